Context: an optimization exercise on an open-source flow, tuned for small area. The choices shown serve that exercise and are no tape-out recipe. At most, simulation tests tie the RTL to the original design; equivalence was not proved. Runs are listed by start time; runs that overlapped did not see each other's results, and the first one shown may already differ from the original design. Not every run is shown, and edits may drop behaviour that the tests do not exercise. Function not checked in runs 1 to 7, 9, 10, 13 and 14: the RTL went through the layout flow alone. Power and IR drop assume default switching activity.

==> design.v <==
`default_nettype none
package tlc_pkg;
    localparam int LANES = 30;
    localparam int FC_BITS = 48;
    localparam int SEGMENT_LAST = 512;
    localparam int MUX_ROWS = 8;
    localparam int FCWRTEN_LEN = 15;
    localparam int READFC_LEN = 11;
    localparam int WRTFC_LEN = 5;
    localparam int WRTGS_LEN = 1;
    localparam int LATGS_LEN = 3;
    localparam int DUMP_PAUSE = 5;
    typedef logic [LANES-1:0] gs_word_t;
    typedef logic [FC_BITS-1:0] fc_config_t;
    typedef struct packed {
        logic sclk;
        logic gclk;
        logic lat;
        logic [LANES-1:0] sin;
    } driver_pins_t;
    typedef enum logic [3:0] {
        STALL = 4'd0,
        PREPARE_CONFIG = 4'd1,
        CONFIG = 4'd2,
        STREAM = 4'd3,
        LOD = 4'd4,
        PREPARE_DUMP_CONFIG = 4'd5,
        DUMP_CONFIG = 4'd6,
        WRTFC_TIMING = 4'd7,
        WAIT_FOR_NEXT_SLICE = 4'd8
    } drv_state_t;
endpackage
`default_nettype wire
`timescale 1ns/1ps
`default_nettype none
module tlc_driver_top (
    input  logic                  clk,
    input  logic                  nrst,
    input  logic                  clk_enable,
    input  logic                  gs_valid,
    input  tlc_pkg::gs_word_t     gs_word,
    output logic                  gs_credit,
    input  logic                  cfg_valid,
    input  tlc_pkg::fc_config_t   cfg_word,
    output logic                  cfg_credit,
    input  logic                  position_sync,
    input  logic                  driver_sout,
    output tlc_pkg::driver_pins_t pins,
    output logic                  column_ready,
    output logic                  config_match,
    output logic                  underrun
);
    localparam int LANES = tlc_pkg::LANES;
    localparam int FC_BITS = tlc_pkg::FC_BITS;
    localparam int GS_DEPTH = 16;
    localparam logic [3:0] S_STALL  = 4'd0;
    localparam logic [3:0] S_PC     = 4'd1;   
    localparam logic [3:0] S_CFG    = 4'd2;   
    localparam logic [3:0] S_WRT    = 4'd3;   
    localparam logic [3:0] S_PDC    = 4'd4;   
    localparam logic [3:0] S_DUMP   = 4'd5;   
    localparam logic [3:0] S_LOD    = 4'd6;
    localparam logic [3:0] S_WAIT   = 4'd7;
    localparam logic [3:0] S_STREAM = 4'd8;
    localparam logic [5:0] C_PC    = 6'd49;
    localparam logic [5:0] C_DATA  = 6'd15;
    localparam logic [5:0] C_WRT   = 6'd58;
    localparam logic [5:0] C_PDC   = 6'd53;
    localparam logic [5:0] C_DUMP  = 6'd11;
    localparam logic [5:0] C_BLANK = 6'd56;   
    logic [3:0] state;
    logic [5:0] cnt;
    logic [3:0] wcnt;    
    logic [2:0] row;
    tlc_pkg::gs_word_t gs_mem [GS_DEPTH];
    logic [4:0] gs_cnt;
    logic gs_present;
    logic gs_pop;
    always_ff @(posedge clk) begin
        if (gs_valid) begin
            gs_mem[0] <= gs_word;
            for (int i = 1; i < GS_DEPTH; i++) begin
                gs_mem[i] <= gs_mem[i-1];
            end
        end
    end
    assign gs_present = (gs_cnt != '0);
    tlc_pkg::fc_config_t cfg_e0, cfg_e1, cfg_head;
    logic [1:0] cfg_cnt;
    logic cfg_present;
    logic cfg_pop;
    always_ff @(posedge clk) begin
        if (cfg_valid) begin
            cfg_e0 <= cfg_word;
            cfg_e1 <= cfg_e0;
        end
    end
    assign cfg_present = (cfg_cnt != '0);
    assign cfg_head = cfg_cnt[1] ? cfg_e1 : cfg_e0;
    logic [FC_BITS-1:0] act;
    always_ff @(posedge clk) begin
        if (cfg_pop) begin
            for (int k = 0; k < FC_BITS; k++) begin
                act[k] <= cfg_head[FC_BITS-1-k];
            end
        end
    end
    logic is_stall, is_pc, is_cfg, is_pdc, is_dump, is_lod, is_wait, is_stream;
    assign is_stall  = (state == S_STALL);
    assign is_pc     = (state == S_PC);
    assign is_cfg    = (state == S_CFG);
    assign is_pdc    = (state == S_PDC);
    assign is_dump   = (state == S_DUMP);
    assign is_lod    = (state == S_LOD);
    assign is_wait   = (state == S_WAIT);
    assign is_stream = (state == S_STREAM);
    logic cend;
    logic data;
    logic word;
    logic last_word;
    logic load;
    assign cend = &cnt;
    assign data = cnt[5] | cnt[4];
    assign word = (wcnt >= 4'd2);
    assign last_word = (wcnt == 4'd10);
    assign load = cfg_present && (is_stall || is_stream || is_wait);
    assign cfg_pop = clk_enable && load;
    always_ff @(posedge clk or negedge nrst) begin
        if (!nrst) begin
            state <= S_STALL;
        end else if (clk_enable) begin
            if (load) begin
                state <= S_PC;
            end else begin
                case (state)
                    S_PC:     if (cend) state <= S_CFG;
                    S_CFG:    if (cend) state <= S_WRT;
                    S_WRT:    if (cend) state <= S_PDC;
                    S_PDC:    if (cend) state <= S_DUMP;
                    S_DUMP:   if (cend) state <= S_LOD;
                    S_LOD:    state <= S_WAIT;
                    S_WAIT:   if (position_sync) state <= S_STREAM;
                    S_STREAM: if (cend && last_word && row == 3'd7) state <= S_WAIT;
                    default:  state <= S_STALL;
                endcase
            end
        end
    end
    always_ff @(posedge clk) begin
        if (clk_enable) begin
            cnt <= cnt + 1'b1;
            if (load) begin
                cnt <= C_PC;
            end else begin
                case (state)
                    S_PC:  if (cend) cnt <= C_DATA;
                    S_CFG: if (cend) cnt <= C_WRT;
                    S_WRT: if (cend) cnt <= C_PDC;
                    S_PDC: if (cend) cnt <= C_DUMP;
                    S_WAIT: begin
                        cnt <= C_BLANK;
                        wcnt <= '0;
                        row <= '0;
                    end
                    S_STREAM: begin
                        if (cend) begin
                            if (last_word) begin
                                cnt <= C_BLANK;
                                wcnt <= '0;
                                row <= row + 1'b1;
                            end else begin
                                if (wcnt != '0) cnt <= C_DATA;
                                wcnt <= wcnt + 1'b1;
                            end
                        end
                    end
                    default: begin
                    end
                endcase
            end
        end
    end
    logic [63:0] sel_vec;
    logic cfg_bit;
    logic mism;
    assign sel_vec = {act, 16'b0};
    assign cfg_bit = sel_vec[cnt];
    always_ff @(posedge clk) begin
        if (clk_enable && is_dump && data) begin
            mism <= ((cnt == 6'd16) ? 1'b0 : mism) | (cfg_bit ^ driver_sout);
        end
    end
    always_ff @(posedge clk or negedge nrst) begin
        if (!nrst) begin
            config_match <= 1'b0;
        end else if (cfg_pop) begin
            config_match <= 1'b0;
        end else if (is_lod) begin
            config_match <= !mism;
        end
    end
    logic sclk_en;
    logic gclk_en;
    logic lat_req;
    logic take;
    assign take = is_stream && word && data;
    assign sclk_en = is_pc || is_pdc || ((is_cfg || is_dump) && data) || take;
    assign gclk_en = is_stream && !(wcnt == 4'd0 && cnt == C_BLANK);
    assign lat_req = is_pc || is_pdc
                     || (is_cfg && cnt >= 6'd59)
                     || (is_stream && word && cend)
                     || (is_stream && last_word && cnt >= 6'd61);
    assign gs_pop = clk_enable && take && gs_present;
    logic [GS_DEPTH:0] gs_oh;
    always_ff @(posedge clk or negedge nrst) begin
        if (!nrst) begin
            gs_oh <= 17'd1;
        end else if (gs_valid && !gs_pop) begin
            gs_oh <= {gs_oh[GS_DEPTH-1:0], 1'b0};
        end else if (gs_pop && !gs_valid) begin
            gs_oh <= {1'b0, gs_oh[GS_DEPTH:1]};
        end
    end
    tlc_pkg::gs_word_t gs_sel;
    tlc_pkg::gs_word_t gs_out;
    always_comb begin
        gs_sel = '0;
        for (int i = 0; i < GS_DEPTH; i++) begin
            if (gs_oh[i + 1]) begin
                gs_sel = gs_sel | gs_mem[i];
            end
        end
    end
    assign gs_out = take ? gs_sel : '0;
    assign pins.sclk = sclk_en && clk_enable;
    assign pins.gclk = gclk_en && clk_enable;
    assign pins.lat = lat_req;
    assign pins.sin = gs_out | {LANES{is_cfg && cfg_bit}};
    assign column_ready = clk_enable && is_stream && last_word && cend;
    always_ff @(posedge clk or negedge nrst) begin
        if (!nrst) begin
            gs_cnt <= '0;
            cfg_cnt <= '0;
            gs_credit <= 1'b0;
            cfg_credit <= 1'b0;
            underrun <= 1'b0;
        end else begin
            gs_cnt <= gs_cnt + 5'(gs_valid) - 5'(gs_pop);
            cfg_cnt <= cfg_cnt + 2'(cfg_valid) - 2'(cfg_pop);
            gs_credit <= gs_pop;
            cfg_credit <= cfg_pop;
            if (clk_enable && take && !gs_present) begin
                underrun <= 1'b1;
            end
        end
    end
endmodule
`default_nettype wire
==> run.sh <==
#!/bin/bash
# synth_recipe.tcl (not shown) runs the flow's synth.tcl, then flattens the netlist and writes it again
# the make line also repeats each setting of config.mk as NAME=value (left out here)
make -C /OpenROAD-flow-scripts/flow DESIGN_CONFIG=/design/flow/config.mk WORK_HOME=/design/flow/orfs CLKGATE_MAP_FILE= SYNTH_SCRIPT=/design/flow/synth_recipe.tcl finish
==> config.mk <==
export PLATFORM = sky130hd
export DESIGN_NAME = tlc_driver_top
export DESIGN_NICKNAME = tlc_driver_top
export VERILOG_FILES = /design/flow/design.v
export SDC_FILE = /design/flow/constraint.sdc
export NUM_CORES = 4
export LEC_CHECK = 0
export CAP_MARGIN = 20
export CORE_MARGIN = 2
export CORE_UTILIZATION = 40
export SLEW_MARGIN = 20
==> constraint.sdc <==
create_clock -name core_clock -period 10.0 [get_ports {clk}]
set_input_delay 2.0000 -clock core_clock [delete_from_list [all_inputs] [get_ports {clk}]]
set_output_delay 2.0000 -clock core_clock [all_outputs]
set_load 0.01 [all_outputs]
==> run notes, run 1 <==
status=complete, no violations; layout cell share with drive strength beyond 1=12.9%; clk buf depth=3; vias per inst=5.58; fin crit period=6060 ps; Iter 0 DRT Violations=1261; WL/cell=22.7 um; vias in the first global route=14.1k; setup TNS=0 ps; Max Slew Vio Count=0; Final period util=60.6%; Syn Nets=1575; commonest register cell after synthesis=edfxtp_1; via count=14.0k; largest net degree at the start of global routing=185; GPL Wtd Cong=0.836; post-route ant nets=0; syn_area_per_cell=17.3 um^2; area leader, netlist=edfxtp_1; CTS clk-pin slew, worst paths=60 ps; Storage cell area=0.0200 mm^2; final wirelength=57.0 mm; clk_skew=32.9 ps; root buffer cell=clkbuf_16; Worst slew margin=25.6%; Multi-input gate area=0.00503 mm^2; Crit Path Category=flip-flop to output pin; chip height=256 um; ant diodes=0; worst-margin pin slew=1120 ps; arrival time at the worst endpoint=4060 ps; post-CTS sizing=0; core area=0.0630 mm^2; Gate Count Post-Synth=1472; Worst-Skew Late Latency=610 ps; total congestion overflow=0; row cnt=92; Num CTS Buffers=72; final setup margin=3940 ps; worst min path class=flip-flop to flip-flop; Hold Buf Count CTS=0; # IOs=123; WP data required=8000 ps; GRT Util Overall=17.1%; H-tree Lvls=3; Cell variety after synth=58; startpoint types=flip-flop; synthesized cell area=0.0255 mm^2; Reg2Reg Depth=16; Setup WS pre-CTS=3980 ps; Yosys reg bits=670; Yosys top cell area share=75.2%; sequential area share after synthesis=78.4%; clk sinks=670; Final Setup Violations=0; RSZ-0062 raised after global routing=no; area grow syn2layout=17.8%; f_max=165 MHz; hold path depth=0; DIE WIDTH=256 um; routed wl met3=4.40 mm; max layer used=met5; Post CTS Setup Buffer Count=0; drt first pass iters=5; detailed placement HPWL=32.3 mm; Power Total=7.15 mW; Leak=10.1 nW; count leader, synth=edfxtp_1; DR WL met2=27.3 mm; first-pass GRT wire length=86.1 mm; pwr/cell area=239 mW/mm^2; final net count=1708; M1 WL=24.1 mm; Synth Warn #=2; CTS tree=done; # DRC=0; Fillers=5295; Die ar.=0.0657 mm^2; initial antenna violation count=1; Area contributors post-synth=edfxtp_1, a22oi_1, dfrtp_1, mux2_2, a221oi_1; number of synthesized flops with an enable pin=638; Post-synth top cells=edfxtp_1, a22oi_1, clkbuf_1, nor2_1; Maximum Capacitance Violations=0; Critical Path End Type=output pin; # port buffers=122; asr flop ratio synth=4.78%; Critical Path Fanout Max=26; final hold viol count=0; Initial Util=40.4%; maximum VDD drop=0.163 mV
critical path: stages, from the launching register on:
cell and delay [ps]:
edfxtp_1 720, mux4_2 390, and3b_1 200, o41ai_2 410, a32oi_1 290, nand4_2 260
buf_4 500, o21ai_0 180, clkdlybuf4s50_1 510
power breakdown:
| group | internal, mW | total (mW) | switching [mW] | leakage, nW |
|---|---|---|---|---|
| registers | 3.37 | 3.56 | 0.191 | 6.62 |
| clock network | 1.62 | 2.70 | 1.09 | 1.17 |
| logic | 0.413 | 0.886 | 0.474 | 2.35 |
cells in the final DEF, fill, tap and decap left out, drive strengths merged, types with 39 or more instances in the layout:
| cell type | n |
|---|---|
| a221oi | 39 |
| o21ai | 63 |
| clkbuf | 95 |
| nor2 | 59 |
| edfxtp | 638 |
| nand3 | 49 |
| a22oi | 167 |
| nand2 | 43 |
| clkdlybuf4s50 | 119 |
| mux2 | 49 |
final timing paths:
| kind | from | endpoint | slack [ps] |
|---|---|---|---|
| worst min register to register | gs_mem[14][29] | gs_mem[15][29] | 430 |
| worst min-delay path | gs_mem[14][29] | gs_mem[15][29] | 430 |
| min in group asynchronous | nrst | gs_cnt[0] | 1470 |
| worst max-delay path | cnt[1] | pins[20] | 3940 |
| worst max register to register | state[3] | gs_cnt[4] | 6370 |
| max in group asynchronous | nrst | cfg_cnt[1] | 7960 |
stage by stage:
step                      instances  area [um^2]  hold slack [ps]  util, %
after detailed placement       2377        27600              433     43.8
after global placement         2377        27600              429     43.8
after floorplan                1472        25500              422        -
after CTS                      2509        30000              427     47.6
after global routing           2509        30000              440     47.6
final                          2509        30000              431     47.6
layer usage:
metal  global-route usage (%)  up-vias
li1                         -     6203
met1                     23.6     7100
met2                     27.5      590
met3                     3.51      101
met4                     5.07        2
met5                        0        -
cells by family after synthesis:
logic type | Yosys count | synth area share, %
DFF | 670 | 78.4
AOI/OAI and AO/OA | 357 | 10.4
and+or+nand+nor | 216 | 4.13
buffers and inverters | 113 | 1.86
muxes | 84 | 3.84
adders and majority gates | 18 | 0.914
xor gates and xnor gates | 14 | 0.481
registers in the layout, summed over array words and instances, names as in the netlist, 2 cells and up:
signal   count
gs_mem     480
state        4
act         48
cnt          6
gs_oh       17
wcnt         4
gs_cnt       5
cfg_cnt      2
cfg_e1      48
row          3
cfg_e0      48
cell type report:
cell class	instances	area share, %
inverters	25	0.313
clock inverters	37	1.43
flip-flops and latches	670	66.6
multi-input cells	689	16.8
clock buffers	95	6.64
well taps	846	3.53
repair buffers	147	4.74
==> run 2, diff against run 1 <==
--- a/config.mk
+++ b/config.mk
@@ -8,4 +8,4 @@
 export CAP_MARGIN = 20
 export CORE_MARGIN = 2
-export CORE_UTILIZATION = 40
+export CORE_UTILIZATION = 70
 export SLEW_MARGIN = 20
==> run notes, run 2 <==
row cnt=69; delay-heaviest family, CP=buffers and inverters; area grow syn2layout=14.5%; WL/cell=26.2 um; final hold viol count=0; most flop-heavy register=gs_mem; Fillers=1769; GRT Util Overall=29.4%; largest net degree at the start of global routing=177; worst min path class=flip-flop to flip-flop; Die ar.=0.0379 mm^2; slowest stage delay, CP=570 ps; Hold Buf Count CTS=0; sequential area share after synthesis=78.4%; clk sinks=670; commonest register cell after synthesis=edfxtp_1; clk buf depth=3; Crit Path Category=flip-flop to output pin; hold slack final=438 ps; Gate Count Post-Synth=1472; Critical Path Start=cnt[0]; CTS clk-pin slew, worst paths=60 ps; Worst-Skew Late Latency=570 ps; Post CTS Setup Buffer Count=0; layout cell share with drive strength beyond 1=12.5%; post-CTS sizing=0; initial antenna violation count=0; area leader, netlist=edfxtp_1; worst-margin pin slew=1080 ps; most frequent cell on the critical path=buf_4; CP cell instances=buf_4 > mux4_2 > and3b_1 > o41ai_2 > a32oi_1 > nand4_2 > buf_4 > o21ai_0 > clkdlybuf4s50_1; Area contributors post-synth=edfxtp_1, a22oi_1, dfrtp_1, mux2_2, a221oi_1; status=complete, no violations; # DRC=0; # port buffers=122; Critical Path End Type=output pin; pwr/cell area=237 mW/mm^2; Hold Startpoint=cfg_e0[25]; number of flip-flops in the largest register=480; Critical Path Fanout Max=30; # IOs=123; count leader, synth=edfxtp_1; detailed placement HPWL=30.1 mm; DIE WIDTH=195 um; fin crit period=6390 ps; startpoint types=flip-flop; f_max=156 MHz; arrival time at the worst endpoint=4390 ps; vias per inst=6.84; Final period util=63.9%; total congestion overflow=0; Yosys top cell area share=75.2%; chip height=195 um; Max Slew Vio Count=0; CP max-delay cell=mux4_2; Yosys reg bits=670; Cell variety after synth=58; Final Setup Violations=0; final wirelength=55.2 mm; synthesized cell area=0.0255 mm^2; most frequent cells in the layout=edfxtp_1, a22oi_1, clkdlybuf4s50_1, clkbuf_16, nor2_1; Buffers & Inverters on Critical Path=3; post-route ant nets=0; RR Startpoint=state[3]; Post-synth top cells=edfxtp_1, a22oi_1, clkbuf_1, nor2_1; syn_area_per_cell=17.3 um^2; Worst slew margin=28.1%; first-pass GRT wire length=83.3 mm; Num CTS Buffers=66; number of synthesized flops with an enable pin=638; core area=0.0357 mm^2; Synth Warn #=2; drt first pass iters=7; Maximum Capacitance Violations=0; via count=14.4k; maximum VDD drop=0.190 mV; H-tree Lvls=3; WP data required=8000 ps; ant diodes=0; CTS tree=done; vias in the first global route=14.5k; final net count=1694; root buffer cell=clkbuf_16; asr flop ratio synth=4.78%; GPL Wtd Cong=0.924; Iter 0 DRT Violations=1504; Initial Util=71.4%; clk_skew=15.0 ps; setup TNS=0 ps; RSZ-0062 raised after global routing=no; Leak=9.94 nW; leading cell type in the layout, fill and taps excluded=edfxtp_1; Syn Nets=1575
[run 2: cell families after synthesis]
logic type,count (synthesis),share of synthesized area (%)
flops,670,78.4
mux,84,3.84
xor+xnor,14,0.481
simple gates,216,4.13
compound gates,357,10.4
buf+inv,113,1.86
fa+ha+maj,18,0.914
[run 2: power by group]
group          total, mW  internal [mW]  switching [mW]
clock network       2.42           1.41            1.01
registers           3.56           3.37           0.183
logic              0.917          0.418           0.500
total               6.90           5.20            1.70
[run 2: worst paths after layout]
| kind | end | slack, ps | cells after the start |
|---|---|---|---|
| worst max-delay path | pins[28] | 3610 | 9 |
| worst min-delay path | cfg_e1[25] | 440 | 0 |
| worst max register to register | gs_cnt[4] | 6460 | 16 |
| worst min register to register | cfg_e1[25] | 440 | 0 |
| max in group asynchronous | cfg_cnt[1] | 7850 | 1 |
| min in group asynchronous | gs_cnt[1] | 1540 | 1 |
[run 2: cell type report]
class / count / area (um^2) / area share [%]
repair buffers: 139 / 1370 / 4.70
clock buffers: 90 / 1860 / 6.37
clock inverters: 28 / 240 / 0.824
well taps: 461 / 577 / 1.98
flip-flops and latches: 670 / 20000 / 68.5
inverters: 25 / 93.8 / 0.322
multi-input cells: 689 / 5030 / 17.3
[run 2: per-stage QoR]
step                area (um^2)  utilization (%)  total power, mW  setup WS (ps)  std cells
finish                    29100             81.7             6.90           3610       2102
global route              29100             81.7             7.12           3430       2102
CTS                       29100             81.7             6.92           3540       2101
detailed placement        27000             75.8             4.51           4200       1983
global placement          27000             75.8             4.48           4320       1983
floorplan                 25500                -             4.15           5710       1472
[run 2: routing by layer]
layer	global-route usage, %	share of wire, %
met1	39.8	38
met4	12.3	3.9
met2	47.8	49
met5	0	0
met3	5.54	9.1
[run 2: worst reg2reg max path, delay by kind of cell (launching register included)]
kind	cells	cell delay, ps
xor gates and xnor gates	1	120
adders and majority gates	3	820
and+or+nand+nor	7	1330
DFF	1	720
AOI/OAI and AO/OA	1	60
buffers and inverters	4	350
==> run 3, diff against run 2 <==
--- a/design.v
+++ b/design.v
@@ -74,6 +74,6 @@
     logic [2:0] row;
     tlc_pkg::gs_word_t gs_mem [GS_DEPTH];
-    logic [4:0] gs_cnt;
     logic gs_present;
+    logic [GS_DEPTH:0] gs_oh;
     logic gs_pop;
     always_ff @(posedge clk) begin
@@ -85,5 +85,4 @@
         end
     end
-    assign gs_present = (gs_cnt != '0);
     tlc_pkg::fc_config_t cfg_e0, cfg_e1, cfg_head;
     logic [1:0] cfg_cnt;
@@ -212,5 +211,5 @@
                      || (is_stream && last_word && cnt >= 6'd61);
     assign gs_pop = clk_enable && take && gs_present;
-    logic [GS_DEPTH:0] gs_oh;
+    assign gs_present = !gs_oh[0];
     always_ff @(posedge clk or negedge nrst) begin
         if (!nrst) begin
@@ -240,5 +239,4 @@
     always_ff @(posedge clk or negedge nrst) begin
         if (!nrst) begin
-            gs_cnt <= '0;
             cfg_cnt <= '0;
             gs_credit <= 1'b0;
@@ -246,5 +244,4 @@
             underrun <= 1'b0;
         end else begin
-            gs_cnt <= gs_cnt + 5'(gs_valid) - 5'(gs_pop);
             cfg_cnt <= cfg_cnt + 2'(cfg_valid) - 2'(cfg_pop);
             gs_credit <= gs_pop;
--- a/config.mk
+++ b/config.mk
@@ -9,3 +9,6 @@
 export CORE_MARGIN = 2
 export CORE_UTILIZATION = 70
+export CTS_BUF_LIST = sky130_fd_sc_hd__clkbuf_8
+export CTS_CLUSTER_DIAMETER = 60
+export CTS_CLUSTER_SIZE = 20
 export SLEW_MARGIN = 20
==> run notes, run 3 <==
vias per inst=6.79; syn_area_per_cell=17.5 um^2; Final period util=62.6%; hold slack final=445 ps; Yosys reg bits=665; Hold Crit Endpoint=gs_mem[4][0]; Worst slew margin=26.2%; area leader, netlist=edfxtp_1; setup TNS=0 ps; via count=13.7k; total congestion overflow=0; fin crit period=6260 ps; Maximum Capacitance Violations=0; # port buffers=122; Critical Path End Type=output pin; final wirelength=52.8 mm; core area=0.0354 mm^2; first-pass GRT wire length=79.0 mm; Crit Path Category=flip-flop to output pin; Storage cell area=0.0198 mm^2; hold path depth=0; WP data required=8000 ps; Iter 0 DRT Violations=1539; GRT Util Overall=28.8%; final setup margin=3740 ps; pwr/cell area=199 mW/mm^2; drt first pass iters=8; Area contributors post-synth=edfxtp_1, a22oi_1, dfrtp_1, mux2_2, a22o_1; Num CTS Buffers=42; most flop-heavy register=gs_mem; clk buf depth=3; Post-synth top cells=edfxtp_1, a22oi_1, clkbuf_1, nand3_1, nor2_1; Die ar.=0.0373 mm^2; Worst-Skew Late Latency=640 ps; commonest register cell after synthesis=edfxtp_1; leading cell type in the layout, fill and taps excluded=edfxtp_1; Syn Nets=1527; chip height=193 um; status=complete, no violations; Initial Util=70.7%; Reg2Reg Depth=6; worst min path class=flip-flop to flip-flop; cell count after placement=1947; f_max=160 MHz; startpoint types=flip-flop; largest net degree at the start of global routing=185; area grow syn2layout=9.67%; maximum VDD drop=0.167 mV; CTS clk-pin slew, worst paths=120 ps; CTS tree=done; sequential area share after synthesis=79.3%; Fillers=2062; ant diodes=0; worst-margin pin slew=1110 ps; synthesized cell area=0.0250 mm^2; initial antenna violation count=1; final hold viol count=0; FF-to-FF End=gs_oh[9]; detailed placement HPWL=30.9 mm; count leader, synth=edfxtp_1; Yosys top cell area share=76.6%; GPL Wtd Cong=0.961; layout cell share with drive strength beyond 1=9.46%; final net count=1626; # IOs=123; DIE WIDTH=193 um; clk sinks=665; RR Startpoint=state[2]; Cell variety after synth=57; RSZ-0062 raised after global routing=no; Synth Warn #=2; Gate Count Post-Synth=1431; post-CTS sizing=0; number of synthesized flops with an enable pin=638; Hold Buf Count CTS=0; final std cells w/o fill=2015; root buffer cell=clkbuf_8; arrival time at the worst endpoint=4260 ps; # DRC=0; number of flip-flops in the largest register=480; WL/cell=26.2 um; Leak=9.16 nW; Hold Startpoint=gs_mem[3][0]; Post CTS Setup Buffer Count=0; Setup WS pre-CTS=4070 ps; Multi-input gate area=0.00477 mm^2; Critical Path Fanout Max=30; asr flop ratio synth=4.06%; slack of the worst reg-to-reg path=6660 ps; most frequent cells in the layout=edfxtp_1, a22oi_1, clkdlybuf4s50_1, nand3_1, nor2_1; Final Setup Violations=0; Max Slew Vio Count=0; row cnt=69; post-route ant nets=0; vias in the first global route=13.5k; clk_skew=26.8 ps; H-tree Lvls=2
==> run 3: cell types whose count changed after synthesis, sizes merged, moves of 5 or more <==
cell / before / now
nand3: 49 / 54
nor2: 59 / 53
a21oi: 22 / 14
ha: 17 / 11
inv: 25 / 10
dfrtp: 31 / 26
clkbuf: 59 / 64
==> run 3: worst max path at each step <==
stage	startpoint	endpoint	slack, ps	cells after the start
after floorplan	clk_enable	cfg_cnt[1]	4720	7
after global placement	clk_enable	column_ready	4140	4
after detailed placement	clk_enable	column_ready	4070	4
after CTS	cnt[0]	pins[16]	3640	8
after global routing	cnt[0]	pins[16]	3530	8
final	cnt[0]	pins[16]	3740	8
==> run 3: worst max-delay path, cell delays in order (launching register included) <==
cell	delay [ps]
edfxtp_1	340
buf_4	350
mux4_2	570
and3b_1	200
o41ai_2	480
a32oi_1	230
nand2_2	630
o21ai_0	250
clkdlybuf4s50_1	540
==> run 3: where the power goes <==
group	switching, mW	internal [mW]	total (mW)
Combinational	0.350	0.303	0.653
Sequential	0.170	3.32	3.49
Clock	0.832	0.476	1.31
==> run 3: metal layers <==
layer,GRT usage [%],up-vias,wire length (um)
li1,-,5976,-
met3,4.25,115,4400
met4,10.3,0,1660
met2,46.5,727,25900
met1,41.0,6873,20900
met5,0,-,0
==> run 3: area by class of cell <==
class / count / area share, %
Sequential cell: 665 / 72.3
Timing Repair Buffer: 145 / 5.13
Tap cell: 461 / 2.10
Clock buffer: 44 / 2.21
Multi-Input combinational cell: 665 / 17.4
Inverter: 11 / 0.150
Clock inverter: 24 / 0.711
==> run 3: logic make-up (layout without fill, tap and decap cells) <==
kind of cell / count (synthesis) / count (layout) / share of synthesized area, %
compound gates: 342 / 342 / 9.96
xor+xnor: 10 / 10 / 0.350
fa+ha+maj: 11 / 11 / 0.550
buf+inv: 101 / 224 / 1.69
flops: 665 / 665 / 79.3
mux: 84 / 84 / 3.92
simple gates: 218 / 218 / 4.27
==> run 3: per-stage QoR <==
stage	utilization, %	total power [mW]	instance area (um^2)
2_1_floorplan	-	3.93	25000
3_3_place_gp	75.3	4.18	26600
3_5_place_dp	75.3	4.19	26600
4_1_cts	77.5	5.47	27400
5_1_grt	77.5	5.65	27400
6_report	77.5	5.45	27400
==> run 4, diff against run 3 <==
==> flow/run.sh (new file) <==
#!/bin/bash
# Standard ORFS layout with smaller port buffers and no CTS dummy loads.
set -euo pipefail
bash standard.sh \
  'BUFFER_PORTS_ARGS=-buffer_cell sky130_fd_sc_hd__buf_1' \
  'CTS_ARGS=-sink_clustering_enable -repair_clock_nets -dont_use_dummy_load -buf_list sky130_fd_sc_hd__clkbuf_8 -sink_clustering_size 20 -sink_clustering_max_diameter 60' \
  finish > standard_flow.log 2>&1
==> standard.sh (new file) <==
#!/bin/bash
# synth_recipe.tcl (not shown) runs the flow's synth.tcl, then flattens the netlist and writes it again
# the make line also repeats each setting of config.mk as NAME=value (left out here)
make -C /OpenROAD-flow-scripts/flow DESIGN_CONFIG=/design/flow/config.mk WORK_HOME=/design/flow/orfs CLKGATE_MAP_FILE= SYNTH_SCRIPT=/design/flow/synth_recipe.tcl "${@:-finish}"
--- a/config.mk
+++ b/config.mk
@@ -9,6 +9,3 @@
 export CORE_MARGIN = 2
 export CORE_UTILIZATION = 70
-export CTS_BUF_LIST = sky130_fd_sc_hd__clkbuf_8
-export CTS_CLUSTER_DIAMETER = 60
-export CTS_CLUSTER_SIZE = 20
 export SLEW_MARGIN = 20
removed: run.sh
==> run notes, run 4 <==
status=complete, no violations; via count=13.5k; chip height=193 um; commonest register cell after synthesis=edfxtp_1; f_max=171 MHz; Finished Core Util=74.8%; clk buf depth=3; final hold viol count=0; Leak=8.73 nW; core area=0.0354 mm^2; largest net degree at the start of global routing=190; clk sinks=665; syn_area_per_cell=17.5 um^2; hold slack final=381 ps; Crit Path Category=flip-flop to output pin; Yosys reg bits=665; Hold Crit Endpoint=gs_mem[15][29]; area leader, netlist=edfxtp_1; final setup margin=4170 ps; FF-to-FF End=cfg_cnt[1]; layout cell share with drive strength beyond 1=8.69%; Critical Path End Type=output pin; WP data required=8000 ps; Gate Count Post-Synth=1431; vias in the first global route=13.1k; initial antenna violation count=1; Hold Buf Count CTS=0; worst min path class=flip-flop to flip-flop; GRT Util Overall=27.9%; pwr/cell area=197 mW/mm^2; Setup WS pre-CTS=4780 ps; Initial Util=70.7%; hold path depth=0; Yosys top cell area share=76.6%; clk_skew=64.9 ps; Fillers=2100; sequential area share after synthesis=79.3%; number of synthesized flops with an enable pin=638; Syn Nets=1527; post-route ant nets=0; count leader, synth=edfxtp_1; synthesized cell area=0.0250 mm^2; Area contributors post-synth=edfxtp_1, a22oi_1, dfrtp_1, mux2_2, a22o_1; CTS clk-pin slew, worst paths=110 ps; Cell variety after synth=57; Synth Warn #=2; number of flip-flops in the largest register=480; Final Setup Violations=0; Iter 0 DRT Violations=1579; Maximum Capacitance Violations=0; WL/cell=25.9 um; row cnt=69; worst-margin pin slew=1050 ps; H-tree Lvls=2; Post-synth top cells=edfxtp_1, a22oi_1, clkbuf_1, nand3_1, nor2_1; Critical Path Fanout Max=30; total congestion overflow=0; Num CTS Buffers=41; most flop-heavy register=gs_mem; # IOs=123; fin crit period=5830 ps; CTS tree=done; # port buffers=122; root buffer cell=clkbuf_8; area grow syn2layout=5.86%; drt first pass iters=6; Max Slew Vio Count=0; leading cell type in the layout, fill and taps excluded=edfxtp_1; Die ar.=0.0373 mm^2; RSZ-0062 raised after global routing=no; final wirelength=51.7 mm; Post CTS Setup Buffer Count=0; post-CTS sizing=0; GPL Wtd Cong=0.959; slack of the worst reg-to-reg path=6470 ps; detailed placement HPWL=30.4 mm; Power Total=5.22 mW; Hold Startpoint=gs_mem[14][29]; Final period util=58.3%; most frequent cells in the layout=edfxtp_1, a22oi_1, buf_1, nand3_1, nor2_1; Worst slew margin=30.0%; # DRC=0; first-pass GRT wire length=76.8 mm; arrival time at the worst endpoint=3830 ps; final net count=1629; asr flop ratio synth=4.06%; Reg2Reg Depth=9; setup TNS=0 ps; DIE WIDTH=193 um; maximum VDD drop=0.175 mV; RR Startpoint=state[2]; Worst-Skew Late Latency=610 ps; startpoint types=flip-flop; vias per inst=6.79
-- run 4: cell types whose count changed in the layout (fill, tap and decap cells not counted), sizes merged --
cell	before	now
buf	25	147
clkbuf	44	43
diode	0	1
clkinvlp	3	0
inv	27	10
bufinv	2	0
clkdlybuf4s50	120	0
clkinv	3	1
-- run 4: layer usage --
| metal | global-route usage, % | wire length, um |
|---|---|---|
| met5 | 0 | 0 |
| met4 | 9.03 | 1630 |
| met3 | 4.49 | 4320 |
| met2 | 44.4 | 25000 |
| met1 | 40.7 | 20800 |
-- run 4: final cells by class --
cell class / count / area, um^2 / area share, %
Antenna cell: 1 / 2.50 / 0.00945
Clock buffer: 41 / 564 / 2.13
Inverter: 11 / 41.3 / 0.156
Multi-Input combinational cell: 665 / 4770 / 18.0
Sequential cell: 665 / 19800 / 74.9
Tap cell: 461 / 577 / 2.18
Timing Repair Buffer: 149 / 693 / 2.62
-- run 4: kinds of logic after synthesis --
kind of cell | after synthesis | share of synthesized area, %
compound gates | 342 | 9.96
xor+xnor | 10 | 0.350
fa+ha+maj | 11 | 0.550
buf+inv | 101 | 1.69
flops | 665 | 79.3
mux | 84 | 3.92
simple gates | 218 | 4.27
-- run 4: worst max-delay path: stages, from the launching register on --
cell	delay, ps
edfxtp_1	320
buf_4	340
mux4_2	550
and3b_1	200
o41ai_2	520
a32oi_1	240
nand2_2	660
o21ai_0	250
buf_1	190
-- run 4: worst max-delay path by stage --
stage                          start          to  slack (ps)  cells past startpoint
after floorplan           clk_enable  cfg_cnt[1]        4720                      7
after global placement        cnt[0]    pins[24]        4860                      8
after detailed placement      cnt[0]    pins[10]        4780                      8
after CTS                     cnt[0]    pins[26]        4180                      8
after global routing          cnt[0]    pins[26]        4010                      8
final                         cnt[0]    pins[26]        4170                      8
-- run 4: report_power, final --
group	internal, mW	total, mW	leakage (nW)	switching, mW
combinational	0.260	0.614	1.87	0.353
clock	0.372	1.12	0.295	0.752
sequential	3.32	3.49	6.56	0.168
total	3.95	5.22	8.73	1.27
-- run 4: per-stage QoR --
stage	instances	instance area, um^2
4_1_cts	1992	26500
5_1_grt	1992	26500
3_3_place_gp	1951	25900
2_1_floorplan	1431	25000
3_5_place_dp	1951	25900
6_report	1993	26500
==> run 5, diff against run 4 <==
==> flow/run.sh (replaced) <==
#!/bin/bash
# Standard ORFS layout with smaller port buffers and no CTS dummy loads.
set -euo pipefail
bash standard.sh \
  'BUFFER_PORTS_ARGS=-buffer_cell sky130_fd_sc_hd__buf_1' \
  'CTS_ARGS=-sink_clustering_enable -repair_clock_nets -dont_use_dummy_load -buf_list sky130_fd_sc_hd__clkbuf_16 -sink_clustering_size 25 -sink_clustering_max_diameter 50' \
  finish > standard_flow.log 2>&1
--- a/config.mk
+++ b/config.mk
@@ -8,4 +8,4 @@
 export CAP_MARGIN = 20
 export CORE_MARGIN = 2
-export CORE_UTILIZATION = 70
+export CORE_UTILIZATION = 80
 export SLEW_MARGIN = 20
==> run notes, run 5 <==
status=complete, no violations; Area contributors post-synth=edfxtp_1, a22oi_1, dfrtp_1, mux2_2, a22o_1; # IOs=123; Reg2Reg Depth=7; post-CTS sizing=0; synthesized cell area=0.0250 mm^2; most frequent cells in the layout=edfxtp_1, a22oi_1, buf_1, nand3_1, nor2_1; Iter 0 DRT Violations=2297; Max Slew Vio Count=0; number of flip-flops in the largest register=480; f_max=171 MHz; largest net degree at the start of global routing=204; number of synthesized flops with an enable pin=638; pwr/cell area=213 mW/mm^2; Hold Crit Endpoint=gs_mem[10][26]; initial antenna violation count=0; clk sinks=665; total congestion overflow=0; worst min path class=flip-flop to flip-flop; Leak=8.95 nW; asr flop ratio synth=4.06%; Yosys reg bits=665; DIE WIDTH=181 um; ant diodes=0; Post-synth top cells=edfxtp_1, a22oi_1, clkbuf_1, nand3_1, nor2_1; Worst slew margin=28.5%; maximum VDD drop=0.209 mV; RR Startpoint=cnt[0]; area grow syn2layout=7.57%; final wirelength=55.7 mm; Final Setup Violations=0; CTS clk-pin slew, worst paths=80 ps; FF-to-FF End=row[1]; CTS tree=done; hold path depth=0; chip height=181 um; Final period util=58.6%; startpoint types=flip-flop; Cell variety after synth=57; Crit Path Category=flip-flop to output pin; RSZ-0062 raised after global routing=no; area leader, netlist=edfxtp_1; Initial Util=81.6%; clk buf depth=3; core area=0.0307 mm^2; layout cell share with drive strength beyond 1=8.89%; via count=14.4k; Gate Count Post-Synth=1431; root buffer cell=clkbuf_16; worst-margin pin slew=1070 ps; final instance area=0.0269 mm^2; Num CTS Buffers=44; WP data required=8000 ps; Syn Nets=1527; # port buffers=122; Post CTS Setup Buffer Count=0; post-route ant nets=0; WL/cell=28.9 um; final net count=1628; arrival time at the worst endpoint=3860 ps; GRT Util Overall=34.2%; setup TNS=0 ps; Hold Startpoint=gs_mem[9][26]; commonest register cell after synthesis=edfxtp_1; fin crit period=5860 ps; slack of the worst reg-to-reg path=6640 ps; leading cell type in the layout, fill and taps excluded=edfxtp_1; syn_area_per_cell=17.5 um^2; final setup margin=4140 ps; Synth Warn #=2; count leader, synth=edfxtp_1; GPL Wtd Cong=0.935; Hold Buf Count CTS=0; Critical Path End Type=output pin; Critical Path Fanout Max=30; most flop-heavy register=gs_mem; vias per inst=7.46; Yosys top cell area share=76.6%; Die ar.=0.0327 mm^2; Worst-Skew Late Latency=580 ps; final hold viol count=0; Setup WS pre-CTS=4770 ps; row cnt=64; sequential area share after synthesis=79.3%; drt first pass iters=7; # DRC=0; Post-DP Area=0.0258 mm^2; vias in the first global route=14.5k; first-pass GRT wire length=83.6 mm; H-tree Lvls=2; clk_skew=66.4 ps; detailed placement HPWL=31.2 mm; Maximum Capacitance Violations=0; Power Total=5.73 mW
## run 5: power by group
group,internal (mW),switching (mW),total (mW)
registers,3.32,0.204,3.53
logic,0.263,0.340,0.603
clock network,0.779,0.827,1.61
## run 5: through the flow
step	utilization [%]	std cells	hold slack (ps)
CTS	87.8	1926	423
global route	87.8	1926	428
global placement	84.2	1882	430
floorplan	-	1431	422
detailed placement	84.2	1882	432
finish	87.8	1926	408
## run 5: final cells by class
cell class / instances / area, um^2
fill: 1168 / 3750
tap: 396 / 495
clock buffer: 44 / 1100
sequential: 665 / 19800
multi-input combinational: 665 / 4770
timing repair buffer: 145 / 663
inverter: 11 / 41.3
## run 5: logic make-up after synthesis
group / Yosys count / share of synthesized area (%)
DFF: 665 / 79.3
muxes: 84 / 3.92
AOI/OAI and AO/OA: 342 / 9.96
and+or+nand+nor: 218 / 4.27
xor gates and xnor gates: 10 / 0.350
buffers and inverters: 101 / 1.69
adders and majority gates: 11 / 0.550
## run 5: how the worst max path moves through the flow
| stage | to | cells past startpoint | startpoint |
|---|---|---|---|
| after floorplan | cfg_cnt[1] | 7 | clk_enable |
| after global placement | pins[26] | 7 | cnt[0] |
| after detailed placement | pins[26] | 7 | cnt[0] |
| after CTS | pins[26] | 7 | cnt[0] |
| after global routing | pins[26] | 7 | cnt[0] |
| final | pins[26] | 7 | cnt[0] |
## run 5: per-layer routing
| metal | track usage, % | part of all wire (%) | vias up |
|---|---|---|---|
| met5 | 0 | 0 | - |
| li1 | - | - | 5975 |
| met3 | 7.01 | 13 | 210 |
| met4 | 15.2 | 4.5 | 0 |
| met1 | 46.4 | 34 | 6981 |
| met2 | 55.1 | 48 | 1208 |
## run 5: critical path, stage by stage, from the launching register on
cell and delay [ps]:
edfxtp_1 620, mux4_2 560, and3b_1 200, o41ai_2 480
a32oi_1 230, nand2_2 600, o21ai_0 410, buf_1 220
==> run 6, diff against run 5 <==
--- a/design.v
+++ b/design.v
@@ -75,5 +75,6 @@
     tlc_pkg::gs_word_t gs_mem [GS_DEPTH];
     logic gs_present;
-    logic [GS_DEPTH:0] gs_oh;
+    logic [8:0] gs_jc;
+    logic [GS_DEPTH:0] gs_oh;    
     logic gs_pop;
     always_ff @(posedge clk) begin
@@ -211,12 +212,22 @@
                      || (is_stream && last_word && cnt >= 6'd61);
     assign gs_pop = clk_enable && take && gs_present;
-    assign gs_present = !gs_oh[0];
-    always_ff @(posedge clk or negedge nrst) begin
-        if (!nrst) begin
-            gs_oh <= 17'd1;
+    always_comb begin
+        gs_oh[0] = !gs_jc[0] && !gs_jc[8];
+        for (int k = 1; k <= 8; k++) begin
+            gs_oh[k] = gs_jc[k-1] && !gs_jc[k];
+        end
+        gs_oh[9] = gs_jc[0] && gs_jc[8];
+        for (int m = 1; m <= 7; m++) begin
+            gs_oh[9+m] = !gs_jc[m-1] && gs_jc[m];
+        end
+    end
+    assign gs_present = gs_jc[0] || gs_jc[8];
+    always_ff @(posedge clk or negedge nrst) begin
+        if (!nrst) begin
+            gs_jc <= '0;
         end else if (gs_valid && !gs_pop) begin
-            gs_oh <= {gs_oh[GS_DEPTH-1:0], 1'b0};
+            gs_jc <= {gs_jc[7:0], !gs_jc[8]};
         end else if (gs_pop && !gs_valid) begin
-            gs_oh <= {1'b0, gs_oh[GS_DEPTH:1]};
+            gs_jc <= {!gs_jc[0], gs_jc[8:1]};
         end
     end
==> flow/run.sh (replaced) <==
#!/bin/bash
# Standard ORFS layout with smaller port buffers and no CTS dummy loads.
set -euo pipefail
bash standard.sh \
  'BUFFER_PORTS_ARGS=-buffer_cell sky130_fd_sc_hd__buf_1' \
  'CTS_ARGS=-sink_clustering_enable -repair_clock_nets -dont_use_dummy_load -buf_list sky130_fd_sc_hd__clkbuf_8 -sink_clustering_size 16 -sink_clustering_max_diameter 50' \
  finish > standard_flow.log 2>&1
--- a/config.mk
+++ b/config.mk
@@ -8,4 +8,4 @@
 export CAP_MARGIN = 20
 export CORE_MARGIN = 2
-export CORE_UTILIZATION = 80
+export CORE_UTILIZATION = 75
 export SLEW_MARGIN = 20
==> run notes, run 6 <==
status=complete, no violations; Post-synth top cells=edfxtp_1, a22oi_1, clkbuf_1, a221oi_1, a22o_1; number of flip-flops in the largest register=480; # IOs=123; worst-margin pin slew=1150 ps; Final Setup Violations=0; first-pass GRT wire length=80.4 mm; Critical Path End Type=output pin; Worst slew margin=23.2%; chip height=186 um; Leak=9.00 nW; Power Total=6.38 mW; sequential area share after synthesis=78.7%; Finished Core Util=81.4%; largest net degree at the start of global routing=204; Max Slew Vio Count=0; Yosys top cell area share=76.8%; initial antenna violation count=1; final setup margin=3890 ps; clk_skew=59.6 ps; Yosys reg bits=657; Die ar.=0.0348 mm^2; vias in the first global route=13.7k; Crit Path Category=flip-flop to output pin; Synth Warn #=2; Maximum Capacitance Violations=0; fin crit period=6110 ps; arrival time at the worst endpoint=4110 ps; area leader, netlist=edfxtp_1; via count=14.0k; most flop-heavy register=gs_mem; clk sinks=657; Critical Path Fanout Max=21; Area contributors post-synth=edfxtp_1, a22oi_1, mux2_2, a221oi_1, a22o_1; most frequent cells in the layout=edfxtp_1, buf_1, a22oi_1, a221oi_1, a22o_1; Worst-Skew Late Latency=660 ps; asr flop ratio synth=2.89%; WP data required=8000 ps; total congestion overflow=0; Hold Buf Count CTS=0; clk buf depth=3; final hold viol count=0; DIE WIDTH=186 um; row cnt=66; Syn Nets=1504; Fillers=1637; commonest register cell after synthesis=edfxtp_1; worst min path class=flip-flop to flip-flop; number of synthesized flops with an enable pin=638; Iter 0 DRT Violations=1960; Post CTS Setup Buffer Count=0; # DRC=0; final wirelength=53.9 mm; GRT Util Overall=31.0%; maximum VDD drop=0.184 mV; Cell variety after synth=60; layout cell share with drive strength beyond 1=10.1%; area grow syn2layout=6.37%; cell count after placement=1902; Gate Count Post-Synth=1408; post-route ant nets=0; syn_area_per_cell=17.7 um^2; startpoint types=flip-flop; WL/cell=27.6 um; RSZ-0062 raised after global routing=no; Setup WS pre-CTS=4700 ps; synthesized cell area=0.0250 mm^2; final net count=1607; pwr/cell area=240 mW/mm^2; root buffer cell=clkbuf_8; final std cells w/o fill=1952; CTS clk-pin slew, worst paths=100 ps; setup TNS=0 ps; f_max=164 MHz; vias per inst=7.16; Initial Util=76.5%; leading cell type in the layout, fill and taps excluded=edfxtp_1; Num CTS Buffers=49; detailed placement HPWL=32.0 mm; count leader, synth=edfxtp_1; core area=0.0326 mm^2; GPL Wtd Cong=0.879; drt first pass iters=7; H-tree Lvls=2; Final period util=61.1%; post-CTS sizing=0; CTS tree=done; # port buffers=122
-- run 6: kinds of logic after synthesis --
family / synth area share (%)
adder cells (fa/ha/maj): 0.551
AO/OA/AOI/OAI: 11.6
buffers and inverters: 1.78
flip-flops: 78.7
XOR/XNOR: 0.316
multiplexers: 3.55
AND/OR/NAND/NOR: 3.57
-- run 6: layout make-up --
cell class / count / area [um^2] / share of cell area (%)
Antenna cell: 1 / 2.50 / 0.00942
Clock buffer: 49 / 674 / 2.54
Inverter: 21 / 78.8 / 0.297
Multi-Input combinational cell: 639 / 4970 / 18.7
Sequential cell: 657 / 19600 / 74.0
Tap cell: 442 / 553 / 2.08
Timing Repair Buffer: 143 / 636 / 2.39
-- run 6: power by group --
part	total [mW]	switching [mW]	internal [mW]
Clock	1.22	0.781	0.440
Sequential	3.54	0.227	3.32
Combinational	1.62	1.00	0.613
Total	6.38	2.01	4.37
-- run 6: routing by layer --
| metal | track usage [%] | routed length [um] |
|---|---|---|
| met1 | 43.0 | 20200 |
| met2 | 49.0 | 25800 |
| met3 | 6.47 | 5580 |
| met4 | 13.7 | 2280 |
| met5 | 0 | 0 |
-- run 6: through the flow --
stage | area [um^2] | hold WS (ps)
after global routing | 26500 | 410
after CTS | 26500 | 396
after floorplan | 25000 | 422
after detailed placement | 25900 | 431
final | 26600 | 398
after global placement | 25900 | 428
-- run 6: final timing paths --
kind	startpoint	endpoint	slack [ps]	cells past startpoint
max	gs_jc[2]	pins[20]	3890	7
min	gs_mem[11][13]	gs_mem[12][13]	400	0
max reg2reg	state[1]	gs_jc[8]	6430	9
min reg2reg	gs_mem[11][13]	gs_mem[12][13]	400	0
max in group asynchronous	nrst	cfg_cnt[1]	8380	2
min in group asynchronous	nrst	gs_jc[3]	1310	2
-- run 6: critical path, cell delays in order, from the launching register on --
cell and delay (ps):
dfrtp_1 840, clkinv_1 790, nor2_4 1000, a22oi_1 210
and3_1 230, nand4_1 90, a21o_1 130, buf_1 140
==> run 7, diff against run 6 <==
==> flow/run.sh (replaced) <==
#!/bin/bash
# Standard ORFS layout with smaller port buffers and no CTS dummy loads.
set -euo pipefail
bash standard.sh \
  'BUFFER_PORTS_ARGS=-buffer_cell sky130_fd_sc_hd__buf_1' \
  'CTS_ARGS=-sink_clustering_enable -repair_clock_nets -dont_use_dummy_load -buf_list {sky130_fd_sc_hd__clkbuf_4 sky130_fd_sc_hd__clkbuf_8} -sink_clustering_size 12 -sink_clustering_max_diameter 40' \
  finish > standard_flow.log 2>&1
--- a/config.mk
+++ b/config.mk
@@ -8,4 +8,4 @@
 export CAP_MARGIN = 20
 export CORE_MARGIN = 2
-export CORE_UTILIZATION = 75
+export CORE_UTILIZATION = 80
 export SLEW_MARGIN = 20
==> run notes, run 7 <==
status=complete, no violations; Critical Path Fanout Max=17; syn_area_per_cell=17.7 um^2; XOR/XNOR share of the synthesized area=0.316%; largest net degree at the start of global routing=184; commonest register cell after synthesis=edfxtp_1; most frequent cells in the layout=edfxtp_1, buf_1, a22oi_1, clkbuf_8, a221oi_1; ant diodes=0; GRT Util Overall=34.5%; sequential area share after synthesis=78.7%; clk sinks=657; detailed placement HPWL=33.0 mm; Yosys top cell area share=76.8%; Area contributors post-synth=edfxtp_1, a22oi_1, mux2_2, a221oi_1, a22o_1; maximum VDD drop=0.229 mV; total internal power=4.54 mW; worst-margin pin slew=1130 ps; Worst-Skew Late Latency=610 ps; vias in the first global route=14.4k; drt first pass iters=6; final setup margin=3670 ps; GPL Wtd Cong=0.887; asr flop ratio synth=2.89%; routed wl met3=7.02 mm; Critical Path Stages=8; most flop-heavy register=gs_mem; Power Total=6.64 mW; number of synthesized flops with an enable pin=638; CP max-delay cell=nor2_2; post-synthesis mux area share=3.55%; Die ar.=0.0326 mm^2; initial antenna violation count=0; area grow syn2layout=7.24%; setup TNS=0 ps; Initial Util=81.4%; DIE WIDTH=181 um; max layer used=met4; clk_skew=66.4 ps; pwr/cell area=248 mW/mm^2; root buffer cell=clkbuf_8; Gate Count Post-Synth=1408; CTS tree=done; Adder-Cell Fraction of Synth Area=0.551%; Finished Core Util=87.3%; f_max=158 MHz; Critical Path End Type=output pin; hold slack final=406 ps; Hold Buf Count CTS=0; slowest stage delay, CP=1010 ps; final wirelength=56.1 mm; Leak=9.15 nW; switching share of power=31.5%; Worst slew margin=24.7%; CP cell instances=clkinv_1 > nor2_2 > buf_4 > a22oi_1 > and3_1 > o2111ai_1 > a21o_1 > buf_1; # port buffers=122; leading cell type in the layout, fill and taps excluded=edfxtp_1; clk buf depth=3; hold path depth=0; final std cells w/o fill=1925; via count=14.4k; M1 WL=19.3 mm; RSZ-0062 raised after global routing=no; final instance area=0.0268 mm^2; fin crit period=6330 ps; post-synthesis compound-gate area fraction=11.6%; arrival time at the worst endpoint=4330 ps; post-synthesis simple-gate area fraction=3.57%; post-CTS sizing=0; switching power=2.09 mW; area leader, netlist=edfxtp_1; first-pass GRT wire length=84.0 mm; Num CTS Buffers=68; Iter 0 DRT Violations=2339; Reg2Reg Depth=9; Buffers & Inverters on Critical Path=3; core area=0.0307 mm^2; Yosys reg bits=657; chip height=181 um; FF-to-FF End=gs_jc[8]; count leader, synth=edfxtp_1; startpoint types=flip-flop; layout cell share with drive strength beyond 1=11.2%; row cnt=64; Final period util=63.3%; # DRC=0; Final Setup Violations=0; WP data required=8000 ps; Maximum Capacitance Violations=0; synthesized cell area=0.0250 mm^2; vias per inst=7.50; delay-heaviest family, CP=buffers and inverters; DR WL met2=26.9 mm; Synth Warn #=2; clock share of power=21.5%; Combinational Power Share=25.2%; Crit Path Category=flip-flop to output pin; Post-synth top cells=edfxtp_1, a22oi_1, clkbuf_1, a221oi_1, a22o_1; cell count after placement=1857; post-route ant nets=0; total congestion overflow=0; RR Startpoint=state[1]; number of flip-flops in the largest register=480; WL/cell=29.1 um; Seq pwr share=53.3%; Post-DP Area=0.0258 mm^2; Hold Crit Endpoint=gs_mem[14][6]; slack of the worst reg-to-reg path=6730 ps; Max Slew Vio Count=0; H-tree Lvls=3; Setup WS pre-CTS=4510 ps; Hold Startpoint=gs_mem[13][6]; Cell variety after synth=60; final hold viol count=0; Post CTS Setup Buffer Count=0; # IOs=123; largest family of logic cells by synthesized area=compound AO/OA/AOI/OAI gates; CTS clk-pin slew, worst paths=80 ps; final net count=1627; worst min path class=flip-flop to flip-flop; Syn Nets=1504
-- run 7: routing by layer --
| metal | vias up | global-route usage, % |
|---|---|---|
| met5 | - | 0 |
| met4 | 0 | 16.7 |
| met3 | 213 | 6.75 |
| met2 | 1229 | 54.1 |
| met1 | 7020 | 48.1 |
| li1 | 5979 | - |
-- run 7: worst register-to-register path, stage by stage, from the launching register on --
cell	delay [ps]
dfrtp_1	590
nor2_1	310
nand3_1	310
nor3_4	250
buf_4	440
nand2_1	90
or2_2	330
ha_1	490
a211oi_1	280
a21oi_1	60
-- run 7: kinds of logic after synthesis --
family                   after synthesis
buffers and inverters                112
flip-flops                           657
AO/OA/AOI/OAI                        370
multiplexers                          80
XOR/XNOR                               9
adder cells (fa/ha/maj)               11
AND/OR/NAND/NOR                      169
-- run 7: layout make-up --
| class | instances | area (um^2) |
|---|---|---|
| flip-flops and latches | 657 | 19600 |
| well taps | 396 | 495 |
| repair buffers | 144 | 656 |
| multi-input cells | 639 | 4970 |
| clock buffers | 68 | 936 |
| inverters | 21 | 78.8 |
| fillers | 1264 | 3900 |
-- run 7: how the worst max path moves through the flow --
stage | from | to
CTS | gs_jc[2] | pins[19]
global placement | gs_jc[2] | pins[19]
global route | gs_jc[2] | pins[19]
floorplan | clk_enable | pins[31]
detailed placement | gs_jc[2] | pins[19]
finish | gs_jc[2] | pins[19]
-- run 7: power groups by stage --
stage	clock, mW	sequential, mW	combinational (mW)
2_1_floorplan	0	3.45	1.14
4_1_cts	1.44	3.53	1.64
5_1_grt	1.53	3.55	1.77
3_5_place_dp	0	3.58	1.63
3_3_place_gp	0	3.56	1.57
6_report	1.43	3.54	1.67
==> run 8, diff against run 7 <==
--- a/design.v
+++ b/design.v
@@ -31,4 +31,51 @@
     } drv_state_t;
 endpackage
+`default_nettype wire
+`timescale 1ns/1ps
+`default_nettype none
+module tlc_lane_sel (
+    input  logic [15:0] sel,
+    input  logic [15:0] d,
+    input  logic        c,
+    output logic        y
+);
+    logic [5:0] yn;
+    logic y012;
+    for (genvar k = 0; k < 5; k++) begin : g_aoi
+        tlc_aoi222 u_aoi (
+            .a1(sel[3*k]),   .b1(d[3*k]),
+            .a2(sel[3*k+1]), .b2(d[3*k+1]),
+            .a3(sel[3*k+2]), .b3(d[3*k+2]),
+            .y(yn[k])
+        );
+    end
+    tlc_aoi21 u_last (.a1(sel[15]), .a2(d[15]), .b1(c), .y(yn[5]));
+    tlc_and3 u_and (.a(yn[0]), .b(yn[1]), .c(yn[2]), .y(y012));
+    tlc_nand4 u_nand (.a(y012), .b(yn[3]), .c(yn[4]), .d(yn[5]), .y(y));
+endmodule
+module tlc_aoi222 (
+    input  logic a1, b1, a2, b2, a3, b3,
+    output logic y
+);
+    assign y = !((a1 && b1) || (a2 && b2) || (a3 && b3));
+endmodule
+module tlc_aoi21 (
+    input  logic a1, a2, b1,
+    output logic y
+);
+    assign y = !((a1 && a2) || b1);
+endmodule
+module tlc_and3 (
+    input  logic a, b, c,
+    output logic y
+);
+    assign y = a && b && c;
+endmodule
+module tlc_nand4 (
+    input  logic a, b, c, d,
+    output logic y
+);
+    assign y = !(a && b && c && d);
+endmodule
 `default_nettype wire
 `timescale 1ns/1ps
@@ -232,19 +279,20 @@
         end
     end
-    tlc_pkg::gs_word_t gs_sel;
-    tlc_pkg::gs_word_t gs_out;
-    always_comb begin
-        gs_sel = '0;
-        for (int i = 0; i < GS_DEPTH; i++) begin
-            if (gs_oh[i + 1]) begin
-                gs_sel = gs_sel | gs_mem[i];
-            end
-        end
-    end
-    assign gs_out = take ? gs_sel : '0;
+    logic [GS_DEPTH-1:0] gs_rd;
+    logic cfg_out;
+    tlc_pkg::gs_word_t lanes;
+    assign gs_rd = take ? gs_oh[GS_DEPTH:1] : '0;
+    assign cfg_out = is_cfg && cfg_bit;
+    for (genvar j = 0; j < LANES; j++) begin : g_lane
+        logic [GS_DEPTH-1:0] col;
+        for (genvar i = 0; i < GS_DEPTH; i++) begin : g_col
+            assign col[i] = gs_mem[i][j];
+        end
+        tlc_lane_sel u_sel (.sel(gs_rd), .d(col), .c(cfg_out), .y(lanes[j]));
+    end
     assign pins.sclk = sclk_en && clk_enable;
     assign pins.gclk = gclk_en && clk_enable;
     assign pins.lat = lat_req;
-    assign pins.sin = gs_out | {LANES{is_cfg && cfg_bit}};
+    assign pins.sin = lanes;
     assign column_ready = clk_enable && is_stream && last_word && cend;
     always_ff @(posedge clk or negedge nrst) begin
==> flow/run.sh (replaced) <==
#!/bin/bash
# Standard ORFS layout with smaller port buffers and no CTS dummy loads.
set -euo pipefail
bash standard.sh \
  'BUFFER_PORTS_ARGS=-buffer_cell sky130_fd_sc_hd__buf_1' \
  'CTS_ARGS=-sink_clustering_enable -repair_clock_nets -dont_use_dummy_load -buf_list sky130_fd_sc_hd__clkbuf_8 -sink_clustering_size 16 -sink_clustering_max_diameter 50' \
  finish > standard_flow.log 2>&1
--- a/config.mk
+++ b/config.mk
@@ -8,4 +8,5 @@
 export CAP_MARGIN = 20
 export CORE_MARGIN = 2
-export CORE_UTILIZATION = 80
+export CORE_UTILIZATION = 75
 export SLEW_MARGIN = 20
+export SYNTH_HIERARCHICAL = 1
==> run notes, run 8 <==
count leader, synth=edfxtp_1; RSZ-0062 raised after global routing=no; GPL Wtd Cong=0.844; initial antenna violation count=1; setup TNS=0 ps; number of flip-flops in the largest register=480; # IOs=123; # port buffers=122; DIE WIDTH=184 um; Final Setup Violations=0; WP data required=8000 ps; vias per inst=7.25; Post CTS Setup Buffer Count=0; Buffers & Inverters on Critical Path=2; final setup margin=3850 ps; arrival time at the worst endpoint=4150 ps; detailed placement HPWL=28.4 mm; Area contributors post-synth=edfxtp_1, a222oi_1, mux2_2, dfrtp_1, a21oi_2; Worst slew margin=30.3%; fin crit period=6150 ps; pwr/cell area=214 mW/mm^2; drt first pass iters=8; Setup WS pre-CTS=4460 ps; sequential area share after synthesis=81.1%; area leader, netlist=edfxtp_1; CTS tree=done; clk buf depth=3; post-CTS sizing=0; Max Slew Vio Count=0; status=complete, no violations; Maximum Capacitance Violations=0; clk sinks=657; maximum VDD drop=0.176 mV; slowest stage delay, CP=660 ps; Crit Path Category=flip-flop to output pin; Final period util=61.5%; vias in the first global route=12.7k; Gate Count Post-Synth=1231; Iter 0 DRT Violations=2194; Yosys reg bits=657; clk_skew=42.5 ps; Hold Buf Count CTS=0; final net count=1502; Worst-Skew Late Latency=590 ps; most flop-heavy register=gs_mem; asr flop ratio synth=2.89%; Critical Path Fanout Max=21; Reg2Reg Depth=10; Synth Warn #=8; final wirelength=48.2 mm; Critical Path End Type=output pin; H-tree Lvls=2; synthesized cell area=0.0242 mm^2; row cnt=65; post-route ant nets=0; Post-DP Area=0.0253 mm^2; f_max=163 MHz; Multi-input gate area=0.00448 mm^2; Storage cell area=0.0196 mm^2; number of synthesized flops with an enable pin=638; commonest register cell after synthesis=edfxtp_1; Fillers=1540; worst-margin pin slew=1050 ps; CP cell instances=or4b_4 > or3_1 > nor3b_2 > buf_4 > a222oi_1 > and3_1 > nand4_1 > buf_1; hold path depth=0; Num CTS Buffers=49; leading cell type in the layout, fill and taps excluded=edfxtp_1; CP max-delay cell=or4b_4; Syn Nets=1327; total congestion overflow=0; startpoint types=flip-flop; Critical Path Stages=8; most frequent cells in the layout=edfxtp_1, a222oi_1, buf_1, mux2_2, clkbuf_8; root buffer cell=clkbuf_8; layout cell share with drive strength beyond 1=14.0%; WL/cell=26.7 um; chip height=184 um; final instance area=0.0260 mm^2; core area=0.0317 mm^2; Die ar.=0.0337 mm^2; worst min path class=flip-flop to flip-flop; Initial Util=76.4%; delay-heaviest family, CP=simple AND/OR/NAND/NOR gates; # DRC=0; Yosys top cell area share=79.1%; Leak=8.45 nW; Post-synth top cells=edfxtp_1, a222oi_1, mux2_2, nand2_1, nor2_1; largest net degree at the start of global routing=99; area grow syn2layout=7.43%; first-pass GRT wire length=73.3 mm; CTS clk-pin slew, worst paths=100 ps; via count=13.1k; GRT Util Overall=29.0%; syn_area_per_cell=19.7 um^2; Cell variety after synth=62; final hold viol count=0
==> run 8: cell types whose count changed after synthesis, moves of 11 or more <==
cell,delta
clkbuf_1,-57
a22o_1,-55
a222oi_1,+136
and3_1,+26
a21oi_1,-12
a22oi_1,-114
nand3_1,-14
a221oi_1,-56
nor2b_1,-11
a21oi_2,+31
a21o_1,-24
==> run 8: per-stage QoR <==
stage	cells	total power [mW]	util [%]	hold slack, ps
2_1_floorplan	1231	4.11	-	422
3_3_place_gp	1757	4.39	79.9	427
3_5_place_dp	1757	4.42	79.9	432
4_1_cts	1806	5.58	82.0	436
5_1_grt	1806	5.77	82.0	438
6_report	1807	5.57	82.0	438
==> run 8: metal layers <==
| layer | GRT usage [%] | share of wire [%] | vias up |
|---|---|---|---|
| met2 | 44.9 | 47 | 851 |
| met3 | 5.29 | 11 | 99 |
| met5 | 0 | 0.027 | - |
| met1 | 43.7 | 39 | 6495 |
| met4 | 8.51 | 2.4 | 2 |
| li1 | - | - | 5662 |
==> run 8: Yosys stat by module, one instance, submodules excluded, a selection <==
| module | flip-flops and latches | copies in the design | cells |
|---|---|---|---|
| tlc_aoi21 | 0 | 30 | 1 |
| tlc_nand4 | 0 | 30 | 1 |
| tlc_driver_top | 657 | 1 | 991 |
| tlc_and3 | 0 | 30 | 1 |
| tlc_aoi222 | 0 | 150 | 1 |
==> run 8: area by class of cell <==
cell class | instances | area share [%]
flip-flops and latches | 657 | 75.5
multi-input cells | 536 | 17.2
well taps | 402 | 1.93
diodes | 1 | 0.00962
repair buffers | 150 | 2.61
clock buffers | 49 | 2.59
inverters | 12 | 0.173
==> run 8: worst register-to-register path: cells and delay by family, from the launching register on <==
kind,cells,cell delay (ps)
xor gates and xnor gates,2,300
adders and majority gates,2,520
buffers and inverters,2,580
DFF,1,720
and+or+nand+nor,4,1040
==> run 8: final timing paths <==
check	startpoint	endpoint	slack [ps]
setup / recovery	state[0]	pins[13]	3850
hold / removal	gs_mem[6][21]	gs_mem[7][21]	440
setup reg to reg	state[0]	cfg_cnt[1]	6760
hold reg to reg	gs_mem[6][21]	gs_mem[7][21]	440
max in group asynchronous	nrst	cfg_cnt[1]	8370
min in group asynchronous	nrst	gs_jc[3]	1400
==> run 8: report_power, final <==
part | internal (mW) | switching, mW
Sequential | 3.32 | 0.200
Clock | 0.439 | 0.755
Combinational | 0.352 | 0.506
==> run 8: cells by family after synthesis <==
logic type      Yosys count  share of synthesized area (%)
flops                   657                           81.1
compound gates          254                           9.33
simple gates            184                           4.20
mux                      78                           3.79
buf+inv                  38                          0.718
fa+ha+maj                11                          0.568
xor+xnor                  9                          0.325
==> run 9, diff against run 8 <==
--- a/design.v
+++ b/design.v
@@ -133,5 +133,5 @@
         end
     end
-    tlc_pkg::fc_config_t cfg_e0, cfg_e1, cfg_head;
+    tlc_pkg::fc_config_t cfg_e0, cfg_e1;
     logic [1:0] cfg_cnt;
     logic cfg_present;
@@ -144,12 +144,22 @@
     end
     assign cfg_present = (cfg_cnt != '0);
-    assign cfg_head = cfg_cnt[1] ? cfg_e1 : cfg_e0;
     logic [FC_BITS-1:0] act;
+    logic [FC_BITS-1:0] act_n;
+    logic [FC_BITS-1:0] act_n_d;
+    logic ld1, ld0, hold;
+    assign ld1 = cfg_pop && cfg_cnt[1];
+    assign ld0 = cfg_pop && !cfg_cnt[1];
+    assign hold = !cfg_pop;
+    assign act = ~act_n;
+    for (genvar k = 0; k < FC_BITS; k++) begin : g_act
+        tlc_aoi222 u_act (
+            .a1(ld1),  .b1(cfg_e1[FC_BITS-1-k]),
+            .a2(ld0),  .b2(cfg_e0[FC_BITS-1-k]),
+            .a3(hold), .b3(act[k]),
+            .y(act_n_d[k])
+        );
+    end
     always_ff @(posedge clk) begin
-        if (cfg_pop) begin
-            for (int k = 0; k < FC_BITS; k++) begin
-                act[k] <= cfg_head[FC_BITS-1-k];
-            end
-        end
+        act_n <= act_n_d;
     end
     logic is_stall, is_pc, is_cfg, is_pdc, is_dump, is_lod, is_wait, is_stream;
==> run notes, run 9 <==
status=complete, no violations; Critical Path Start=state[3]; ant diodes=0; number of synthesized flops with an enable pin=590; syn_area_per_cell=18.6 um^2; Gate Count Post-Synth=1278; Cell variety after synth=63; drt first pass iters=9; Yosys top cell area share=74.4%; post-CTS sizing=0; clk sinks=657; synthesized cell area=0.0238 mm^2; Area contributors post-synth=edfxtp_1, a222oi_1, dfxtp_1, dfrtp_1, a21oi_2; most flop-heavy register=gs_mem; area leader, netlist=edfxtp_1; sequential area share after synthesis=80.4%; initial antenna violation count=0; clk_skew=49.7 ps; most frequent cell on the critical path=nand2_1; vias in the first global route=13.2k; root buffer cell=clkbuf_8; Initial Util=75.9%; Max Slew Vio Count=0; Iter 0 DRT Violations=2575; Synth Warn #=8; Worst-Skew Late Latency=600 ps; Worst slew margin=28.9%; # IOs=123; hold slack final=420 ps; Maximum Capacitance Violations=0; FF-to-FF End=row[0]; GRT Util Overall=30.1%; number of flip-flops in the largest register=480; final net count=1545; worst min path class=flip-flop to flip-flop; CP cell instances=nor2b_2 > nand2_1 > nor3_2 > nand2_1 > nor2_4 > a222oi_1 > and3_1 > nand4_1 > buf_1; via count=13.6k; Crit Path Category=flip-flop to output pin; Final period util=65.6%; Final Setup Violations=0; clk buf depth=3; Critical Path Fanout Max=30; Hold Buf Count CTS=0; Multi-input gate area=0.00447 mm^2; met2 Track Usage GR=45.9%; CP max-delay cell=nor2_4; detailed placement HPWL=28.0 mm; Die ar.=0.0332 mm^2; Fillers=1586; DIE WIDTH=182 um; leading cell type in the layout, fill and taps excluded=edfxtp_1; asr flop ratio synth=2.89%; met1 Use GR=44.8%; row cnt=65; count leader, synth=edfxtp_1; slowest stage delay, CP=850 ps; pwr/cell area=217 mW/mm^2; first-pass GRT wire length=75.7 mm; Num CTS Buffers=51; layout cell share with drive strength beyond 1=9.54%; vias per inst=7.37; GR Util met3=6.07%; Reg2Reg Depth=7; Yosys reg bits=657; CTS tree=done; Buffers & Inverters on Critical Path=1; f_max=152 MHz; final hold viol count=0; most frequent cells in the layout=edfxtp_1, a222oi_1, buf_1, inv_1, clkbuf_8; # DRC=0; Hold Crit Endpoint=gs_mem[7][26]; fin crit period=6560 ps; Post-synth top cells=edfxtp_1, a222oi_1, inv_1, dfxtp_1, nand2_1; commonest register cell after synthesis=edfxtp_1; largest net degree at the start of global routing=192; Critical Path End Type=output pin; RSZ-0062 raised after global routing=no; busiest grt layer=met2; maximum VDD drop=0.162 mV; setup TNS=0 ps; worst-margin pin slew=1060 ps; arrival time at the worst endpoint=4560 ps; Finished Core Util=82.2%; hold path depth=0; Syn Nets=1374; WL/cell=26.8 um; GPL Wtd Cong=0.894; delay-heaviest family, CP=simple AND/OR/NAND/NOR gates; final wirelength=49.6 mm; Storage cell area=0.0192 mm^2; Hold Startpoint=gs_mem[6][26]; CTS clk-pin slew, worst paths=90 ps; startpoint types=flip-flop; Post CTS Setup Buffer Count=0; WP data required=8000 ps; area grow syn2layout=8.26%; # port buffers=122; Leak=8.65 nW; RR Startpoint=cnt[0]; chip height=182 um; core area=0.0314 mm^2; post-route ant nets=0; total congestion overflow=0; H-tree Lvls=2; slack of the worst reg-to-reg path=6700 ps
[run 9: changes by cell type after synthesis, moves of 5 or more]
cell      previous run  this run
a21oi_1             13        19
a222oi_1           150       198
buf_2                4         9
dfxtp_1              0        48
edfxtp_1           638       590
inv_1               10        60
mux2_2              49         0
mux2i_1             23        15
nor2_1              33        39
nor3b_1              7         2
o21ai_0             22        15
[run 9: through the flow]
stage	total power [mW]	area [um^2]	cells	setup WS, ps
floorplan	4.10	23800	1278	4330
global placement	4.37	24900	1791	3920
detailed placement	4.41	24900	1791	3800
CTS	5.61	25600	1842	3090
global route	5.82	25800	1849	3210
finish	5.60	25800	1849	3440
[run 9: kinds of logic (layout without fill, tap and decap cells)]
| group | count (synthesis) | count (layout) | share of synthesized area (%) |
|---|---|---|---|
| and+or+nand+nor | 186 | 186 | 4.15 |
| adders and majority gates | 11 | 11 | 0.578 |
| buffers and inverters | 84 | 253 | 1.42 |
| DFF | 657 | 657 | 80.4 |
| AOI/OAI and AO/OA | 305 | 305 | 11.6 |
| xor gates and xnor gates | 11 | 11 | 0.404 |
| muxes | 24 | 24 | 1.48 |
[run 9: layout make-up]
class / instances / share of cell area, %
Clock buffer: 51 / 2.72
Inverter: 62 / 0.902
Multi-Input combinational cell: 537 / 17.3
Sequential cell: 657 / 74.2
Tap cell: 402 / 1.95
Timing Repair Buffer: 140 / 2.85
[run 9: how the worst max path moves through the flow]
stage	end	slack [ps]	depth (start not counted)
after floorplan	pins[0]	4330	9
after global placement	pins[11]	3920	9
after detailed placement	pins[25]	3800	8
after CTS	pins[25]	3090	8
after global routing	pins[11]	3210	9
final	pins[25]	3440	9
[run 9: where the power goes]
group	switching (mW)	internal, mW	leakage [nW]
clock network	0.771	0.456	0.367
registers	0.252	3.30	6.41
logic	0.458	0.355	1.87
[run 9: worst register-to-register path: stages (launching register included)]
cell      delay [ps]
edfxtp_1        1030
ha_1             350
nand3_1          260
nor2_1           180
buf_4            230
a21oi_1          100
nor3_1           570
and2_1           290
[run 9: Yosys stat by module, one instance, submodules excluded, excerpt]
module	cell area, um^2	flip-flops and latches	cells inside
tlc_aoi21	8.76	0	1
tlc_driver_top	21200	657	990
tlc_nand4	6.26	0	1
tlc_aoi222	10.0	0	1
tlc_and3	6.26	0	1
[run 9: layer usage]
metal	part of all wire (%)	vias to the layer above
met1	38	6785
met3	12	101
met5	0	-
li1	-	5827
met2	47	919
met4	2.6	0
==> run 10, diff against run 9 <==
==> flow/run.sh (replaced) <==
#!/bin/bash
# Standard ORFS layout with smaller port buffers and no CTS dummy loads.
set -euo pipefail
bash standard.sh \
  'BUFFER_PORTS_ARGS=-buffer_cell sky130_fd_sc_hd__buf_1' \
  'CTS_ARGS=-sink_clustering_enable -repair_clock_nets -dont_use_dummy_load -buf_list sky130_fd_sc_hd__clkbuf_8 -sink_clustering_size 18 -sink_clustering_max_diameter 45' \
  finish > standard_flow.log 2>&1
--- a/config.mk
+++ b/config.mk
@@ -6,7 +6,7 @@
 export NUM_CORES = 4
 export LEC_CHECK = 0
-export CAP_MARGIN = 20
+export CAP_MARGIN = 0
 export CORE_MARGIN = 2
-export CORE_UTILIZATION = 75
-export SLEW_MARGIN = 20
+export CORE_UTILIZATION = 80
+export SLEW_MARGIN = 0
 export SYNTH_HIERARCHICAL = 1
==> run notes, run 10 <==
status=complete, no violations; RR Startpoint=state[3]; # IOs=123; layout cell share with drive strength beyond 1=9.65%; setup TNS=0 ps; Iter 0 DRT Violations=2839; CP cell instances=nor2b_2 > nand2_1 > nor3_1 > nand2_1 > nor2_2 > buf_4 > a222oi_1 > and3_1 > nand4_1 > buf_1; # port buffers=122; asr flop ratio synth=2.89%; worst min path class=flip-flop to flip-flop; area leader, netlist=edfxtp_1; DIE WIDTH=177 um; GRT Util Overall=33.4%; Critical Path Fanout Max=20; first-pass GRT wire length=78.0 mm; row cnt=63; count leader, synth=edfxtp_1; Buffers & Inverters on Critical Path=2; sequential area share after synthesis=80.4%; total congestion overflow=0; Die ar.=0.0312 mm^2; Worst-Skew Late Latency=600 ps; detailed placement HPWL=31.1 mm; FF-to-FF End=gs_jc[8]; Yosys reg bits=657; # DRC=0; most flop-heavy register=gs_mem; Crit Path Category=flip-flop to output pin; Worst slew margin=19.3%; CP max-delay cell=nor3_1; Maximum Capacitance Violations=0; Area contributors post-synth=edfxtp_1, a222oi_1, dfxtp_1, dfrtp_1, a21oi_2; vias in the first global route=13.8k; final hold viol count=0; Gate Count Post-Synth=1278; Cell variety after synth=63; largest net degree at the start of global routing=185; syn_area_per_cell=18.6 um^2; maximum VDD drop=0.260 mV; Syn Nets=1374; commonest register cell after synthesis=edfxtp_1; WP data required=8000 ps; number of flip-flops in the largest register=480; core area=0.0295 mm^2; fin crit period=7000 ps; drt first pass iters=7; H-tree Lvls=2; Fillers=1220; initial antenna violation count=1; startpoint types=flip-flop; synthesized cell area=0.0238 mm^2; CTS clk-pin slew, worst paths=110 ps; RSZ-0062 raised after global routing=no; CTS tree=done; Hold Buf Count CTS=0; f_max=143 MHz; delay-heaviest family, CP=simple AND/OR/NAND/NOR gates; Reg2Reg Depth=8; Final period util=70.0%; number of synthesized flops with an enable pin=590; final net count=1549; clk sinks=657; Num CTS Buffers=48; Initial Util=80.8%; most frequent cell on the critical path=nand2_1; slowest stage delay, CP=1000 ps; Finished Core Util=86.8%; Hold Crit Endpoint=gs_mem[8][7]; chip height=177 um; Critical Path End Type=output pin; worst-margin pin slew=1200 ps; Max Slew Vio Count=0; via count=13.8k; leading cell type in the layout, fill and taps excluded=edfxtp_1; clk_skew=59.5 ps; arrival time at the worst endpoint=5000 ps; area grow syn2layout=7.42%; pwr/cell area=218 mW/mm^2; Leak=8.62 nW; hold path depth=0; Post CTS Setup Buffer Count=0; most frequent cells in the layout=edfxtp_1, a222oi_1, buf_1, inv_1; WL/cell=28.2 um; Final Setup Violations=0; Synth Warn #=8; vias per inst=7.51; final wirelength=51.9 mm; slack of the worst reg-to-reg path=6280 ps; Yosys top cell area share=74.4%; Post-synth top cells=edfxtp_1, a222oi_1, inv_1, dfxtp_1, nand2_1; root buffer cell=clkbuf_8; post-route ant nets=0; GPL Wtd Cong=0.903; clk buf depth=3; post-CTS sizing=0; Hold Startpoint=gs_mem[7][7]
[run 10: cell counts after synthesis]
Identical to the previous run, type by type.
[run 10: metrics by stage]
| step | worst slack [ps] | instance area, um^2 | total power, mW | instances | hold WS, ps |
|---|---|---|---|---|---|
| finish | 3000 | 25600 | 5.58 | 1843 | 424 |
| global route | 2780 | 25600 | 5.77 | 1841 | 441 |
| CTS | 3160 | 25600 | 5.57 | 1841 | 427 |
| detailed placement | 3840 | 24900 | 4.42 | 1793 | 431 |
| global placement | 3960 | 24900 | 4.36 | 1793 | 427 |
| floorplan | 4330 | 23800 | 4.10 | 1278 | 425 |
[run 10: how the worst max path moves through the flow]
stage / start / to / slack (ps) / depth (start not counted)
after floorplan: state[3] / pins[0] / 4330 / 9
after global placement: state[3] / pins[10] / 3960 / 9
after detailed placement: state[3] / pins[10] / 3840 / 10
after CTS: state[3] / pins[28] / 3160 / 10
after global routing: state[3] / pins[13] / 2780 / 10
final: state[3] / pins[28] / 3000 / 10
[run 10: cell families (layout without fill, tap and decap cells)]
| group | Yosys count | after routing | synth area share [%] |
|---|---|---|---|
| AND/OR/NAND/NOR | 186 | 186 | 4.15 |
| multiplexers | 24 | 24 | 1.48 |
| adder cells (fa/ha/maj) | 11 | 11 | 0.578 |
| XOR/XNOR | 11 | 11 | 0.404 |
| buffers and inverters | 84 | 257 | 1.42 |
| other | 0 | 2 | 0 |
| flip-flops | 657 | 657 | 80.4 |
| AO/OA/AOI/OAI | 305 | 305 | 11.6 |
[run 10: layout make-up]
class                   instances  area [um^2]  share of cell area [%]
diodes                          2         5.00                  0.0196
multi-input cells             537         4390                    17.2
repair buffers                147          666                    2.60
clock buffers                  48          661                    2.58
flip-flops and latches        657        19200                    74.8
well taps                     390          488                    1.91
inverters                      62          233                   0.909
[run 10: per-module statistics from Yosys (local to each module, per instance), excerpt]
module          area [um^2]  copies in the design
tlc_nand4              6.26                    30
tlc_aoi222             10.0                   198
tlc_driver_top        21200                     1
tlc_aoi21              8.76                    30
tlc_and3               6.26                    30
[run 10: layer usage]
layer | track usage [%] | up-vias | part of all wire [%]
met5 | 1.76 | - | 0.13
met3 | 6.65 | 169 | 11
met2 | 54.3 | 1046 | 50
met4 | 13.0 | 2 | 3.4
li1 | - | 5835 | -
met1 | 45.6 | 6785 | 36
[run 10: report_power, final]
part	switching, mW	internal (mW)	total (mW)
Sequential	0.271	3.31	3.58
Clock	0.764	0.431	1.20
Combinational	0.454	0.350	0.804
[run 10: worst register-to-register path, stage by stage (launching register included)]
cell      delay, ps
dfrtp_1         770
nor2b_2         350
nand2_1         190
nor3_1         1000
nand2_1          90
or2_1           280
ha_1            490
a211oi_1        330
a21oi_1          80
==> run 11, diff against run 10 <==
--- a/design.v
+++ b/design.v
@@ -101,13 +101,13 @@
     localparam int FC_BITS = tlc_pkg::FC_BITS;
     localparam int GS_DEPTH = 16;
-    localparam logic [3:0] S_STALL  = 4'd0;
-    localparam logic [3:0] S_PC     = 4'd1;   
-    localparam logic [3:0] S_CFG    = 4'd2;   
-    localparam logic [3:0] S_WRT    = 4'd3;   
-    localparam logic [3:0] S_PDC    = 4'd4;   
-    localparam logic [3:0] S_DUMP   = 4'd5;   
-    localparam logic [3:0] S_LOD    = 4'd6;
-    localparam logic [3:0] S_WAIT   = 4'd7;
-    localparam logic [3:0] S_STREAM = 4'd8;
+    localparam logic [3:0] S_STALL  = 4'b1000;
+    localparam logic [3:0] S_PC     = 4'b0100;   
+    localparam logic [3:0] S_CFG    = 4'b0010;   
+    localparam logic [3:0] S_WRT    = 4'b0000;   
+    localparam logic [3:0] S_PDC    = 4'b0101;   
+    localparam logic [3:0] S_DUMP   = 4'b0011;   
+    localparam logic [3:0] S_LOD    = 4'b0001;
+    localparam logic [3:0] S_WAIT   = 4'b1001;
+    localparam logic [3:0] S_STREAM = 4'b1010;
     localparam logic [5:0] C_PC    = 6'd49;
     localparam logic [5:0] C_DATA  = 6'd15;
@@ -121,7 +121,6 @@
     logic [2:0] row;
     tlc_pkg::gs_word_t gs_mem [GS_DEPTH];
+    logic [4:0] gs_cnt;
     logic gs_present;
-    logic [8:0] gs_jc;
-    logic [GS_DEPTH:0] gs_oh;    
     logic gs_pop;
     always_ff @(posedge clk) begin
@@ -164,12 +163,12 @@
     end
     logic is_stall, is_pc, is_cfg, is_pdc, is_dump, is_lod, is_wait, is_stream;
-    assign is_stall  = (state == S_STALL);
-    assign is_pc     = (state == S_PC);
-    assign is_cfg    = (state == S_CFG);
-    assign is_pdc    = (state == S_PDC);
-    assign is_dump   = (state == S_DUMP);
-    assign is_lod    = (state == S_LOD);
-    assign is_wait   = (state == S_WAIT);
-    assign is_stream = (state == S_STREAM);
+    assign is_stall  = state[3] && !state[1] && !state[0];
+    assign is_pc     = state[2] && !state[0];
+    assign is_cfg    = !state[3] && state[1] && !state[0];
+    assign is_pdc    = state[2] && state[0];
+    assign is_dump   = !state[3] && state[1] && state[0];
+    assign is_lod    = !state[3] && !state[2] && !state[1] && state[0];
+    assign is_wait   = state[3] && state[0];
+    assign is_stream = state[3] && state[1];
     logic cend;
     logic data;
@@ -181,5 +180,5 @@
     assign word = (wcnt >= 4'd2);
     assign last_word = (wcnt == 4'd10);
-    assign load = cfg_present && (is_stall || is_stream || is_wait);
+    assign load = cfg_present && state[3];
     assign cfg_pop = clk_enable && load;
     always_ff @(posedge clk or negedge nrst) begin
@@ -262,35 +261,35 @@
     logic take;
     assign take = is_stream && word && data;
-    assign sclk_en = is_pc || is_pdc || ((is_cfg || is_dump) && data) || take;
+    assign sclk_en = state[2] || (!state[3] && state[1] && data) || take;
     assign gclk_en = is_stream && !(wcnt == 4'd0 && cnt == C_BLANK);
-    assign lat_req = is_pc || is_pdc
+    assign lat_req = state[2]
                      || (is_cfg && cnt >= 6'd59)
                      || (is_stream && word && cend)
                      || (is_stream && last_word && cnt >= 6'd61);
     assign gs_pop = clk_enable && take && gs_present;
+    logic [GS_DEPTH-1:0] gs_rd;
+    logic [3:0] rd_lo;
+    logic [3:0] rd_hi;
+    assign gs_present = (gs_cnt != '0);
     always_comb begin
-        gs_oh[0] = !gs_jc[0] && !gs_jc[8];
-        for (int k = 1; k <= 8; k++) begin
-            gs_oh[k] = gs_jc[k-1] && !gs_jc[k];
+        for (int k = 0; k < 4; k++) begin
+            rd_lo[k] = (gs_cnt[1:0] == 2'(k + 1));   
+        end
+        for (int g = 0; g < 4; g++) begin
+            rd_hi[g] = take && ((5'(gs_cnt - 1'b1) >> 2) == 5'(g));
         end
-        gs_oh[9] = gs_jc[0] && gs_jc[8];
-        for (int m = 1; m <= 7; m++) begin
-            gs_oh[9+m] = !gs_jc[m-1] && gs_jc[m];
+        for (int i = 0; i < GS_DEPTH; i++) begin
+            gs_rd[i] = rd_hi[i / 4] && rd_lo[i % 4];
         end
     end
-    assign gs_present = gs_jc[0] || gs_jc[8];
     always_ff @(posedge clk or negedge nrst) begin
         if (!nrst) begin
-            gs_jc <= '0;
-        end else if (gs_valid && !gs_pop) begin
-            gs_jc <= {gs_jc[7:0], !gs_jc[8]};
-        end else if (gs_pop && !gs_valid) begin
-            gs_jc <= {!gs_jc[0], gs_jc[8:1]};
+            gs_cnt <= '0;
+        end else begin
+            gs_cnt <= gs_cnt + 5'(gs_valid) - 5'(gs_pop);
         end
     end
-    logic [GS_DEPTH-1:0] gs_rd;
     logic cfg_out;
     tlc_pkg::gs_word_t lanes;
-    assign gs_rd = take ? gs_oh[GS_DEPTH:1] : '0;
     assign cfg_out = is_cfg && cfg_bit;
     for (genvar j = 0; j < LANES; j++) begin : g_lane
--- a/flow/run.sh
+++ b/flow/run.sh
@@ -5,3 +5,4 @@
   'BUFFER_PORTS_ARGS=-buffer_cell sky130_fd_sc_hd__buf_1' \
   'CTS_ARGS=-sink_clustering_enable -repair_clock_nets -dont_use_dummy_load -buf_list sky130_fd_sc_hd__clkbuf_8 -sink_clustering_size 18 -sink_clustering_max_diameter 45' \
+  'RECOVER_POWER=100' \
   finish > standard_flow.log 2>&1
==> run notes, run 11 <==
Hold Buf Count CTS=0; Worst slew margin=-170%; GPL Wtd Cong=0.851; final instance area=0.0255 mm^2; final std cells w/o fill=1837; Iter 0 DRT Violations=3073; # DRC=0; # IOs=123; first-pass GRT wire length=78.3 mm; clk buf depth=3; most frequent cell on the critical path=clkbuf_1; ant diodes=0; WP data required=10070 ps; via count=14.0k; startpoint types=input port; row cnt=63; area grow syn2layout=6.82%; commonest register cell after synthesis=edfxtp_1; final wirelength=52.4 mm; CTS tree=done; most flop-heavy register=gs_mem; slowest stage delay, CP=2980 ps; number of synthesized flops with an enable pin=590; Max Slew Vio Count=348; Layout Check Failures=max-capacitance violations, max-slew violations; drt first pass iters=9; RR Startpoint=state[3]; Maximum Capacitance Violations=6; FF-to-FF End=act_n[33]; Post-synth top cells=edfxtp_1, a222oi_1, inv_1, dfxtp_1, nor2_1; clk sinks=653; fin crit period=7540 ps; detailed placement HPWL=32.4 mm; Final Setup Violations=0; arrival time at the worst endpoint=7610 ps; final net count=1554; total congestion overflow=0; Yosys top cell area share=74.2%; worst min path class=flip-flop to flip-flop; Worst-Skew Late Latency=620 ps; Syn Nets=1373; Yosys reg bits=653; # port buffers=122; post-synthesis simple-gate area fraction=3.94%; pwr/cell area=222 mW/mm^2; f_max=133 MHz; Critical Path Fanout Max=78; slack of the worst reg-to-reg path=4520 ps; Storage cell area=0.0191 mm^2; CP max-delay cell=clkbuf_1; Critical Path End Type=flip-flop; post-route ant nets=0; H-tree Lvls=2; synthesized cell area=0.0239 mm^2; Adder-Cell Fraction of Synth Area=1.08%; chip height=177 um; hold slack final=387 ps; core area=0.0296 mm^2; most frequent cells in the layout=edfxtp_1, a222oi_1, buf_1, inv_1, clkbuf_8; Area contributors post-synth=edfxtp_1, a222oi_1, dfxtp_1, dfrtp_1, a21oi_2; DIE WIDTH=177 um; Cell variety after synth=79; Post-DP Area=0.0250 mm^2; Die ar.=0.0313 mm^2; final setup margin=2460 ps; layout cell share with drive strength beyond 1=7.46%; final hold viol count=0; Crit Path Category=input port to flip-flop; CP endpoint=gs_mem[14][13]; Post CTS Setup Buffer Count=0; delay-heaviest family, CP=buffers and inverters; root buffer cell=clkbuf_8; Initial Util=80.8%; sequential area share after synthesis=79.8%; Leak=8.58 nW; CP cell instances=clkbuf_1 > clkbuf_1; count leader, synth=edfxtp_1; Gate Count Post-Synth=1268; worst-margin pin slew=4040 ps; vias in the first global route=13.7k; Critical Path Stages=2; post-synthesis compound-gate area fraction=11.7%; Buffers & Inverters on Critical Path=2; Reg2Reg Depth=7; maximum VDD drop=0.184 mV; Critical Path Start=gs_valid; cell count after placement=1788; Setup WS pre-CTS=4440 ps; post-CTS sizing=0; leading cell type in the layout, fill and taps excluded=edfxtp_1; Fillers=1227; number of flip-flops in the largest register=480; Num CTS Buffers=49; CTS clk-pin slew, worst paths=110 ps; clk_skew=72.2 ps; largest net degree at the start of global routing=165; GRT Util Overall=33.6%; Multi-input gate area=0.00439 mm^2; vias per inst=7.63; largest family of logic cells by synthesized area=compound AO/OA/AOI/OAI gates; asr flop ratio synth=2.30%; status=complete, but fails checks; RSZ-0062 raised after global routing=no; Final period util=75.4%; WL/cell=28.5 um; Synth Warn #=8; syn_area_per_cell=18.8 um^2; post-synthesis mux area share=1.30%; setup TNS=0 ps; initial antenna violation count=0; XOR/XNOR share of the synthesized area=0.623%; area leader, netlist=edfxtp_1
[run 11: how the worst min path moves through the flow]
stage	end	slack [ps]	depth (start not counted)	start
final	gs_mem[13][11]	390	0	gs_mem[12][11]
after global routing	gs_mem[13][11]	410	0	gs_mem[12][11]
after CTS	gs_mem[13][11]	400	0	gs_mem[12][11]
after detailed placement	gs_mem[8][2]	430	0	gs_mem[7][2]
after global placement	gs_mem[4][23]	430	0	gs_mem[3][23]
after floorplan	gs_mem[10][0]	430	0	gs_mem[9][0]
[run 11: where the power goes]
part / internal [mW] / switching (mW) / leakage (nW)
clock: 0.439 / 0.769 / 0.352
sequential: 3.30 / 0.249 / 6.36
combinational: 0.380 / 0.529 / 1.88
[run 11: per-module statistics from Yosys, one instance, submodules excluded, excerpt]
module | times used | cells inside
tlc_driver_top | 1 | 980
tlc_aoi21 | 30 | 1
tlc_aoi222 | 198 | 1
tlc_nand4 | 30 | 1
tlc_and3 | 30 | 1
[run 11: stage by stage]
| stage | power, mW | util [%] |
|---|---|---|
| after floorplan | 4.16 | - |
| after global placement | 4.42 | 84.5 |
| after detailed placement | 4.49 | 84.5 |
| after CTS | 5.66 | 86.8 |
| after global routing | 5.86 | 86.3 |
| final | 5.67 | 86.3 |
[run 11: cells by family after synthesis]
family          Yosys count
compound gates          300
xor+xnor                 17
fa+ha+maj                20
buf+inv                  88
flops                   653
mux                      18
simple gates            172
[run 11: area by class of cell]
type                    count  share of cell area [%]
well taps                 390                    1.91
clock buffers              49                    2.64
flip-flops and latches    653                    74.7
inverters                  69                    1.01
repair buffers            149                    2.55
multi-input cells         527                    17.2
[run 11: per-layer routing]
| layer | GRT usage [%] | part of all wire, % | vias up |
|---|---|---|---|
| met1 | 47.7 | 36 | 6841 |
| li1 | - | - | 5851 |
| met4 | 12.4 | 3.1 | 0 |
| met2 | 53.6 | 49 | 1167 |
| met5 | 0 | 0 | - |
| met3 | 6.57 | 12 | 154 |
==> run 12, diff against run 11 <==
--- a/flow/run.sh
+++ b/flow/run.sh
@@ -5,4 +5,3 @@
   'BUFFER_PORTS_ARGS=-buffer_cell sky130_fd_sc_hd__buf_1' \
   'CTS_ARGS=-sink_clustering_enable -repair_clock_nets -dont_use_dummy_load -buf_list sky130_fd_sc_hd__clkbuf_8 -sink_clustering_size 18 -sink_clustering_max_diameter 45' \
-  'RECOVER_POWER=100' \
   finish > standard_flow.log 2>&1
--- a/config.mk
+++ b/config.mk
@@ -6,7 +6,7 @@
 export NUM_CORES = 4
 export LEC_CHECK = 0
-export CAP_MARGIN = 0
+export CAP_MARGIN = 20
 export CORE_MARGIN = 2
-export CORE_UTILIZATION = 80
-export SLEW_MARGIN = 0
+export CORE_UTILIZATION = 75
+export SLEW_MARGIN = 20
 export SYNTH_HIERARCHICAL = 1
==> run notes, run 12 <==
number of synthesized flops with an enable pin=590; count leader, synth=edfxtp_1; DIE WIDTH=182 um; CTS tree=done; core area=0.0315 mm^2; CP cell instances=nand2_1 > nor3_1 > o21a_1 > nand3_1 > nor2_2 > buf_4 > a222oi_1 > and3_1 > nand4_1 > buf_1; Maximum Capacitance Violations=0; root buffer cell=clkbuf_8; most frequent cells in the layout=edfxtp_1, a222oi_1, buf_1, inv_1, clkbuf_8; most flop-heavy register=gs_mem; layout cell share with drive strength beyond 1=10.3%; final wirelength=50.2 mm; worst min path class=flip-flop to flip-flop; startpoint types=flip-flop; synthesized cell area=0.0239 mm^2; Cell variety after synth=79; Yosys top cell area share=74.2%; vias in the first global route=13.5k; final hold viol count=0; vias per inst=7.37; slack of the worst reg-to-reg path=6610 ps; initial antenna violation count=2; area grow syn2layout=7.75%; Iter 0 DRT Violations=2691; Critical Path End Type=output pin; Yosys reg bits=653; fin crit period=6360 ps; Syn Nets=1373; largest net degree at the start of global routing=170; clk buf depth=3; first-pass GRT wire length=76.8 mm; final net count=1557; WP data required=8000 ps; clk_skew=73.7 ps; Post CTS Setup Buffer Count=0; final setup margin=3640 ps; Critical Path Stages=10; post-CTS sizing=0; Finished Core Util=81.8%; GRT Util Overall=30.5%; Die ar.=0.0333 mm^2; slowest stage delay, CP=840 ps; status=complete, no violations; post-route ant nets=0; H-tree Lvls=2; delay-heaviest family, CP=simple AND/OR/NAND/NOR gates; arrival time at the worst endpoint=4360 ps; worst-margin pin slew=942 ps; GPL Wtd Cong=0.891; Max Slew Vio Count=0; final std cells w/o fill=1853; # port buffers=122; Hold Buf Count CTS=0; drt first pass iters=9; # DRC=0; Critical Path Fanout Max=28; # IOs=123; Critical Path Start=state[3]; Reg2Reg Depth=13; CP max-delay cell=dfstp_2; RSZ-0062 raised after global routing=no; cell count after placement=1801; Post-synth top cells=edfxtp_1, a222oi_1, inv_1, dfxtp_1, nor2_1; Final period util=63.6%; commonest register cell after synthesis=edfxtp_1; clk sinks=653; Area contributors post-synth=edfxtp_1, a222oi_1, dfxtp_1, dfrtp_1, a21oi_2; maximum VDD drop=0.181 mV; CTS clk-pin slew, worst paths=100 ps; Gate Count Post-Synth=1268; area leader, netlist=edfxtp_1; hold path depth=0; row cnt=65; Setup WS pre-CTS=4320 ps; pwr/cell area=220 mW/mm^2; sequential area share after synthesis=79.8%; Num CTS Buffers=51; f_max=157 MHz; Leak=8.66 nW; Power Total=5.67 mW; asr flop ratio synth=2.30%; Crit Path Category=flip-flop to output pin; chip height=182 um; CP endpoint=pins[11]; syn_area_per_cell=18.8 um^2; total congestion overflow=0; Synth Warn #=8; via count=13.7k; Worst-Skew Late Latency=630 ps; WL/cell=27.1 um; Buffers & Inverters on Critical Path=2; FF-to-FF End=gs_cnt[4]; RR Startpoint=wcnt[0]; Final Setup Violations=0; Worst slew margin=37.1%; number of flip-flops in the largest register=480; leading cell type in the layout, fill and taps excluded=edfxtp_1; setup TNS=0 ps; Initial Util=75.9%; detailed placement HPWL=29.0 mm
## run 12: cell counts after synthesis
Identical to the previous run, type by type.
## run 12: power by group
part / total [mW] / switching (mW) / leakage [nW] / internal (mW)
registers: 3.51 / 0.219 / 6.36 / 3.29
clock network: 1.23 / 0.771 / 0.367 / 0.456
logic: 0.930 / 0.541 / 1.94 / 0.390
total: 5.67 / 1.53 / 8.66 / 4.14
## run 12: how the worst min path moves through the flow
stage / start / to / slack [ps]
finish: gs_mem[9][10] / gs_mem[10][10] / 400
global placement: gs_mem[12][6] / gs_mem[13][6] / 430
CTS: gs_mem[9][10] / gs_mem[10][10] / 400
global route: cfg_e0[44] / cfg_e1[44] / 420
detailed placement: gs_mem[7][2] / gs_mem[8][2] / 430
floorplan: gs_mem[9][0] / gs_mem[10][0] / 430
## run 12: cells by family (layout without fill, tap and decap cells)
logic type                 after synthesis  count (layout)  synth area share [%]
DFF                                    653             653                  79.8
AOI/OAI and AO/OA                      300             300                  11.7
and+or+nand+nor                        172             172                  3.94
buffers and inverters                   88             270                  1.58
adders and majority gates               20              20                  1.08
muxes                                   18              18                  1.30
xor gates and xnor gates                17              17                 0.623
other                                    0               1                     0
## run 12: modules after synthesis (local to each module, per instance), a selection
module          area [um^2]  copies in the design  flip-flops and latches
tlc_and3               6.26                    30                       0
tlc_aoi21              8.76                    30                       0
tlc_aoi222             10.0                   198                       0
tlc_driver_top        21300                     1                     653
tlc_nand4              6.26                    30                       0
## run 12: metrics by stage
step           hold slack (ps)  area, um^2
2_1_floorplan              425       23900
3_3_place_gp               427       25000
3_5_place_dp               432       25000
4_1_cts                    401       25700
5_1_grt                    423       25700
6_report                   402       25700
## run 12: metal layers
layer	global-route usage, %	vias to the layer above	share of wire [%]
met3	6.47	94	12
met2	46.6	938	47
met4	8.68	2	2.1
met5	0	-	0.032
met1	45.9	6778	39
li1	-	5853	-
## run 12: area by class of cell
cell class	count	area [um^2]
multi-input combinational	527	4510
antenna	1	2.50
timing repair buffer	150	704
sequential	653	19100
tap	402	503
fill	1586	5730
clock buffer	51	702
inverter	69	259
==> run 13, diff against run 12 <==
--- a/design.v
+++ b/design.v
@@ -40,6 +40,5 @@
     output logic        y
 );
-    logic [5:0] yn;
-    logic y012;
+    logic [4:0] yn;
     for (genvar k = 0; k < 5; k++) begin : g_aoi
         tlc_aoi222 u_aoi (
@@ -50,7 +49,5 @@
         );
     end
-    tlc_aoi21 u_last (.a1(sel[15]), .a2(d[15]), .b1(c), .y(yn[5]));
-    tlc_and3 u_and (.a(yn[0]), .b(yn[1]), .c(yn[2]), .y(y012));
-    tlc_nand4 u_nand (.a(y012), .b(yn[3]), .c(yn[4]), .d(yn[5]), .y(y));
+    tlc_lane_tail u_tail (.yn(yn[4:0]), .s(sel[15]), .d(d[15]), .c(c), .y(y));
 endmodule
 module tlc_aoi222 (
@@ -60,4 +57,13 @@
     assign y = !((a1 && b1) || (a2 && b2) || (a3 && b3));
 endmodule
+module tlc_lane_tail (
+    input  logic [4:0] yn,
+    input  logic       s,
+    input  logic       d,
+    input  logic       c,
+    output logic       y
+);
+    assign y = !(&yn) || (s && d) || c;
+endmodule
 module tlc_aoi21 (
     input  logic a1, a2, b1,
--- a/flow/run.sh
+++ b/flow/run.sh
@@ -5,3 +5,4 @@
   'BUFFER_PORTS_ARGS=-buffer_cell sky130_fd_sc_hd__buf_1' \
   'CTS_ARGS=-sink_clustering_enable -repair_clock_nets -dont_use_dummy_load -buf_list sky130_fd_sc_hd__clkbuf_8 -sink_clustering_size 18 -sink_clustering_max_diameter 45' \
+  'RECOVER_POWER=100' \
   finish > standard_flow.log 2>&1
==> run notes, run 13 <==
final wirelength=50.1 mm; Critical Path Start=cnt[0]; via count=13.6k; Area contributors post-synth=edfxtp_1, a222oi_1, dfxtp_1, dfrtp_1, and4b_1; clk sinks=653; final hold viol count=0; layout cell share with drive strength beyond 1=7.32%; FF-to-FF End=act_n[30]; fin crit period=7710 ps; Synth Warn #=8; Layout Check Failures=max-capacitance violations, max-slew violations; largest net degree at the start of global routing=153; total congestion overflow=0; RSZ-0062 raised after global routing=no; Max Slew Vio Count=301; # port buffers=122; Yosys reg bits=653; Num CTS Buffers=50; chip height=182 um; Final Setup Violations=0; DIE WIDTH=182 um; Initial Util=75.8%; drt first pass iters=9; arrival time at the worst endpoint=5710 ps; count leader, synth=edfxtp_1; largest family of logic cells by synthesized area=compound AO/OA/AOI/OAI gates; commonest register cell after synthesis=edfxtp_1; syn_area_per_cell=18.8 um^2; most flop-heavy register=gs_mem; core area=0.0315 mm^2; Iter 0 DRT Violations=2529; Worst-Skew Late Latency=610 ps; f_max=130 MHz; Power Total=5.63 mW; final instance area=0.0256 mm^2; post-synthesis mux area share=1.30%; Cell variety after synth=79; # DRC=0; sequential area share after synthesis=79.9%; post-route ant nets=0; first-pass GRT wire length=75.9 mm; Hold Buf Count CTS=0; area grow syn2layout=7.39%; Final period util=77.1%; Crit Path Category=flip-flop to output pin; XOR/XNOR share of the synthesized area=0.624%; WL/cell=27.0 um; maximum VDD drop=0.194 mV; Critical Path Fanout Max=30; clk buf depth=3; setup TNS=0 ps; slack of the worst reg-to-reg path=4580 ps; Post CTS Setup Buffer Count=0; Yosys top cell area share=74.3%; post-synthesis compound-gate area fraction=10.6%; Fillers=1556; root buffer cell=clkbuf_8; worst-margin pin slew=3670 ps; most frequent cells in the layout=edfxtp_1, a222oi_1, buf_1, inv_1, nand2_1; number of flip-flops in the largest register=480; detailed placement HPWL=29.4 mm; row cnt=65; startpoint types=flip-flop; Reg2Reg Depth=7; initial antenna violation count=0; post-CTS sizing=0; pwr/cell area=220 mW/mm^2; hold slack final=419 ps; Critical Path End Type=output pin; Post-synth top cells=edfxtp_1, a222oi_1, inv_1, nand2_1, dfxtp_1; Post-DP Area=0.0250 mm^2; Leak=8.58 nW; final net count=1556; Adder-Cell Fraction of Synth Area=1.08%; synthesized cell area=0.0239 mm^2; RR Startpoint=state[3]; Gate Count Post-Synth=1268; CP endpoint=pins[11]; Multi-input gate area=0.00445 mm^2; H-tree Lvls=2; GRT Util Overall=30.3%; Storage cell area=0.0191 mm^2; Worst slew margin=-145%; vias in the first global route=13.5k; asr flop ratio synth=2.30%; CTS clk-pin slew, worst paths=100 ps; area leader, netlist=edfxtp_1; Syn Nets=1373; leading cell type in the layout, fill and taps excluded=edfxtp_1; post-synthesis simple-gate area fraction=4.89%; CTS tree=done; status=complete, but fails checks; clk_skew=40.9 ps; worst min path class=flip-flop to flip-flop; GPL Wtd Cong=0.886; WP data required=8000 ps; Die ar.=0.0332 mm^2; number of synthesized flops with an enable pin=590; # IOs=123; Maximum Capacitance Violations=7; vias per inst=7.33
-- run 13: cell types whose count changed after synthesis, sizes merged --
cell   delta
and4b    +30
and3     -30
a21oi    -30
nand2    +30
-- run 13: metal layers --
| layer | GRT usage (%) | vias to the layer above | wire length [um] |
|---|---|---|---|
| li1 | - | 5847 | - |
| met1 | 44.9 | 6622 | 19200 |
| met2 | 46.7 | 976 | 23400 |
| met3 | 5.55 | 124 | 6010 |
| met4 | 11.1 | 0 | 1470 |
| met5 | 0 | - | 0 |
-- run 13: per-stage QoR --
stage	util [%]	worst slack, ps	cells
after floorplan	-	4960	1268
after global placement	79.3	4570	1801
after detailed placement	79.3	4440	1801
after CTS	81.5	3780	1851
after global routing	81.4	2050	1851
final	81.4	2290	1852
-- run 13: per-module statistics from Yosys, one instance, submodules excluded, excerpt --
module | area, um^2 | copies in the design | cells
tlc_driver_top | 21300 | 1 | 980
tlc_lane_tail | 20.0 | 30 | 3
tlc_aoi222 | 10.0 | 198 | 1
-- run 13: cells by family after synthesis --
| kind of cell | Yosys count |
|---|---|
| AND/OR/NAND/NOR | 202 |
| AO/OA/AOI/OAI | 270 |
| buffers and inverters | 88 |
| flip-flops | 653 |
| adder cells (fa/ha/maj) | 20 |
| XOR/XNOR | 17 |
| multiplexers | 18 |
-- run 13: final cells by class --
class / count / area share [%]
flip-flops and latches: 653 / 74.4
clock buffers: 50 / 2.69
well taps: 402 / 1.96
inverters: 69 / 1.01
multi-input cells: 527 / 17.4
repair buffers: 150 / 2.58
diodes: 1 / 0.00977
-- run 13: power by group --
part,internal [mW],total (mW),switching (mW)
combinational,0.387,0.910,0.523
sequential,3.30,3.52,0.219
clock,0.447,1.21,0.761
-- run 13: how the worst min path moves through the flow --
stage	start	to	slack [ps]	depth (start not counted)
after global routing	cfg_e0[28]	cfg_e1[28]	420	0
after CTS	cfg_e0[28]	cfg_e1[28]	420	0
after floorplan	gs_mem[9][0]	gs_mem[10][0]	430	0
after global placement	gs_mem[14][17]	gs_mem[15][17]	430	0
final	cfg_e0[28]	cfg_e1[28]	420	0
after detailed placement	gs_mem[4][13]	gs_mem[5][13]	430	0
-- run 13: critical path: stages, from the launching register on --
cell and delay, ps:
edfxtp_1 420, clkbuf_1 1110, mux4_1 770, a22o_1 270, nor4_1 170, a211oi_1 160, nor3_2 150, clkbuf_1 1370
and4b_1 330, nand4_1 160, buf_1 180
==> run 14, diff against run 13 <==
==> flow/run.sh (replaced) <==
#!/bin/bash
# Standard ORFS layout with smaller port buffers and no CTS dummy loads.
set -euo pipefail
bash standard.sh \
  'BUFFER_PORTS_ARGS=-buffer_cell sky130_fd_sc_hd__buf_1' \
  'CTS_ARGS=-sink_clustering_enable -repair_clock_nets -dont_use_dummy_load -buf_list sky130_fd_sc_hd__clkbuf_8 -sink_clustering_size 20 -sink_clustering_max_diameter 50' \
  finish > standard_flow.log 2>&1
==> run notes, run 14 <==
vias per inst=7.37; arrival time at the worst endpoint=4240 ps; total congestion overflow=0; final hold viol count=0; number of synthesized flops with an enable pin=590; Final Setup Violations=0; Cell variety after synth=79; count leader, synth=edfxtp_1; Num CTS Buffers=46; worst-margin pin slew=1070 ps; Maximum Capacitance Violations=0; Synth Warn #=8; Worst slew margin=29.0%; Critical Path Start=state[3]; commonest register cell after synthesis=edfxtp_1; core area=0.0315 mm^2; Crit Path Category=flip-flop to output pin; Syn Nets=1373; DIE WIDTH=182 um; Max Slew Vio Count=0; via count=13.6k; syn_area_per_cell=18.8 um^2; WP data required=8000 ps; number of flip-flops in the largest register=480; root buffer cell=clkbuf_8; Storage cell area=0.0191 mm^2; Leak=8.59 nW; maximum VDD drop=0.161 mV; post-CTS sizing=0; Power Total=5.60 mW; Fillers=1552; Multi-input gate area=0.00447 mm^2; Initial Util=75.8%; RSZ-0062 raised after global routing=no; Gate Count Post-Synth=1268; worst min path class=flip-flop to flip-flop; final net count=1552; CTS tree=done; H-tree Lvls=2; Post CTS Setup Buffer Count=0; synthesized cell area=0.0239 mm^2; area grow syn2layout=7.38%; WL/cell=27.1 um; area leader, netlist=edfxtp_1; initial antenna violation count=1; vias in the first global route=13.4k; startpoint types=flip-flop; Final period util=62.4%; # IOs=123; Die ar.=0.0332 mm^2; final wirelength=50.0 mm; Area contributors post-synth=edfxtp_1, a222oi_1, dfxtp_1, dfrtp_1, and4b_1; status=complete, no violations; # port buffers=122; Hold Buf Count CTS=0; Yosys reg bits=653; Setup WS pre-CTS=4440 ps; detailed placement HPWL=29.4 mm; most flop-heavy register=gs_mem; RR Startpoint=wcnt[0]; final instance area=0.0256 mm^2; GRT Util Overall=29.9%; final std cells w/o fill=1848; most frequent cells in the layout=edfxtp_1, a222oi_1, buf_1, inv_1, nand2_1; slack of the worst reg-to-reg path=6660 ps; final setup margin=3760 ps; Hold Startpoint=cfg_e0[45]; pwr/cell area=219 mW/mm^2; Yosys top cell area share=74.3%; post-route ant nets=0; # DRC=0; cell count after placement=1801; largest net degree at the start of global routing=153; sequential area share after synthesis=79.9%; drt first pass iters=10; Worst-Skew Late Latency=600 ps; fin crit period=6240 ps; Post-DP Area=0.0250 mm^2; CP cell instances=nand2_1 > nor3_1 > o21a_1 > nand3_1 > nor2_2 > buf_4 > a222oi_1 > nand4_1 > buf_1; first-pass GRT wire length=75.4 mm; clk buf depth=3; CTS clk-pin slew, worst paths=90 ps; CP max-delay cell=dfstp_2; chip height=182 um; f_max=160 MHz; clk sinks=653; Post-synth top cells=edfxtp_1, a222oi_1, inv_1, nand2_1, dfxtp_1; asr flop ratio synth=2.30%; Iter 0 DRT Violations=2460; Critical Path Fanout Max=28; layout cell share with drive strength beyond 1=7.96%; clk_skew=49.7 ps; GPL Wtd Cong=0.886; row cnt=65; leading cell type in the layout, fill and taps excluded=edfxtp_1; Critical Path End Type=output pin; setup TNS=0 ps; slowest stage delay, CP=860 ps
run 14: metrics by stage:
stage,utilization [%],hold WS [ps]
6_report,81.4,424
5_1_grt,81.4,423
4_1_cts,81.4,417
3_5_place_dp,79.3,432
3_3_place_gp,79.3,428
2_1_floorplan,-,425
run 14: final timing paths:
check | end | cells past startpoint
min in group asynchronous | gs_cnt[0] | 1
worst max register to register | gs_cnt[4] | 13
worst min-delay path | cfg_e1[45] | 0
worst max-delay path | pins[4] | 9
worst min register to register | cfg_e1[45] | 0
max in group asynchronous | gs_credit | 1
run 14: metal layers:
metal	share of wire (%)	up-vias	global-route usage (%)	wire, um
met2	47	995	46.4	23400
met3	12	103	4.69	6180
met5	0	-	0	0
met1	38	6681	44.8	19200
met4	2.6	0	10.5	1280
li1	-	5840	-	-
run 14: logic make-up (layout without fill, tap and decap cells):
logic type | Yosys count | after routing | share of synthesized area, %
AO/OA/AOI/OAI | 270 | 270 | 10.6
XOR/XNOR | 17 | 17 | 0.624
adder cells (fa/ha/maj) | 20 | 20 | 1.08
buffers and inverters | 88 | 265 | 1.58
flip-flops | 653 | 653 | 79.9
multiplexers | 18 | 18 | 1.30
other | 0 | 1 | 0
AND/OR/NAND/NOR | 202 | 202 | 4.89
run 14: critical path: cells and delay by family, from the launching register on:
kind | cells | cell delay [ps]
flops | 1 | 860
buf+inv | 2 | 620
simple gates | 5 | 1750
compound gates | 2 | 430
run 14: report_power, final:
part           leakage [nW]  total, mW  internal, mW  switching [mW]
logic                  1.90      0.922         0.391           0.530
registers              6.36       3.52          3.29           0.221
clock network         0.331       1.16         0.414           0.747
total                  8.59       5.60          4.10            1.50
run 14: modules after synthesis, one instance, submodules excluded, excerpt:
module,times used,flip-flops and latches
tlc_aoi222,198,0
tlc_driver_top,1,653
tlc_lane_tail,30,0
run 14: cell type report:
cell class | instances | share of cell area [%]
Sequential cell | 653 | 74.4
Timing Repair Buffer | 150 | 2.70
Multi-Input combinational cell | 527 | 17.4
Tap cell | 402 | 1.96
Clock buffer | 46 | 2.47
Inverter | 69 | 1.01
Antenna cell | 1 | 0.00977
==> run 15, diff against run 14 <==
--- a/design.v
+++ b/design.v
@@ -122,4 +122,5 @@
     localparam logic [5:0] C_DUMP  = 6'd11;
     localparam logic [5:0] C_BLANK = 6'd56;   
+    localparam logic [3:0] W_FIRST = 4'd5;    
     logic [3:0] state;
     logic [5:0] cnt;
@@ -127,5 +128,5 @@
     logic [2:0] row;
     tlc_pkg::gs_word_t gs_mem [GS_DEPTH];
-    logic [4:0] gs_cnt;
+    logic [4:0] gs_last;   
     logic gs_present;
     logic gs_pop;
@@ -184,6 +185,8 @@
     assign cend = &cnt;
     assign data = cnt[5] | cnt[4];
-    assign word = (wcnt >= 4'd2);
-    assign last_word = (wcnt == 4'd10);
+    logic first_blank;
+    assign first_blank = !wcnt[3] && !wcnt[1];
+    assign word = wcnt[3] || (wcnt[1] && wcnt[0]);
+    assign last_word = &wcnt;
     assign load = cfg_present && state[3];
     assign cfg_pop = clk_enable && load;
@@ -222,5 +225,5 @@
                     S_WAIT: begin
                         cnt <= C_BLANK;
-                        wcnt <= '0;
+                        wcnt <= W_FIRST;
                         row <= '0;
                     end
@@ -229,8 +232,8 @@
                             if (last_word) begin
                                 cnt <= C_BLANK;
-                                wcnt <= '0;
+                                wcnt <= W_FIRST;
                                 row <= row + 1'b1;
                             end else begin
-                                if (wcnt != '0) cnt <= C_DATA;
+                                if (!first_blank) cnt <= C_DATA;
                                 wcnt <= wcnt + 1'b1;
                             end
@@ -249,6 +252,8 @@
     assign cfg_bit = sel_vec[cnt];
     always_ff @(posedge clk) begin
-        if (clk_enable && is_dump && data) begin
-            mism <= ((cnt == 6'd16) ? 1'b0 : mism) | (cfg_bit ^ driver_sout);
+        if (clk_enable && is_pdc) begin
+            mism <= 1'b0;
+        end else if (clk_enable && is_dump && data) begin
+            mism <= mism | (cfg_bit ^ driver_sout);
         end
     end
@@ -268,5 +273,5 @@
     assign take = is_stream && word && data;
     assign sclk_en = state[2] || (!state[3] && state[1] && data) || take;
-    assign gclk_en = is_stream && !(wcnt == 4'd0 && cnt == C_BLANK);
+    assign gclk_en = is_stream && !(first_blank && cnt == C_BLANK);
     assign lat_req = state[2]
                      || (is_cfg && cnt >= 6'd59)
@@ -275,23 +280,15 @@
     assign gs_pop = clk_enable && take && gs_present;
     logic [GS_DEPTH-1:0] gs_rd;
-    logic [3:0] rd_lo;
-    logic [3:0] rd_hi;
-    assign gs_present = (gs_cnt != '0);
+    assign gs_present = !gs_last[4];
     always_comb begin
-        for (int k = 0; k < 4; k++) begin
-            rd_lo[k] = (gs_cnt[1:0] == 2'(k + 1));   
-        end
-        for (int g = 0; g < 4; g++) begin
-            rd_hi[g] = take && ((5'(gs_cnt - 1'b1) >> 2) == 5'(g));
-        end
         for (int i = 0; i < GS_DEPTH; i++) begin
-            gs_rd[i] = rd_hi[i / 4] && rd_lo[i % 4];
+            gs_rd[i] = take && (gs_last == 5'(i));
         end
     end
     always_ff @(posedge clk or negedge nrst) begin
         if (!nrst) begin
-            gs_cnt <= '0;
+            gs_last <= '1;
         end else begin
-            gs_cnt <= gs_cnt + 5'(gs_valid) - 5'(gs_pop);
+            gs_last <= gs_last + 5'(gs_valid) - 5'(gs_pop);
         end
     end
==> flow/run.sh (replaced) <==
#!/bin/bash
# Standard ORFS layout with smaller port buffers and no CTS dummy loads.
set -euo pipefail
bash standard.sh \
  'BUFFER_PORTS_ARGS=-buffer_cell sky130_fd_sc_hd__buf_1' \
  'CTS_ARGS=-sink_clustering_enable -repair_clock_nets -dont_use_dummy_load -buf_list sky130_fd_sc_hd__clkbuf_8 -sink_clustering_size 18 -sink_clustering_max_diameter 45' \
  finish > standard_flow.log 2>&1
==> run notes, run 15 <==
status=complete, no violations; DIE WIDTH=181 um; root buffer cell=clkbuf_8; Post CTS Setup Buffer Count=0; drt first pass iters=10; Crit Path Category=flip-flop to output pin; WL/cell=26.6 um; layout cell share with drive strength beyond 1=8.36%; commonest register cell after synthesis=edfxtp_1; via count=13.4k; Yosys top cell area share=75.1%; clk sinks=653; CTS clk-pin slew, worst paths=110 ps; # IOs=123; Final period util=61.7%; Cell variety after synth=57; Num CTS Buffers=48; post-route ant nets=0; Max Slew Vio Count=0; post-CTS sizing=0; Setup WS pre-CTS=4460 ps; area grow syn2layout=7.93%; most frequent cells in the layout=edfxtp_1, a222oi_1, buf_1, inv_1, nand2_1; Hold Buf Count CTS=0; Post-synth top cells=edfxtp_1, a222oi_1, inv_1, nand2_1, dfxtp_1; sequential area share after synthesis=80.8%; Critical Path Fanout Max=21; Power Total=5.51 mW; Gate Count Post-Synth=1254; RSZ-0062 raised after global routing=no; GPL Wtd Cong=0.841; setup TNS=0 ps; CTS tree=done; clk_skew=88.1 ps; Initial Util=76.6%; row cnt=64; most flop-heavy register=gs_mem; maximum VDD drop=0.171 mV; Reg2Reg Depth=7; Final Setup Violations=0; Area contributors post-synth=edfxtp_1, a222oi_1, dfxtp_1, and4b_1, inv_1; Critical Path End Type=output pin; GRT Util Overall=29.3%; H-tree Lvls=2; initial antenna violation count=1; final instance area=0.0254 mm^2; cell count after placement=1782; leading cell type in the layout, fill and taps excluded=edfxtp_1; Iter 0 DRT Violations=2561; largest net degree at the start of global routing=221; vias in the first global route=13.1k; number of synthesized flops with an enable pin=589; Syn Nets=1357; detailed placement HPWL=29.0 mm; number of flip-flops in the largest register=480; chip height=181 um; final std cells w/o fill=1833; f_max=162 MHz; Yosys reg bits=653; asr flop ratio synth=2.30%; total congestion overflow=0; first-pass GRT wire length=73.6 mm; syn_area_per_cell=18.8 um^2; core area=0.0307 mm^2; Post-DP Area=0.0247 mm^2; fin crit period=6170 ps; Maximum Capacitance Violations=0; final net count=1541; Worst-Skew Late Latency=620 ps; # port buffers=122; # DRC=0; worst-margin pin slew=1160 ps; synthesized cell area=0.0236 mm^2; area leader, netlist=edfxtp_1; Synth Warn #=8; Leak=8.56 nW; Worst slew margin=22.6%; Die ar.=0.0329 mm^2; final wirelength=48.7 mm; final setup margin=3830 ps; final hold viol count=0; startpoint types=flip-flop; pwr/cell area=216 mW/mm^2; arrival time at the worst endpoint=4170 ps; count leader, synth=edfxtp_1; WP data required=8000 ps; vias per inst=7.31; worst min path class=flip-flop to flip-flop; hold path depth=0; clk buf depth=3
-- run 15: changes by cell type after synthesis, moves of 4 or more --
| cell | previous run | this run |
|---|---|---|
| xnor2_1 | 13 | 8 |
| a21oi_1 | 11 | 7 |
| a31oi_1 | 3 | 7 |
| mux2i_1 | 7 | 13 |
| o21ai_0 | 6 | 16 |
| or2_2 | 1 | 5 |
| inv_1 | 66 | 62 |
| dfrtp_1 | 14 | 9 |
| buf_6 | 5 | 1 |
| dfstp_2 | 1 | 6 |
| nand2_1 | 52 | 62 |
-- run 15: metrics by stage --
stage               hold WS [ps]  utilization (%)
global route                 425             82.7
global placement             427             80.4
finish                       414             82.7
floorplan                    425                -
CTS                          405             82.6
detailed placement           431             80.4
-- run 15: modules after synthesis (local to each module, per instance), a selection --
module,area [um^2],cells inside
tlc_aoi222,10.0,1
tlc_lane_tail,20.0,3
tlc_driver_top,21000,966
-- run 15: final timing paths --
kind | from | endpoint | slack [ps]
max | state[1] | pins[18] | 3830
max in group asynchronous | nrst | state[1] | 7900
min reg2reg | gs_mem[5][23] | gs_mem[6][23] | 410
max reg2reg | cnt[1] | cnt[5] | 6950
min in group asynchronous | nrst | cfg_cnt[1] | 1540
min | gs_mem[5][23] | gs_mem[6][23] | 410
-- run 15: kinds of logic after synthesis --
group           after synthesis  synth area share [%]
compound gates              264                  10.4
xor+xnor                     13                 0.483
fa+ha+maj                    18                 0.988
buf+inv                      80                  1.34
flops                       653                  80.8
mux                          21                  1.17
simple gates                205                  4.81
-- run 15: routing by layer --
layer,up-vias,share of wire [%],GRT usage [%]
met4,0,2.8,9.76
met2,956,48,47.0
met1,6551,37,42.1
li1,5767,-,-
met3,122,12,5.26
met5,-,0,0
-- run 15: layout make-up --
class / instances / area [um^2]
sequential: 653 / 19100
fill: 1501 / 5310
multi-input combinational: 521 / 4260
timing repair buffer: 152 / 736
clock buffer: 48 / 661
tap: 396 / 495
inverter: 62 / 233
antenna: 1 / 2.50
-- run 15: power by group --
| part | total, mW | internal [mW] | switching [mW] |
|---|---|---|---|
| clock network | 1.18 | 0.431 | 0.753 |
| registers | 3.51 | 3.30 | 0.215 |
| logic | 0.811 | 0.350 | 0.462 |
-- run 15: worst max-delay path, stage by stage, from the launching register on --
cell and delay [ps]:
dfrtp_1 700, o211ai_1 250, nor3_1 440, nand2_1 250, nor2_2 940, buf_4 410
a222oi_1 130, and4b_1 200, nand4_1 140, buf_1 180
==> run 16, diff against run 15 <==
--- a/design.v
+++ b/design.v
@@ -37,5 +37,5 @@
     input  logic [15:0] sel,
     input  logic [15:0] d,
-    input  logic        c,
+    input  logic        cn,
     output logic        y
 );
@@ -49,5 +49,5 @@
         );
     end
-    tlc_lane_tail u_tail (.yn(yn[4:0]), .s(sel[15]), .d(d[15]), .c(c), .y(y));
+    tlc_lane_tail u_tail (.yn(yn[4:0]), .s(sel[15]), .d(d[15]), .cn(cn), .y(y));
 endmodule
 module tlc_aoi222 (
@@ -61,8 +61,8 @@
     input  logic       s,
     input  logic       d,
-    input  logic       c,
+    input  logic       cn,
     output logic       y
 );
-    assign y = !(&yn) || (s && d) || c;
+    assign y = !((&yn) && !(s && d) && cn);
 endmodule
 module tlc_aoi21 (
@@ -293,7 +293,7 @@
         end
     end
-    logic cfg_out;
+    logic cfg_out_n;
     tlc_pkg::gs_word_t lanes;
-    assign cfg_out = is_cfg && cfg_bit;
+    assign cfg_out_n = !(is_cfg && cfg_bit);
     for (genvar j = 0; j < LANES; j++) begin : g_lane
         logic [GS_DEPTH-1:0] col;
@@ -301,5 +301,5 @@
             assign col[i] = gs_mem[i][j];
         end
-        tlc_lane_sel u_sel (.sel(gs_rd), .d(col), .c(cfg_out), .y(lanes[j]));
+        tlc_lane_sel u_sel (.sel(gs_rd), .d(col), .cn(cfg_out_n), .y(lanes[j]));
     end
     assign pins.sclk = sclk_en && clk_enable;
==> run notes, run 16 <==
# DRC=0; startpoint types=flip-flop; leading cell type in the layout, fill and taps excluded=edfxtp_1; commonest register cell after synthesis=edfxtp_1; status=complete, no violations; Gate Count Post-Synth=1250; Die ar.=0.0328 mm^2; post-synthesis simple-gate area fraction=4.66%; # IOs=123; area leader, netlist=edfxtp_1; WL/cell=26.3 um; synthesized cell area=0.0235 mm^2; # port buffers=122; Num CTS Buffers=50; RSZ-0062 raised after global routing=no; Yosys reg bits=653; GPL Wtd Cong=0.845; Iter 0 DRT Violations=2674; vias per inst=7.31; root buffer cell=clkbuf_8; most flop-heavy register=gs_mem; clk_skew=55.4 ps; most frequent cells in the layout=edfxtp_1, a222oi_1, buf_1, inv_1, nand2_1; fin crit period=6220 ps; Buffers & Inverters on Critical Path=1; GRT Util Overall=29.3%; largest net degree at the start of global routing=95; asr flop ratio synth=2.30%; Hold Buf Count CTS=0; Post-synth top cells=edfxtp_1, a222oi_1, inv_1, nand2_1, dfxtp_1; slowest stage delay, CP=950 ps; arrival time at the worst endpoint=4220 ps; Finished Core Util=82.7%; DIE WIDTH=181 um; via count=13.4k; post-CTS sizing=0; Maximum Capacitance Violations=0; pwr/cell area=217 mW/mm^2; post-route ant nets=0; clk sinks=653; maximum VDD drop=0.176 mV; number of flip-flops in the largest register=480; H-tree Lvls=2; Post-DP Area=0.0247 mm^2; setup TNS=0 ps; worst min path class=flip-flop to flip-flop; first-pass GRT wire length=72.7 mm; initial antenna violation count=2; Combinational Power Share=13.8%; Adder-Cell Fraction of Synth Area=0.990%; post-synthesis compound-gate area fraction=10.3%; Yosys top cell area share=75.2%; largest family of logic cells by synthesized area=compound AO/OA/AOI/OAI gates; Synth Warn #=8; final instance area=0.0254 mm^2; layout cell share with drive strength beyond 1=8.09%; Worst-Skew Late Latency=620 ps; delay-heaviest family, CP=simple AND/OR/NAND/NOR gates; Final Setup Violations=0; slack of the worst reg-to-reg path=6920 ps; WP data required=8000 ps; row cnt=64; Fillers=1497; XOR/XNOR share of the synthesized area=0.484%; final net count=1538; Area contributors post-synth=edfxtp_1, a222oi_1, dfxtp_1, and4_1, inv_1; syn_area_per_cell=18.8 um^2; Critical Path End Type=output pin; CTS tree=done; Max Slew Vio Count=0; Crit Path Category=flip-flop to output pin; Cell variety after synth=57; Final period util=62.2%; chip height=181 um; worst-margin pin slew=985 ps; clock share of power=21.8%; Storage cell area=0.0191 mm^2; number of synthesized flops with an enable pin=589; sequential area share after synthesis=81.0%; total internal power=4.09 mW; count leader, synth=edfxtp_1; Initial Util=76.5%; CTS clk-pin slew, worst paths=110 ps; Syn Nets=1353; vias in the first global route=13.1k; drt first pass iters=9; final wirelength=48.2 mm; detailed placement HPWL=28.8 mm; f_max=161 MHz; Worst slew margin=34.3%; switching share of power=25.9%; total congestion overflow=0; Power Total=5.51 mW; Post CTS Setup Buffer Count=0; Seq pwr share=64.4%; Critical Path Fanout Max=30; Multi-input gate area=0.00421 mm^2; switching power=1.42 mW; core area=0.0307 mm^2; Leak=8.56 nW; final hold viol count=0; clk buf depth=3; CP max-delay cell=edfxtp_1; CP cell instances=mux2_2 > o31ai_1 > a311oi_1 > a31oi_1 > nand3_2 > and4_1 > nand4_1 > buf_1; post-synthesis mux area share=1.18%; area grow syn2layout=8.12%
[run 16: cell count changes in the layout (fill, tap and decap cells not counted), sizes merged, moves of 3 or more]
| cell | change |
|---|---|
| and4 | +30 |
| nor3 | +3 |
| nand2 | -5 |
| and4b | -30 |
| nand3 | +3 |
| nor2 | -4 |
| a21oi | +5 |
| or2 | -5 |
[run 16: routing by layer]
| layer | part of all wire [%] | vias to the layer above | GRT usage (%) |
|---|---|---|---|
| met2 | 48 | 940 | 45.5 |
| li1 | - | 5760 | - |
| met4 | 3.0 | 0 | 11.2 |
| met3 | 12 | 114 | 5.74 |
| met1 | 38 | 6567 | 42.5 |
| met5 | 0 | - | 0 |
[run 16: path summary, 6_finish.rpt]
kind,from,endpoint,cells after the start
min in group asynchronous,nrst,gs_credit,1
max in group asynchronous,nrst,underrun,1
worst max register to register,cnt[1],row[2],6
worst min-delay path,cfg_e0[1],act_n[46],1
worst min register to register,cfg_e0[1],act_n[46],1
worst max-delay path,cnt[2],pins[16],8
[run 16: stage by stage]
step / instances / hold slack [ps] / setup slack [ps]
6_report: 1830 / 398 / 3780
5_1_grt: 1829 / 419 / 3520
4_1_cts: 1826 / 410 / 3760
3_5_place_dp: 1776 / 433 / 4430
3_3_place_gp: 1775 / 426 / 4520
2_1_floorplan: 1250 / 425 / 4330
[run 16: layout make-up]
class                      instances  area share, %
tap                              396           1.95
clock buffer                      50           2.71
multi-input combinational        517           16.6
timing repair buffer             151           2.92
antenna                            1        0.00984
sequential                       653           74.9
inverter                          62          0.915
[run 16: power groups by stage]
stage,Clock [mW],Sequential [mW],Combinational [mW]
after floorplan,0,3.46,0.590
after global placement,0,3.59,0.718
after detailed placement,0,3.61,0.749
after CTS,1.22,3.55,0.752
after global routing,1.30,3.59,0.836
final,1.20,3.55,0.761
[run 16: cell families (layout without fill, tap and decap cells)]
family,Yosys count,count (layout)
flip-flops,653,653
other,0,1
AO/OA/AOI/OAI,263,263
XOR/XNOR,13,13
adder cells (fa/ha/maj),18,18
AND/OR/NAND/NOR,202,202
buffers and inverters,80,263
multiplexers,21,21
[run 16: Yosys stat by module (local to each module, per instance), excerpt]
module | cell area [um^2] | copies in the design | flip-flops and latches | cells
tlc_aoi222 | 10.0 | 198 | 0 | 1
tlc_driver_top | 21000 | 1 | 653 | 962
tlc_lane_tail | 18.8 | 30 | 0 | 3

-- port drivers added, routing unchanged --
The results above use ideal ports. As a check the final layouts listed here were re-extracted and re-timed, cells and wires unchanged. Step 1: set_driving_cell puts a clkbuf_16 on clk and a buf_2 on each other input, an assumption about the parent block. Step 2 also shifts input and output timing later by t, the mid clock arrival at the registers, as if the neighbouring blocks saw the same clock. Slacks: ideal ports / drivers / drivers and shift; pairs: ideal ports / drivers.
| run | shift t [ns] | setup WS [ns] | hold slack, ns | worst register clock-pin slew, ns | worst data-port slew with drivers (ns) |
|---|---|---|---|---|---|
| run 1 | 0.653 | 3.940 / 3.885 / 4.075 | 0.431 / 0.431 / 0.431 | 0.06 / 0.06 | 0.10 |
| run 2 | 0.625 | 3.608 / 3.551 / 4.176 | 0.438 / 0.438 / 0.438 | 0.07 / 0.07 | 0.06 |
| run 3 | 0.684 | 3.739 / 3.690 / 4.042 | 0.445 / 0.445 / 0.445 | 0.12 / 0.12 | 0.07 |
| run 4 | 0.629 | 4.167 / 4.116 / 4.745 | 0.381 / 0.381 / 0.381 | 0.12 / 0.12 | 0.06 |
| run 5 | 0.601 | 4.142 / 4.089 / 4.689 | 0.408 / 0.408 / 0.408 | 0.10 / 0.10 | 0.05 |
| run 6 | 0.679 | 3.888 / 3.838 / 4.517 | 0.398 / 0.398 / 0.398 | 0.10 / 0.10 | 0.07 |
| run 7 | 0.627 | 3.667 / 3.617 / 4.244 | 0.406 / 0.406 / 0.406 | 0.08 / 0.08 | 0.04 |
| run 8 | 0.620 | 3.847 / 3.799 / 4.419 | 0.438 / 0.438 / 0.438 | 0.10 / 0.10 | 0.08 |
| run 9 | 0.636 | 3.441 / 3.390 / 4.026 | 0.420 / 0.420 / 0.420 | 0.10 / 0.10 | 0.05 |
| run 10 | 0.620 | 2.997 / 2.948 / 3.568 | 0.424 / 0.424 / 0.424 | 0.11 / 0.11 | 0.08 |
| run 11 | 0.636 | 2.455 / 2.450 / 1.814 | 0.387 / 0.387 / 0.387 | 0.11 / 0.11 | 0.06 |
| run 12 | 0.649 | 3.636 / 3.588 / 4.237 | 0.402 / 0.402 / 0.402 | 0.11 / 0.11 | 0.07 |
| run 13 | 0.645 | 2.293 / 2.241 / 2.886 | 0.419 / 0.419 / 0.419 | 0.11 / 0.11 | 0.08 |
| run 14 | 0.615 | 3.762 / 3.713 / 4.328 | 0.424 / 0.424 / 0.424 | 0.12 / 0.12 | 0.08 |
| run 15 | 0.623 | 3.827 / 3.777 / 4.401 | 0.414 / 0.414 / 0.414 | 0.11 / 0.11 | 0.09 |
| run 16 | 0.639 | 3.781 / 3.731 / 4.371 | 0.398 / 0.398 / 0.398 | 0.11 / 0.11 | 0.08 |
For run 11, which loses most, drivers alone change the setup slack by -0.005 ns; drivers and shift together by -0.641 ns.
